What follows belongs to an exercise in optimizing a design on an open flow for small area and a short achievable clock period; a production flow would make more cautious choices.
At most, simulation tests tie the RTL to the original design; equivalence was not proved.
The runs stand in the order in which they began. Some may have run side by side, so a run need not build on the results above it, and the first need not be the original design.
Not every run is shown, and edits may drop behaviour that the tests do not exercise.
Function not checked in runs 2 and 3: the RTL went through the layout flow alone.
Power is estimated from default activity; no workload was simulated.

[flow/design.v]
module span_screensaver_engine #(
  parameter int SCREEN_W   = 96,
  parameter int SCREEN_H   = 64,
  parameter int XW         = 8,
  parameter int YW         = 7,
  parameter int NUM_SPANS  = 2,
  parameter int NUM_PHASES = 2,
  parameter int SECT1_END  = 30,
  parameter int SECT2_END  = 65,
  parameter int BORDER     = 2
) (
  input  logic          clk12p5mhz_clk,
  input  logic          reset,
  input  logic          tick,
  input  logic          scroll_en,
  input  logic [XW-1:0] coordinate_x,
  input  logic [YW-1:0] coordinate_y,
  input  logic          wr_en,
  input  logic [XW-1:0] wr_col,
  input  logic [1:0]    wr_span,
  input  logic [YW-1:0] wr_lower,
  input  logic [YW-1:0] wr_upper,
  input  logic          pal_we,
  input  logic [3:0]    pal_addr,
  input  logic [15:0]   pal_data,
  output logic          wr_ready,
  output logic [1:0]    phase,
  output logic [15:0]   volume_color
);
  localparam int             IW       = $clog2(SCREEN_W);
  localparam int             SW       = (NUM_SPANS > 1) ? $clog2(NUM_SPANS) : 1;
  localparam logic [XW-1:0]  W_X      = XW'(SCREEN_W);
  localparam logic [XW-1:0]  LAST_COL = XW'(SCREEN_W - 1);
  localparam logic [XW:0]    W_EXT    = (XW+1)'(SCREEN_W);
  localparam logic [1:0]     LAST_PH  = 2'(NUM_PHASES - 1);
  localparam logic [2:0]     NSP      = 3'(NUM_SPANS);
  localparam logic [YW-1:0]  Y_LO     = YW'(BORDER);
  localparam logic [YW-1:0]  Y_HI     = YW'(SCREEN_H - BORDER);
  localparam logic [XW-1:0]  S1       = XW'(SECT1_END);
  localparam logic [XW-1:0]  S2       = XW'(SECT2_END);
  typedef enum logic {CLEAR, RUN} state_t;
  localparam logic [255:0] PAL_INIT = {
    16'h0000, 16'h001F, 16'h07E0, 16'hF800,    
    16'h0000, 16'h001F, 16'h07E0, 16'hF800,    
    16'h0000, 16'hFFFF, 16'h07FF, 16'hF81F,    
    16'h0000, 16'h001F, 16'h07E0, 16'hF800     
  };
  state_t            state_q, state_d;
  logic [XW-1:0]     col_cnt_q, col_cnt_d;
  logic [XW-1:0]     scroll_q, scroll_d;
  logic [1:0]        phase_q, phase_d;
  logic [15:0]       color_q, color_d;
  logic [15:0][15:0] pal_q, pal_d;
  localparam int     NENT = SCREEN_W * NUM_SPANS;
  logic [NENT-1:0][YW-1:0] lower_q, lower_d;
  logic [NENT-1:0][YW-1:0] upper_q, upper_d;
  logic [XW:0]       col_sum;
  logic [XW-1:0]     look_col;
  logic              hit;
  logic              visible;
  logic [1:0]        sect;
  always_comb begin
    state_d   = state_q;
    col_cnt_d = col_cnt_q;
    if (state_q == CLEAR) begin
      if (col_cnt_q == LAST_COL) state_d = RUN;
      else                       col_cnt_d = col_cnt_q + 1'b1;
    end
  end
  logic wr_ok;
  assign wr_ok = (state_q == RUN) && wr_en && (wr_col < W_X) && ({1'b0, wr_span} < NSP);
  always_comb begin
    for (int c = 0; c < SCREEN_W; c++) begin
      for (int s = 0; s < NUM_SPANS; s++) begin
        lower_d[c*NUM_SPANS + s] = lower_q[c*NUM_SPANS + s];
        upper_d[c*NUM_SPANS + s] = upper_q[c*NUM_SPANS + s];
        if (state_q == CLEAR) begin
          if (col_cnt_q[IW-1:0] == IW'(c)) begin
            lower_d[c*NUM_SPANS + s] = '1;
            upper_d[c*NUM_SPANS + s] = '0;
          end
        end else if (wr_ok && (wr_col[IW-1:0] == IW'(c)) && (wr_span[SW-1:0] == SW'(s))) begin
          lower_d[c*NUM_SPANS + s] = wr_lower;
          upper_d[c*NUM_SPANS + s] = wr_upper;
        end
      end
    end
  end
  always_comb begin
    scroll_d = scroll_q;
    phase_d  = phase_q;
    pal_d    = pal_q;
    if (tick) begin
      phase_d = (phase_q == LAST_PH) ? 2'd0 : phase_q + 2'd1;
      if (scroll_en) scroll_d = (scroll_q == LAST_COL) ? '0 : scroll_q + 1'b1;
    end
    if (pal_we) pal_d[pal_addr] = pal_data;
  end
  always_comb begin
    col_sum = {1'b0, coordinate_x} + {1'b0, scroll_q};
    if (col_sum >= W_EXT) col_sum = col_sum - W_EXT;
    look_col = col_sum[XW-1:0];
    hit = 1'b0;
    if (look_col < W_X) begin
      for (int s = 0; s < NUM_SPANS; s++) begin
        if ((lower_q[look_col[IW-1:0]*NUM_SPANS + s] <= upper_q[look_col[IW-1:0]*NUM_SPANS + s]) &&
            (coordinate_y >= lower_q[look_col[IW-1:0]*NUM_SPANS + s]) &&
            (coordinate_y <= upper_q[look_col[IW-1:0]*NUM_SPANS + s]))
          hit = 1'b1;
      end
    end
    if (coordinate_x <= S1)      sect = 2'd0;
    else if (coordinate_x <= S2) sect = 2'd1;
    else                         sect = 2'd2;
    visible = (state_q == RUN) && (coordinate_x < W_X) &&
              (coordinate_y >= Y_LO) && (coordinate_y < Y_HI);
    color_d = (visible && hit) ? pal_q[{phase_q, sect}] : 16'h0000;
  end
  always_ff @(posedge clk12p5mhz_clk) begin
    if (reset) begin
      state_q   <= CLEAR;
      col_cnt_q <= '0;
      scroll_q  <= '0;
      phase_q   <= 2'd0;
      color_q   <= 16'h0000;
      pal_q     <= PAL_INIT;
    end else begin
      state_q   <= state_d;
      col_cnt_q <= col_cnt_d;
      scroll_q  <= scroll_d;
      phase_q   <= phase_d;
      color_q   <= color_d;
      pal_q     <= pal_d;
    end
  end
  always_ff @(posedge clk12p5mhz_clk) begin
    lower_q <= lower_d;
    upper_q <= upper_d;
  end
  assign wr_ready     = (state_q == RUN);
  assign phase        = phase_q;
  assign volume_color = color_q;
endmodule
[flow/run.sh]
#!/bin/bash
# synth_recipe.tcl (not shown) runs the flow's synth.tcl, then flattens the netlist and writes it again
# the make line also repeats each setting of config.mk as NAME=value (left out here)
make -C /OpenROAD-flow-scripts/flow DESIGN_CONFIG=/design/flow/config.mk WORK_HOME=/design/flow/orfs CLKGATE_MAP_FILE= SYNTH_SCRIPT=/design/flow/synth_recipe.tcl finish
[flow/config.mk]
export PLATFORM = sky130hd
export DESIGN_NAME = span_screensaver_engine
export DESIGN_NICKNAME = span_screensaver_engine
export VERILOG_FILES = /design/flow/design.v
export SDC_FILE = /design/flow/constraint.sdc
export NUM_CORES = 4
export LEC_CHECK = 0
export CAP_MARGIN = 20
export CORE_MARGIN = 2
export CORE_UTILIZATION = 40
export SLEW_MARGIN = 20
[flow/constraint.sdc]
create_clock -name core_clock -period 10.0 [get_ports {clk12p5mhz_clk}]
set_input_delay 2.0000 -clock core_clock [delete_from_list [all_inputs] [get_ports {clk12p5mhz_clk}]]
set_output_delay 2.0000 -clock core_clock [all_outputs]
set_load 0.01 [all_outputs]
==> results.txt, run 1 <==
Iter 0 DRT Violations -> 7,524
max_cap viols -> 0
Reg area -> 85,260 um2
critical path startpoint -> coordinate_x[0]
dpl ws -> 0.3181 ns
Fin. Hold Viols -> 0
reg2reg end -> color_q[2]$_SDFF_PP0_
main area contributors after synthesis -> edfxtp_1 (70%), mux4_2 (14%), dfxtp_1 (3.9%), nand2_1 (2.0%), mux4_1 (1.4%)
Remaining DRCs -> 0
Setup Viol. Count Final -> 0
Via density -> 5.930
Max Clock Freq -> 111.3 MHz
status -> finished clean
Clock transition at path regs -> 0.06 ns
Final ANT Viol Nets -> 0
end of the worst hold path -> pal_q[193]$_SDFFE_PP0P_
EDFF count, synth -> 2,688
vias post-DR -> 61,180
P_leak -> 39.66 nW
hold crit path type -> reg -> reg
Initial Util -> 40.24%
post-cts resize count -> 0
worst slew pin tran -> 1.183 ns
number of port buffers -> 83
slowest CP cell -> clkdlybuf4s50_1
IO Pins -> 84
Die Height -> 542.6 um
H-tree Lvls -> 5
GRT Residual Overflow -> 0
placed cell areas -> 122,500 um2
share of layout cells above drive strength 1 -> 24.40%
fin cells -> 10,320
number of global-route vias before repair -> 60,960
ys async rst share -> 0%
placed insts -> 9,752
hold_buf cts -> 0
initial antenna violation count -> 16
Max-slew headroom -> 21.12%
GRT Util Overall -> 21.40%
clk sink count -> 2,915
area of the multi-input gates -> 29,120 um2
WL/cell -> 30.92 um
final WL -> 319,000 um
Worst R2R Path Depth -> 25
fin crit period -> 8.989 ns
setup ws final -> 1.011 ns
number of buffers created by CTS -> 310
Largest stage delay, worst path -> 0.63 ns
cell count after synthesis -> 5,999
synthesized flop and latch total -> 2,915
DPL Wire Length -> 196,900 um
TritonCTS clock tree -> done
top cell type by total area after synthesis -> edfxtp_1
unrepaired setup endpoints after global routing -> no
fin util -> 45.91%
Critical Path End Type -> register
Die Wd -> 542.6 um
Clock Latency Late Sink -> 0.88 ns
CTS Buffer Depth -> 4
power density cells -> 201.9 nW/um2
hold path depth -> 2
Final Cell Area -> 132,400 um2
delay-heaviest family, CP -> compound AO/OA/AOI/OAI gates
Post CTS Setup Buffer Count -> 0
Root Buffer -> clkbuf_16
setup total negative slack -> 0 ns
total chip power -> 26.73 mW
Synth top cells by count -> edfxtp_1 (2,688), mux4_2 (706), nand2_1 (619), clkbuf_1 (233), dfxtp_1 (227)
Peak VDD IR -> 0.0001538 V
Hold Path Origin -> pal_q[193]$_SDFFE_PP0P_
Crit Path Category -> in -> reg
synthesized cell area -> 116,100 um2
gpl congestion -> 0.9474
first-pass GRT wire length -> 454,600 um
Filler cells -> 24,160
Max Slew Vio Count -> 0
Area Growth Syn to Fin -> 14.08%
CP arrival -> 9.67 ns
DRT Pass-1 Iters -> 6
yosys warns -> 1
post-synth top area share -> 69.55%
final setup skew -> 0.06428 ns
RR Startpoint -> scroll_q[0]$_SDFFE_PP0P_
Worst EP required -> 10.68 ns
most numerous cell in the Yosys netlist -> edfxtp_1
Distinct cells, synth -> 91
core area -> 288,400 um2
die area -> 294,500 um2
post-synthesis sequential area ratio -> 73.47%
CP Buf/Inv Count -> 4
worst-path maximum fanout -> 28
NumNets Final -> 6,395
largest net degree at the start of global routing -> 108
Avg Cell Area, Syn -> 19.35 um2
startpoint types -> input pin
ys flop type -> edfxtp_1
Reg2Reg Setup Slack -> 2.41 ns
crit share post-route -> 89.89%
worst hold slack -> 0.4554 ns
FP Rows -> 197
-- worst reg2reg max path: cells and delay by family, from the launching register on --
| family | cells | cell delay [ns] |
|---|---|---|
| compound gates | 10 | 3.46 |
| xor+xnor | 1 | 0.21 |
| fa+ha+maj | 5 | 1.59 |
| buf+inv | 3 | 0.52 |
| flops | 1 | 0.43 |
| simple gates | 6 | 1.25 |
-- where the power goes --
group	total, mW	switching, mW	leakage, nW	internal [mW]
Sequential	13.2	0.0144	23.8	13.2
Combinational	2.44	1.40	11.1	1.04
Clock	11.1	4.73	4.77	6.39
Total	26.7	6.15	39.7	20.6
-- sequential cells by signal (all words and copies together), names as in the netlist --
name       count
scroll_q       8
phase_q        2
pal_q        192
color_q       16
col_cnt_q      8
upper_q     1344
lower_q     1344
state_q        1
-- worst max path at each step --
stage                                        end  slack, ns  cells past startpoint
after floorplan           color_q[10]$_SDFF_PP0_       1.54                     29
after detailed placement   color_q[2]$_SDFF_PP0_       0.32                     26
after global routing       color_q[2]$_SDFF_PP0_       0.67                     26
after global placement     color_q[1]$_SDFF_PP0_       0.48                     26
after CTS                  color_q[2]$_SDFF_PP0_       1.18                     26
final                      color_q[2]$_SDFF_PP0_       1.01                     26
-- cell families (layout without fill, tap and decap cells) --
family | Yosys count | after routing | share of synthesized area (%)
multiplexers | 809 | 809 | 15.46
XOR/XNOR | 32 | 32 | 0.2415
buffers and inverters | 432 | 961 | 2.010
AO/OA/AOI/OAI | 699 | 699 | 4.270
other | 0 | 7 | 0
AND/OR/NAND/NOR | 1058 | 1058 | 3.986
flip-flops | 2915 | 2915 | 73.47
adder cells (fa/ha/maj) | 54 | 54 | 0.5671
-- metal layers --
metal	up-vias	share of wire (%)	GRT usage, %
li1	25270	-	-
met1	32850	42	30.23
met2	2588	48	34.59
met3	470	6.9	3.001
met4	0	3.1	6.340
met5	-	0	0
-- final cells by class --
| type | instances | area share, % |
|---|---|---|
| timing repair buffer | 381 | 2.569 |
| clock inverter | 176 | 1.242 |
| inverter | 27 | 0.07655 |
| sequential | 2915 | 64.40 |
| clock buffer | 377 | 6.135 |
| tap | 3781 | 3.573 |
| antenna | 7 | 0.01323 |
| multi-input combinational | 2652 | 21.99 |
-- cell usage in the layout, fill, tap and decap left out, drive strengths merged, types with 127 or more instances in the layout --
master and count:
nand3 145, edfxtp 2688, mux4 768, o21ai 175, clkbuf 377, buf 299
dfxtp 227, nor2 136, nand2 620, clkinv 127
==> inputs of run 2 (changes only) <==
==> flow/design.v (replaced) <==
module span_screensaver_engine (
  input  logic          clk12p5mhz_clk,
  input  logic          reset,
  input  logic          tick,
  input  logic          scroll_en,
  input  logic [7:0]    coordinate_x,
  input  logic [6:0]    coordinate_y,
  input  logic          wr_en,
  input  logic [7:0]    wr_col,
  input  logic [1:0]    wr_span,
  input  logic [6:0]    wr_lower,
  input  logic [6:0]    wr_upper,
  input  logic          pal_we,
  input  logic [3:0]    pal_addr,
  input  logic [15:0]   pal_data,
  output logic          wr_ready,
  output logic [1:0]    phase,
  output logic [15:0]   volume_color
);
  localparam int NCOL = 96;
  logic              run_q;         
  logic [6:0]        cnt_q;         
  logic [6:0]        scroll_q;
  logic              ph_q;
  logic [15:0]       color_q;
  logic [5:0][15:0]  pal_q;         
  logic [NCOL-1:0][11:0] span0_q, span1_q;    
  logic        wr_ok;
  logic [6:0]  waddr;
  logic [11:0] wdata;
  logic        we0, we1;
  assign wr_ok = wr_en && (wr_col < 8'd96) && !wr_span[1];
  assign waddr = run_q ? wr_col[6:0] : cnt_q;
  assign wdata = run_q ? {wr_lower[5:0] | {6{wr_lower[6]}}, wr_upper[5:0] | {6{wr_upper[6]}}}
                       : {6'h3f, 6'h00};
  assign we0   = run_q ? (wr_ok && !wr_span[0]) : 1'b1;
  assign we1   = run_q ? (wr_ok &&  wr_span[0]) : 1'b1;
  always_ff @(posedge clk12p5mhz_clk) begin
    for (int c = 0; c < NCOL; c++) begin
      if (we0 && waddr == 7'(c)) span0_q[c] <= wdata;
      if (we1 && waddr == 7'(c)) span1_q[c] <= wdata;
    end
  end
  always_ff @(posedge clk12p5mhz_clk) begin
    if (reset) begin
      run_q    <= 1'b0;
      cnt_q    <= '0;
      scroll_q <= '0;
      ph_q     <= 1'b0;
    end else begin
      if (!run_q) begin
        if (cnt_q == 7'd95) run_q <= 1'b1;
        else                cnt_q <= cnt_q + 7'd1;
      end
      if (tick) begin
        ph_q <= !ph_q;
        if (scroll_en) scroll_q <= (scroll_q == 7'd95) ? 7'd0 : scroll_q + 7'd1;
      end
    end
  end
  localparam logic [95:0] PAL_INIT = {
    16'hFFFF, 16'h07FF, 16'hF81F,     
    16'h001F, 16'h07E0, 16'hF800      
  };
  always_ff @(posedge clk12p5mhz_clk) begin
    if (reset) pal_q <= PAL_INIT;
    else if (pal_we && !pal_addr[3] && pal_addr[1:0] != 2'd3)
      pal_q[pal_addr[2] ? 3 + pal_addr[1:0] : pal_addr[1:0]] <= pal_data;
  end
  logic [4:0]  xl, sl, pp, gg, oo;
  logic [31:0] lo_sel;
  logic        c5;
  logic [1:0]  xh, sh;
  logic [2:0]  hi_sel;
  logic [2:0][11:0] g0, g1;
  logic [2:0]  ghit;
  logic        hit, visible;
  logic [1:0]  sect;
  logic [15:0] pcol;
  always_comb begin
    xl = coordinate_x[4:0];
    sl = scroll_q[4:0];
    pp = xl ^ sl;
    gg = xl & sl;
    oo = xl | sl;
    for (int j = 0; j < 32; j++) begin
      lo_sel[j] = (pp[0] == j[0]);
      for (int i = 1; i < 5; i++)
        lo_sel[j] = lo_sel[j] & ((pp[i] ^ j[i]) == (j[i-1] ? gg[i-1] : oo[i-1]));
    end
    c5 = ({1'b0, xl} + {1'b0, sl}) >= 6'd32;
    xh = coordinate_x[6:5];
    sh = scroll_q[6:5];
    for (int k = 0; k < 3; k++)
      hi_sel[k] = (xh == 2'(k)              && ((sh == 2'd0 && !c5) || (sh == 2'd2 && c5))) ||
                  (xh == 2'((k + 2) % 3)    && ((sh == 2'd1 && !c5) || (sh == 2'd0 && c5))) ||
                  (xh == 2'((k + 1) % 3)    && ((sh == 2'd2 && !c5) || (sh == 2'd1 && c5)));
    for (int k = 0; k < 3; k++) begin
      g0[k] = '0;
      g1[k] = '0;
      for (int j = 0; j < 32; j++) begin
        g0[k] = g0[k] | ({12{lo_sel[j]}} & span0_q[32*k + j]);
        g1[k] = g1[k] | ({12{lo_sel[j]}} & span1_q[32*k + j]);
      end
      ghit[k] = ((g0[k][11:6] <= coordinate_y[5:0]) && (coordinate_y[5:0] <= g0[k][5:0])) ||
                ((g1[k][11:6] <= coordinate_y[5:0]) && (coordinate_y[5:0] <= g1[k][5:0]));
    end
    hit = |(ghit & hi_sel);
    if (coordinate_x <= 8'd30)      sect = 2'd0;
    else if (coordinate_x <= 8'd65) sect = 2'd1;
    else                            sect = 2'd2;
    visible = run_q && (coordinate_x < 8'd96) &&
              (coordinate_y >= 7'd2) && (coordinate_y < 7'd62);
    pcol = (visible && !reset) ? pal_q[ph_q ? 3 + sect : sect] : 16'h0000;
  end
  always_ff @(posedge clk12p5mhz_clk) color_q <= hit ? pcol : 16'h0000;
  assign wr_ready     = run_q;
  assign phase        = {1'b0, ph_q};
  assign volume_color = color_q;
endmodule
--- a/flow/config.mk
+++ b/flow/config.mk
@@ -9,3 +9,4 @@
 export CORE_MARGIN = 2
 export CORE_UTILIZATION = 40
+export SETUP_SLACK_MARGIN = 5
 export SLEW_MARGIN = 20
==> results.txt, run 2 <==
status -> finished clean (unchanged)
Avg Cell Area, Syn -> 16.01 um2 (was 19.35 um2)
Root Buffer -> clkbuf_16 (unchanged)
Max Clock Freq -> 155.3 MHz (was 111.3 MHz)
Max Slew Vio Count -> 0 (unchanged)
Initial Util -> 40.18% (was 40.24%)
RR Startpoint -> scroll_q[0]$_SDFFE_PP0P_ (unchanged)
Hold Path Origin -> pal_q[93]$_SDFFE_PP1P_ (was pal_q[193]$_SDFFE_PP0P_)
reg2reg end -> color_q[7]$_SDFF_PN0_ (was color_q[2]$_SDFF_PP0_)
H-tree Lvls -> 4 (was 5)
fin util -> 47.26% (was 45.91%)
max_cap viols -> 0 (unchanged)
dpl ws -> 0.5549 ns (was 0.3181 ns)
post-synth top area share -> 74.89% (was 69.55%)
top cell type by total area after synthesis -> edfxtp_1 (unchanged)
hold path depth -> 1 (was 2)
P_leak -> 35.65 nW (was 39.66 nW)
synthesized flop and latch total -> 2,432 (was 2,915)
Remaining DRCs -> 0 (unchanged)
final setup skew -> 0.04196 ns (was 0.06428 ns)
initial antenna violation count -> 20 (was 16)
unrepaired setup endpoints after global routing -> yes (was no)
GRT Util Overall -> 28.06% (was 21.40%)
Max-slew headroom -> 13.20% (was 21.12%)
share of layout cells above drive strength 1 -> 16.56% (was 24.40%)
number of buffers created by CTS -> 238 (was 310)
crit share post-route -> 64.37% (was 89.89%)
vias post-DR -> 60,770 (was 61,180)
commonest non-fill, non-tap cell in the layout -> edfxtp_1 (unchanged)
setup total negative slack -> 0 ns (unchanged)
EDFF count, synth -> 2,304 (was 2,688)
Final Cell Area -> 108,600 um2 (was 132,400 um2)
synthesized cell area -> 92,380 um2 (was 116,100 um2)
Synth top cells by count -> edfxtp_1 (2,304), a22oi_1 (590), nand2_1 (497), nor2_1 (337), clkbuf_1 (228) (was edfxtp_1 (2,688), mux4_2 (706), nand2_1 (619), clkbuf_1 (233), dfxtp_1 (227))
Top Registers -> span0_q: 1152 flops, span1_q: 1152 flops, pal_q: 96 flops (was lower_q: 1344 flops, upper_q: 1344 flops, pal_q: 192 flops)
most frequent cells in the layout -> edfxtp_1 (2,304), a22oi_1 (583), nand2_1 (488), buf_4 (348), clkbuf_16 (241) (was edfxtp_1 (2,688), mux4_2 (706), nand2_1 (618), clkbuf_16 (313), buf_4 (272))
IO Pins -> 84 (unchanged)
fin crit period -> 6.437 ns (was 8.989 ns)
die area -> 234,800 um2 (was 294,500 um2)
post-synthesis sequential area ratio -> 77.67% (was 73.47%)
main area contributors after synthesis -> edfxtp_1 (75%), a22oi_1 (4.8%), dfxtp_1 (2.8%), nand2_1 (2.0%), nor2_1 (1.4%) (was edfxtp_1 (70%), mux4_2 (14%), dfxtp_1 (3.9%), nand2_1 (2.0%), mux4_1 (1.4%))
Distinct cells, synth -> 72 (was 91)
number of port buffers -> 82 (was 83)
hold crit path type -> reg -> reg (unchanged)
GRT Residual Overflow -> 0 (unchanged)
NumNets Final -> 6,338 (was 6,395)
Via density -> 6.455 (was 5.930)
Reg2Reg Setup Slack -> 4.33 ns (was 2.41 ns)
number of global-route vias before repair -> 56,190 (was 60,960)
DPL Wire Length -> 199,900 um (was 196,900 um)
DRT Pass-1 Iters -> 10 (was 6)
Worst R2R Path Depth -> 18 (was 25)
cell count after synthesis -> 5,769 (was 5,999)
Peak VDD IR -> 0.0001487 V (was 0.0001538 V)
largest net degree at the start of global routing -> 132 (was 108)
Clock transition at path regs -> 0.06 ns (about the same)
Die Height -> 484.6 um (was 542.6 um)
setup ws final -> 3.563 ns (was 1.011 ns)
clk sink count -> 2,432 (was 2,915)
core area -> 229,900 um2 (was 288,400 um2)
placed cell areas -> 99,050 um2 (was 122,500 um2)
Area Growth Syn to Fin -> 17.61% (was 14.08%)
first-pass GRT wire length -> 461,200 um (was 454,600 um)
hold_buf cts -> 0 (unchanged)
Setup Viol. Count Final -> 0 (unchanged)
WL/cell -> 36.03 um (was 30.92 um)
most numerous cell in the Yosys netlist -> edfxtp_1 (unchanged)
Iter 0 DRT Violations -> 10,610 (was 7,524)
Crit Path Category -> in -> reg (unchanged)
TritonCTS clock tree -> done (unchanged)
worst-path maximum fanout -> 21 (was 28)
startpoint types -> input pin (unchanged)
ys flop type -> edfxtp_1 (unchanged)
Fin. Hold Viols -> 0 (unchanged)
final WL -> 339,200 um (was 319,000 um)
Critical Path End Type -> register (unchanged)
CP arrival -> 7.18 ns (was 9.67 ns)
ys async rst share -> 0% (unchanged)
worst slew pin tran -> 1.299 ns (was 1.183 ns)
FP Rows -> 176 (was 197)
yosys warns -> 1 (unchanged)
Clock Latency Late Sink -> 0.92 ns (was 0.88 ns)
Die Wd -> 484.6 um (was 542.6 um)
worst hold slack -> 0.4880 ns (was 0.4554 ns)
end of the worst hold path -> pal_q[93]$_SDFFE_PP1P_ (was pal_q[193]$_SDFFE_PP0P_)
Worst EP required -> 10.74 ns (was 10.68 ns)
Final ANT Viol Nets -> 0 (unchanged)
gpl congestion -> 0.9232 (was 0.9474)
power density cells -> 195.6 nW/um2 (was 201.9 nW/um2)
CTS Buffer Depth -> 3 (was 4)
==> run 2: cell types whose count changed after synthesis, moves of 61 or more <==
| cell | delta |
|---|---|
| dfxtp_1 | -99 |
| o21ai_0 | -71 |
| a221oi_1 | +142 |
| a21oi_1 | +116 |
| a22oi_1 | +494 |
| edfxtp_1 | -384 |
| nor2_1 | +201 |
| mux2i_1 | +61 |
| mux4_1 | -62 |
| mux4_2 | -706 |
| nand2_1 | -122 |
| nand4_1 | +76 |
==> run 2: where the power goes <==
group | internal, mW | switching, mW
Sequential | 11.0 | 0.0126
Combinational | 0.534 | 1.15
Clock | 4.64 | 3.91
==> run 2: how the worst max path moves through the flow <==
stage / startpoint / to / cells past startpoint
after CTS: coordinate_x[3] / color_q[14]$_SDFF_PN0_ / 21
final: coordinate_x[4] / color_q[7]$_SDFF_PN0_ / 20
after floorplan: coordinate_x[0] / color_q[10]$_SDFF_PN0_ / 18
after global placement: coordinate_x[3] / color_q[9]$_SDFF_PN0_ / 17
after global routing: coordinate_x[2] / color_q[14]$_SDFF_PN0_ / 24
after detailed placement: coordinate_x[3] / color_q[14]$_SDFF_PN0_ / 17
==> run 2: final cells by class <==
cell class / instances / area (um2)
antenna: 12 / 30.03
clock buffer: 300 / 6231
clock inverter: 137 / 1077
fill: 19460 / 121300
inverter: 55 / 241.5
multi-input combinational: 2955 / 20930
sequential: 2432 / 71750
tap: 3026 / 3786
timing repair buffer: 497 / 4599
==> run 2: stage by stage <==
stage | power [mW] | cells
after floorplan | 11.98 | 5769
after global placement | 12.65 | 8839
after detailed placement | 12.66 | 8840
after CTS | 21.16 | 9384
after global routing | 21.68 | 9405
final | 21.25 | 9414
==> run 2: repair_timing <==
action                                  4_1_cts  5_1_grt
gates cloned                                 13        1
setup buffers                                94       16
hold endpoints to repair                      0        0
pin swaps                                    44       28
endpoints found under the setup margin       40      104
resized for setup                           148       90
==> run 2: worst max-delay path, cell delays in order <==
cell and delay (ns):
buf_4 0.14, ha_1 0.51, xor2_4 0.47, buf_6 0.40
nand2_1 0.15, buf_4 0.25, nor2_4 0.38, buf_6 0.33
a221oi_1 0.19, o2111ai_1 0.27, nor3_1 0.12, ha_1 0.35
nand4_1 0.16, a21oi_1 0.21, o32ai_2 0.12, a22oi_2 0.46
a31oi_2 0.10, a211oi_4 0.22, buf_12 0.19, nor3_1 0.06
==> run 2: cells by family (layout without fill, tap and decap cells) <==
family                     count (synthesis)  after routing  synth area share [%]
DFF                                     2432           2432                 77.67
AOI/OAI and AO/OA                       1501           1501                 12.01
and+or+nand+nor                         1213           1225                 5.839
buffers and inverters                    394            989                 1.700
muxes                                    114            114                 1.253
adders and majority gates                 94             94                 1.306
xor gates and xnor gates                  20             20                0.2221
other                                      1             13              0.004059
==> run 2: routing by layer <==
layer / global-route usage [%] / routed length [um]
met2: 41.90 / 149900
met1: 38.21 / 126500
met3: 7.884 / 46190
met4: 12.57 / 16550
met5: 0 / 95
==> inputs of run 3 (changes only) <==
--- a/flow/design.v
+++ b/flow/design.v
@@ -68,5 +68,17 @@
       pal_q[pal_addr[2] ? 3 + pal_addr[1:0] : pal_addr[1:0]] <= pal_data;
   end
-  logic [4:0]  xl, sl, pp, gg, oo;
+  function automatic logic le6(input logic [5:0] a, input logic [5:0] b);
+    logic r;
+    r = 1'b1;
+    for (int i = 0; i < 6; i++) r = (!a[i] & b[i]) | (!(a[i] & !b[i]) & r);
+    le6 = r;
+  endfunction
+  logic [4:0]  xl, sl;
+  logic [4:0]        d;
+  logic [1:0]        t0;    
+  logic [3:0]        t1;
+  logic [7:0]        t2;
+  logic [15:0]       t3;
+  logic [31:0]       t4;
   logic [31:0] lo_sel;
   logic        c5;
@@ -79,15 +91,21 @@
   logic [15:0] pcol;
   always_comb begin
+    sl = scroll_q[4:0];
+    for (int v = 0; v < 32; v++) begin
+      d = v[4:0] - sl;
+      if (v < 2)  t0[v] = d[0];
+      if (v < 4)  t1[v] = d[1];
+      if (v < 8)  t2[v] = d[2];
+      if (v < 16) t3[v] = d[3];
+      t4[v] = d[4];
+    end
+  end
+  always_comb begin
     xl = coordinate_x[4:0];
-    sl = scroll_q[4:0];
-    pp = xl ^ sl;
-    gg = xl & sl;
-    oo = xl | sl;
-    for (int j = 0; j < 32; j++) begin
-      lo_sel[j] = (pp[0] == j[0]);
-      for (int i = 1; i < 5; i++)
-        lo_sel[j] = lo_sel[j] & ((pp[i] ^ j[i]) == (j[i-1] ? gg[i-1] : oo[i-1]));
-    end
-    c5 = ({1'b0, xl} + {1'b0, sl}) >= 6'd32;
+    for (int j = 0; j < 32; j++)
+      lo_sel[j] = (xl[0] == t0[j % 2]) & (xl[1] == t1[j % 4]) & (xl[2] == t2[j % 8]) &
+                  (xl[3] == t3[j % 16]) & (xl[4] == t4[j]);
+    c5 = 1'b0;
+    for (int i = 0; i < 5; i++) c5 = (xl[i] & sl[i]) | ((xl[i] | sl[i]) & c5);
     xh = coordinate_x[6:5];
     sh = scroll_q[6:5];
@@ -103,6 +121,6 @@
         g1[k] = g1[k] | ({12{lo_sel[j]}} & span1_q[32*k + j]);
       end
-      ghit[k] = ((g0[k][11:6] <= coordinate_y[5:0]) && (coordinate_y[5:0] <= g0[k][5:0])) ||
-                ((g1[k][11:6] <= coordinate_y[5:0]) && (coordinate_y[5:0] <= g1[k][5:0]));
+      ghit[k] = (le6(g0[k][11:6], coordinate_y[5:0]) && le6(coordinate_y[5:0], g0[k][5:0])) ||
+                (le6(g1[k][11:6], coordinate_y[5:0]) && le6(coordinate_y[5:0], g1[k][5:0]));
     end
     hit = |(ghit & hi_sel);
==> results.txt, run 3 <==
status -> finished clean (unchanged)
ys async rst share -> 0% (unchanged)
area of the multi-input gates -> 24,000 um2 (was 20,930 um2)
most frequent cells in the layout -> edfxtp_1 (2,304), nand2_1 (674), buf_4 (399), mux2i_1 (326), a21oi_1 (278) (was edfxtp_1 (2,304), a22oi_1 (583), nand2_1 (488), buf_4 (348), clkbuf_16 (241))
Final ANT Viol Nets -> 0 (unchanged)
Max Slew Vio Count -> 0 (unchanged)
Die Height -> 491.2 um (was 484.6 um)
crit share post-route -> 54.52% (was 64.37%)
yosys warns -> 1 (unchanged)
final WL -> 387,900 um (was 339,200 um)
synthesized cell area -> 94,940 um2 (was 92,380 um2)
Reg area -> 71,760 um2 (was 71,750 um2)
slowest CP cell -> nor3_4 (was ha_1)
placed insts -> 9,284 (was 8,840)
fin crit period -> 5.452 ns (was 6.437 ns)
Simple-Gate Fraction of Synth Area -> 6.594% (was 5.839%)
Critical Path Most Common Cell -> buf_4
IO Pins -> 84 (unchanged)
hold crit path type -> reg -> reg (unchanged)
power density cells -> 189.3 nW/um2 (was 195.6 nW/um2)
Top Registers -> span0_q: 1152 flops, span1_q: 1152 flops, pal_q: 96 flops (unchanged)
Max-slew headroom -> 10.50% (was 13.20%)
CTS Buffer Depth -> 3 (unchanged)
Area Growth Syn to Fin -> 19.11% (was 17.61%)
DPL Wire Length -> 238,200 um (was 199,900 um)
vias post-DR -> 64,790 (was 60,770)
Via density -> 6.521 (was 6.455)
unrepaired setup endpoints after global routing -> yes (unchanged)
Critical Path End Type -> register (unchanged)
clk sink count -> 2,432 (unchanged)
core area -> 235,600 um2 (was 229,900 um2)
share of layout cells above drive strength 1 -> 19.64% (was 16.56%)
worst slew pin tran -> 1.343 ns (was 1.299 ns)
Peak VDD IR -> 0.0001820 V (was 0.0001487 V)
main combinational cell family by area after synthesis -> compound AO/OA/AOI/OAI gates (unchanged)
Iter 0 DRT Violations -> 12,390 (was 10,610)
CP Cell Sequence -> buf_16 > xnor2_4 > buf_4 > nor3_2 > nor2_4 > buf_4 > buf_6 > mux2_2 > o211ai_1 > and4_1 > nand3_1 > nor2_1 > a2111oi_4 > nor3_4 > o32a_4 > buf_12 > a31oi_2 (was buf_4 > ha_1 > xor2_4 > buf_6 > nand2_1 > buf_4 > nor2_4 > buf_6 > a221oi_1 > o2111ai_1 > nor3_1 > ha_1 > nand4_1 > a21oi_1 > o32ai_2 > a22oi_2 > a31oi_2 > a211oi_4 > buf_12 > nor3_1)
H-tree Lvls -> 4 (unchanged)
Remaining DRCs -> 0 (unchanged)
Die Wd -> 491.2 um (was 484.6 um)
largest net degree at the start of global routing -> 192 (was 132)
CP Buf/Inv Count -> 5 (unchanged)
worst-path maximum fanout -> 18 (was 21)
FP Rows -> 178 (was 176)
GRT Util Overall -> 31.06% (was 28.06%)
post-synthesis xor/xnor area fraction -> 0.7591% (was 0.2221%)
post-synthesis sequential area ratio -> 75.57% (was 77.67%)
ys flop type -> edfxtp_1 (unchanged)
number of port buffers -> 82 (unchanged)
main area contributors after synthesis -> edfxtp_1 (73%), mux2i_1 (3.4%), nand2_1 (2.8%), dfxtp_1 (2.7%), a22oi_1 (1.7%) (was edfxtp_1 (75%), a22oi_1 (4.8%), dfxtp_1 (2.8%), nand2_1 (2.0%), nor2_1 (1.4%))
post-synth top area share -> 72.88% (was 74.89%)
DRT Pass-1 Iters -> 9 (was 10)
hold_buf cts -> 0 (unchanged)
Largest stage delay, worst path -> 0.49 ns (was 0.51 ns)
max_cap viols -> 0 (unchanged)
top cell type by total area after synthesis -> edfxtp_1 (unchanged)
Max Clock Freq -> 183.4 MHz (was 155.3 MHz)
Clock transition at path regs -> 0.06 ns (about the same)
setup total negative slack -> 0 ns (unchanged)
Fin. Hold Viols -> 0 (unchanged)
Worst EP required -> 10.77 ns (was 10.74 ns)
initial antenna violation count -> 25 (was 20)
WL/cell -> 39.04 um (was 36.03 um)
adder and majority cell fraction of the synthesized area -> 0.5575% (was 1.306%)
delay-heaviest family, CP -> simple AND/OR/NAND/NOR gates (was compound AO/OA/AOI/OAI gates)
EDFF count, synth -> 2,304 (unchanged)
most numerous cell in the Yosys netlist -> edfxtp_1 (unchanged)
Setup Viol. Count Final -> 0 (unchanged)
gpl congestion -> 0.9975 (was 0.9232)
final setup skew -> 0.04979 ns (was 0.04196 ns)
TritonCTS clock tree -> done (unchanged)
synthesized flop and latch total -> 2,432 (unchanged)
Distinct cells, synth -> 102 (was 72)
number of buffers created by CTS -> 235 (was 238)
mux share of post-synthesis cell area -> 4.497% (was 1.253%)
commonest non-fill, non-tap cell in the layout -> edfxtp_1 (unchanged)
P_leak -> 37.37 nW (was 35.65 nW)
compound-gate portion of the synthesized area -> 10.27% (was 12.01%)
CP arrival -> 6.22 ns (was 7.18 ns)
number of global-route vias before repair -> 59,580 (was 56,190)
Crit Path Category -> in -> reg (unchanged)
Synth top cells by count -> edfxtp_1 (2,304), nand2_1 (699), mux2i_1 (326), nor2_1 (312), a21oi_1 (296) (was edfxtp_1 (2,304), a22oi_1 (590), nand2_1 (497), nor2_1 (337), clkbuf_1 (228))
first-pass GRT wire length -> 514,200 um (was 461,200 um)
Filler cells -> 19,970 (was 19,460)
GRT Residual Overflow -> 0 (unchanged)
Clock Latency Late Sink -> 0.93 ns (was 0.92 ns)
Avg Cell Area, Syn -> 15.63 um2 (was 16.01 um2)
fin cells -> 9,935 (was 9,414)
Initial Util -> 40.29% (was 40.18%)
Root Buffer -> clkbuf_16 (unchanged)
startpoint types -> input pin (unchanged)
cell count after synthesis -> 6,073 (was 5,769)
NumNets Final -> 6,652 (was 6,338)
die area -> 241,300 um2 (was 234,800 um2)
## run 3: cell types whose count changed after synthesis, sizes merged, moves of 44 or more
cell	before	now
a22oi	590	212
mux2i	101	326
nand2	497	699
a21oi	209	297
ha	90	30
o22ai	42	102
a221oi	143	84
mux2	13	57
## run 3: cell families after synthesis
kind of cell             Yosys count
AND/OR/NAND/NOR                 1414
other                              1
adder cells (fa/ha/maj)           45
flip-flops                      2432
XOR/XNOR                          54
buffers and inverters            386
AO/OA/AOI/OAI                   1342
multiplexers                     399
## run 3: report_power, final
part	leakage [nW]	internal (mW)	switching [mW]
combinational	11.6	0.559	1.20
sequential	22.1	11.0	0.0131
clock	3.60	4.70	3.93
total	37.4	16.3	5.14
## run 3: metrics by stage
stage | total power, mW | area (um2) | hold WS [ns] | util (%) | worst slack [ns]
floorplan | 11.94 | 95220 | 0.4515 | - | 4.707
global placement | 12.66 | 101700 | 0.4631 | 43.14 | 1.075
detailed placement | 12.66 | 101700 | 0.4701 | 43.17 | 1.163
CTS | 21.24 | 111700 | 0.4845 | 47.40 | 4.728
global route | 21.77 | 113000 | 0.4978 | 47.96 | 4.635
finish | 21.41 | 113100 | 0.4849 | 47.99 | 4.548
## run 3: path summary, 6_finish.rpt
| kind | slack, ns | depth (start not counted) | to | from |
|---|---|---|---|---|
| worst max-delay path | 4.55 | 17 | color_q[12]$_SDFF_PN0_ | coordinate_x[4] |
| worst min-delay path | 0.48 | 1 | pal_q[12]$_SDFFE_PP1P_ | pal_q[12]$_SDFFE_PP1P_ |
| worst max register to register | 4.62 | 17 | color_q[12]$_SDFF_PN0_ | scroll_q[1]$_SDFFE_PP0P_ |
| worst min register to register | 0.48 | 1 | pal_q[12]$_SDFFE_PP1P_ | pal_q[12]$_SDFFE_PP1P_ |
## run 3: area by class of cell
| class | instances | share of cell area, % |
|---|---|---|
| multi-input combinational | 3258 | 21.22 |
| clock buffer | 297 | 5.507 |
| clock inverter | 141 | 0.9571 |
| antenna | 27 | 0.05975 |
| timing repair buffer | 594 | 5.182 |
| inverter | 36 | 0.1328 |
| sequential | 2432 | 63.46 |
| tap | 3150 | 3.485 |
## run 3: what timing repair did
action                     CTS  global route
setup buffers              119            47
setup endpoints to repair  375            76
resized for setup          333           149
cloned                       9             5
pin swaps                   68            41
## run 3: routing by layer
metal | track usage (%) | vias up | part of all wire (%) | wire, um
met5 | 0.5159 | - | 0.075 | 290
met4 | 18.94 | 21 | 7.3 | 28310
met3 | 8.887 | 1177 | 14 | 54310
met2 | 45.98 | 5470 | 43 | 167700
met1 | 40.39 | 32910 | 35 | 137300
li1 | - | 25200 | - | -
==> inputs of run 4 (changes only) <==
--- a/flow/design.v
+++ b/flow/design.v
@@ -23,15 +23,28 @@
   logic [6:0]        scroll_q;
   logic              ph_q;
-  logic [15:0]       color_q;
+  logic [15:0]       pcol_q;
+  logic [2:0]        hsel_q;
+  logic [1:0][2:0]   ha_q, hb_q, mb_q;
   logic [5:0][15:0]  pal_q;         
-  logic [NCOL-1:0][11:0] span0_q, span1_q;    
+  logic [NCOL-1:0][10:0] span0_q, span1_q;    
   logic        wr_ok;
   logic [6:0]  waddr;
-  logic [11:0] wdata;
+  logic [10:0] wdata;
+  logic [6:0]  wa, wb;
+  logic        wempty, wcaseb;
+  logic [4:0]  wp;
+  logic [5:0]  wq;
   logic        we0, we1;
   assign wr_ok = wr_en && (wr_col < 8'd96) && !wr_span[1];
   assign waddr = run_q ? wr_col[6:0] : cnt_q;
-  assign wdata = run_q ? {wr_lower[5:0] | {6{wr_lower[6]}}, wr_upper[5:0] | {6{wr_upper[6]}}}
-                       : {6'h3f, 6'h00};
+  always_comb begin
+    wa     = (wr_lower < 7'd2)  ? 7'd2  : wr_lower;
+    wb     = (wr_upper > 7'd61) ? 7'd61 : wr_upper;
+    wempty = wa > wb;
+    wcaseb = wa[5];
+    wp     = wcaseb ? wb[4:0] + 5'd1 : wa[4:0];
+    wq     = wcaseb ? {1'b0, wa[4:0]} : wb[5:0];
+    wdata  = (run_q && !wempty) ? {wp, wq} : 11'd0;
+  end
   assign we0   = run_q ? (wr_ok && !wr_span[0]) : 1'b1;
   assign we1   = run_q ? (wr_ok &&  wr_span[0]) : 1'b1;
@@ -68,24 +81,18 @@
       pal_q[pal_addr[2] ? 3 + pal_addr[1:0] : pal_addr[1:0]] <= pal_data;
   end
-  function automatic logic le6(input logic [5:0] a, input logic [5:0] b);
-    logic r;
-    r = 1'b1;
-    for (int i = 0; i < 6; i++) r = (!a[i] & b[i]) | (!(a[i] & !b[i]) & r);
-    le6 = r;
-  endfunction
-  logic [4:0]  xl, sl;
-  logic [4:0]        d;
-  logic [1:0]        t0;    
-  logic [3:0]        t1;
-  logic [7:0]        t2;
-  logic [15:0]       t3;
-  logic [31:0]       t4;
-  logic [31:0] lo_sel;
+  logic [4:0]  sl, d;
+  logic [1:0]  t0;
+  logic [3:0]  t1;
+  logic [7:0]  t2;
+  logic [15:0] t3;
+  logic [31:0] t4, below;
+  logic [2:0][31:0] lo_sel;
   logic        c5;
   logic [1:0]  xh, sh;
   logic [2:0]  hi_sel;
-  logic [2:0][11:0] g0, g1;
-  logic [2:0]  ghit;
-  logic        hit, visible;
+  logic [2:0][10:0] g0_n, g1_n;      
+  logic [1:0][2:0] ha, hb, mb;
+  logic [1:0][2:0] hit_q;
+  logic        visible;
   logic [1:0]  sect;
   logic [15:0] pcol;
@@ -99,13 +106,27 @@
       if (v < 16) t3[v] = d[3];
       t4[v] = d[4];
-    end
-  end
-  always_comb begin
-    xl = coordinate_x[4:0];
-    for (int j = 0; j < 32; j++)
-      lo_sel[j] = (xl[0] == t0[j % 2]) & (xl[1] == t1[j % 4]) & (xl[2] == t2[j % 8]) &
-                  (xl[3] == t3[j % 16]) & (xl[4] == t4[j]);
-    c5 = 1'b0;
-    for (int i = 0; i < 5; i++) c5 = (xl[i] & sl[i]) | ((xl[i] | sl[i]) & c5);
+      below[v] = v[4:0] < sl;
+    end
+  end
+  for (genvar k = 0; k < 3; k++) begin : g_grp
+    span_screensaver_losel u_dec (
+      .x(coordinate_x[4:0]), .t0(t0), .t1(t1), .t2(t2), .t3(t3), .t4(t4), .sel(lo_sel[k])
+    );
+    for (genvar b = 0; b < 11; b++) begin : g_bit
+      logic [31:0] d0, d1;
+      for (genvar j = 0; j < 32; j++) begin : g_col
+        assign d0[j] = span0_q[32*k + j][b];
+        assign d1[j] = span1_q[32*k + j][b];
+      end
+      span_screensaver_gather32 u_g0 (.sel(lo_sel[k]), .d(d0), .y_n(g0_n[k][b]));
+      span_screensaver_gather32 u_g1 (.sel(lo_sel[k]), .d(d1), .y_n(g1_n[k][b]));
+    end
+    span_screensaver_hit u_h0 (.e_n(g0_n[k]), .y(coordinate_y[5:0]),
+                               .hit_a(ha[0][k]), .hit_b(hb[0][k]), .mode_b(mb[0][k]));
+    span_screensaver_hit u_h1 (.e_n(g1_n[k]), .y(coordinate_y[5:0]),
+                               .hit_a(ha[1][k]), .hit_b(hb[1][k]), .mode_b(mb[1][k]));
+  end
+  always_comb begin
+    c5 = |(lo_sel[0] & below);
     xh = coordinate_x[6:5];
     sh = scroll_q[6:5];
@@ -114,15 +135,4 @@
                   (xh == 2'((k + 2) % 3)    && ((sh == 2'd1 && !c5) || (sh == 2'd0 && c5))) ||
                   (xh == 2'((k + 1) % 3)    && ((sh == 2'd2 && !c5) || (sh == 2'd1 && c5)));
-    for (int k = 0; k < 3; k++) begin
-      g0[k] = '0;
-      g1[k] = '0;
-      for (int j = 0; j < 32; j++) begin
-        g0[k] = g0[k] | ({12{lo_sel[j]}} & span0_q[32*k + j]);
-        g1[k] = g1[k] | ({12{lo_sel[j]}} & span1_q[32*k + j]);
-      end
-      ghit[k] = (le6(g0[k][11:6], coordinate_y[5:0]) && le6(coordinate_y[5:0], g0[k][5:0])) ||
-                (le6(g1[k][11:6], coordinate_y[5:0]) && le6(coordinate_y[5:0], g1[k][5:0]));
-    end
-    hit = |(ghit & hi_sel);
     if (coordinate_x <= 8'd30)      sect = 2'd0;
     else if (coordinate_x <= 8'd65) sect = 2'd1;
@@ -132,7 +142,94 @@
     pcol = (visible && !reset) ? pal_q[ph_q ? 3 + sect : sect] : 16'h0000;
   end
-  always_ff @(posedge clk12p5mhz_clk) color_q <= hit ? pcol : 16'h0000;
+  always_ff @(posedge clk12p5mhz_clk) begin
+    pcol_q <= pcol;
+    ha_q   <= ha;
+    hb_q   <= hb;
+    mb_q   <= mb;
+    hsel_q <= hi_sel;
+  end
   assign wr_ready     = run_q;
   assign phase        = {1'b0, ph_q};
-  assign volume_color = color_q;
-endmodule
+  always_comb
+    for (int sp = 0; sp < 2; sp++)
+      for (int k = 0; k < 3; k++)
+        hit_q[sp][k] = mb_q[sp][k] ? hb_q[sp][k] : ha_q[sp][k];
+  assign volume_color = (|((hit_q[0] | hit_q[1]) & hsel_q)) ? pcol_q : 16'h0000;
+endmodule
+module span_screensaver_gather32 (
+  input  logic [31:0] sel,
+  input  logic [31:0] d,
+  output logic        y_n
+);
+  logic [10:0] n;
+  for (genvar i = 0; i < 10; i++) begin : g_aoi
+    span_screensaver_aoi222 u_aoi (.s(sel[3*i +: 3]), .d(d[3*i +: 3]), .y(n[i]));
+  end
+  span_screensaver_aoi22 u_aoi22 (.s(sel[31:30]), .d(d[31:30]), .y(n[10]));
+  assign y_n = ~(~&n[3:0] | ~&n[7:4] | ~&n[10:8]);
+endmodule
+module span_screensaver_aoi22 (
+  input  logic [1:0] s,
+  input  logic [1:0] d,
+  output logic       y
+);
+  assign y = ~|(s & d);
+endmodule
+module span_screensaver_aoi222 (
+  input  logic [2:0] s,
+  input  logic [2:0] d,
+  output logic       y
+);
+  assign y = ~|(s & d);
+endmodule
+module span_screensaver_losel (
+  input  logic [4:0]  x,
+  input  logic [1:0]  t0,
+  input  logic [3:0]  t1,
+  input  logic [7:0]  t2,
+  input  logic [15:0] t3,
+  input  logic [31:0] t4,
+  output logic [31:0] sel
+);
+  always_comb begin
+    for (int j = 0; j < 32; j++)
+      sel[j] = (x[0] == t0[j % 2]) & (x[1] == t1[j % 4]) & (x[2] == t2[j % 8]) &
+               (x[3] == t3[j % 16]) & (x[4] == t4[j]);
+  end
+endmodule
+module span_screensaver_hit (
+  input  logic [10:0] e_n,
+  input  logic [5:0]  y,
+  output logic        hit_a,
+  output logic        hit_b,
+  output logic        mode_b
+);
+  logic [5:0] p, q;
+  logic       y_lt_p, q_lt_y, yl_lt_ql, yl_lt_p;
+  assign p = {1'b0, ~e_n[10:6]};
+  assign q = ~e_n[5:0];
+  span_screensaver_lt6 u_mode (.a(q),                 .b(p),                 .lt(mode_b));
+  span_screensaver_lt6 u_a1   (.a(y),                 .b(p),                 .lt(y_lt_p));
+  span_screensaver_lt6 u_a2   (.a(q),                 .b(y),                 .lt(q_lt_y));
+  span_screensaver_lt6 u_b1   (.a({1'b0, y[4:0]}),    .b({1'b0, q[4:0]}),    .lt(yl_lt_ql));
+  span_screensaver_lt6 u_b2   (.a({1'b0, y[4:0]}),    .b(p),                 .lt(yl_lt_p));
+  assign hit_a = !y_lt_p && !q_lt_y;
+  assign hit_b = y[5] && !yl_lt_ql && yl_lt_p;
+endmodule
+module span_screensaver_lt6 (
+  input  logic [5:0] a,
+  input  logic [5:0] b,
+  output logic       lt
+);
+  logic [5:0] g, l;
+  logic [2:0] lp, gp;
+  always_comb begin
+    g = a & ~b;
+    l = ~a & b;
+    for (int i = 0; i < 3; i++) begin
+      lp[i] = l[2*i+1] | (~g[2*i+1] & l[2*i]);
+      gp[i] = g[2*i+1] | (~l[2*i+1] & g[2*i]);
+    end
+    lt = lp[2] | (~gp[2] & (lp[1] | (~gp[1] & lp[0])));
+  end
+endmodule
--- a/flow/config.mk
+++ b/flow/config.mk
@@ -8,5 +8,9 @@
 export CAP_MARGIN = 20
 export CORE_MARGIN = 2
-export CORE_UTILIZATION = 40
+export CORE_UTILIZATION = 55
+export CTS_CLUSTER_DIAMETER = 80
+export CTS_CLUSTER_SIZE = 25
 export SETUP_SLACK_MARGIN = 5
 export SLEW_MARGIN = 20
+export SYNTH_HIERARCHICAL = 1
+export SYNTH_MINIMUM_KEEP_SIZE = 0
==> results.txt, run 4 <==
status -> finished clean (unchanged)
Peak VDD IR -> 0.0001982 V (was 0.0001820 V)
Clock Power Share -> 31.0% (was 40.3%)
fin util -> 61.71% (was 47.99%)
Max-slew headroom -> 7.501% (was 10.50%)
Initial Util -> 55.36% (was 40.29%)
Clock Latency Late Sink -> 0.78 ns (was 0.93 ns)
slowest CP cell -> clkdlybuf4s50_1 (was nor3_4)
largest net degree at the start of global routing -> 193 (was 192)
hold_buf cts -> 0 (unchanged)
final setup skew -> 0.02874 ns (was 0.04979 ns)
Top Registers -> span0_q: 1056 flops, span1_q: 1056 flops, pal_q: 96 flops (was span0_q: 1152 flops, span1_q: 1152 flops, pal_q: 96 flops)
Max Slew Vio Count -> 0 (unchanged)
share of layout cells above drive strength 1 -> 17.20% (was 19.64%)
final WL -> 244,400 um (was 387,900 um)
worst-path maximum fanout -> 192 (was 18)
Iter 0 DRT Violations -> 7,731 (was 12,390)
Area Growth Syn to Fin -> 11.47% (was 19.11%)
GRT Util Overall -> 29.68% (was 31.06%)
max_cap viols -> 0 (unchanged)
power density cells -> 172.2 nW/um2 (was 189.3 nW/um2)
setup total negative slack -> 0 ns (unchanged)
Max Clock Freq -> 195.4 MHz (was 183.4 MHz)
post-synth top area share -> 72.41% (was 72.88%)
Clock transition at path regs -> 0.09 ns (was 0.06 ns)
Distinct cells, synth -> 68 (was 102)
fin cells -> 7,609 (was 9,935)
CTS Buffer Depth -> 3 (unchanged)
top cell type by total area after synthesis -> edfxtp_1 (unchanged)
Critical Path Most Common Cell -> inv_1 (was buf_4)
Crit Path Category -> in -> reg (unchanged)
most numerous cell in the Yosys netlist -> edfxtp_1 (unchanged)
DPL Wire Length -> 148,000 um (was 238,200 um)
EDFF count, synth -> 2,112 (was 2,304)
Via density -> 6.750 (was 6.521)
ys flop type -> edfxtp_1 (unchanged)
post-synthesis sequential area ratio -> 75.82% (was 75.57%)
Root Buffer -> clkbuf_16 (unchanged)
Net Sw Frac -> 22.99% (was 24.01%)
worst slew pin tran -> 1.387 ns (was 1.343 ns)
CP Cell Sequence -> clkdlybuf4s50_1 > and3_4 > a31oi_4 > nor2b_4 > inv_1 > ha_1 > inv_1 > a21o_1 > a21oi_1 > a31oi_1 > nor2_1 > o311ai_4 > buf_6 > nor2_4 > buf_16 (was buf_16 > xnor2_4 > buf_4 > nor3_2 > nor2_4 > buf_4 > buf_6 > mux2_2 > o211ai_1 > and4_1 > nand3_1 > nor2_1 > a2111oi_4 > nor3_4 > o32a_4 > buf_12 > a31oi_2)
Synth top cells by count -> edfxtp_1 (2,112), a222oi_1 (660), nor2_1 (297), inv_1 (208), xor2_1 (177) (was edfxtp_1 (2,304), nand2_1 (699), mux2i_1 (326), nor2_1 (312), a21oi_1 (296))
Critical Path End Type -> register (unchanged)
ys async rst share -> 0% (unchanged)
synthesized flop and latch total -> 2,261 (was 2,432)
combinational power share -> 7.9% (was 8.2%)
Fin. Hold Viols -> 0 (unchanged)
gpl congestion -> 0.8290 (was 0.9975)
first-pass GRT wire length -> 348,600 um (was 514,200 um)
Remaining DRCs -> 0 (unchanged)
fin crit period -> 5.118 ns (was 5.452 ns)
core area -> 158,200 um2 (was 235,600 um2)
die area -> 162,500 um2 (was 241,300 um2)
commonest non-fill, non-tap cell in the layout -> edfxtp_1 (unchanged)
WL/cell -> 32.13 um (was 39.04 um)
number of port buffers -> 82 (unchanged)
vias post-DR -> 51,360 (was 64,790)
P_leak -> 32.74 nW (was 37.37 nW)
TritonCTS clock tree -> done (unchanged)
initial antenna violation count -> 9 (was 25)
worst hold slack -> 0.4953 ns (was 0.4849 ns)
crit share post-route -> 51.18% (was 54.52%)
GRT Residual Overflow -> 0 (unchanged)
cell count after synthesis -> 5,054 (was 6,073)
placed insts -> 7,383 (was 9,284)
Avg Cell Area, Syn -> 17.33 um2 (was 15.63 um2)
synthesized cell area -> 87,580 um2 (was 94,940 um2)
NumNets Final -> 5,560 (was 6,652)
IO Pins -> 84 (unchanged)
most frequent cells in the layout -> edfxtp_1 (2,112), a222oi_1 (660), buf_4 (247), nor2_1 (228), inv_1 (205) (was edfxtp_1 (2,304), nand2_1 (674), buf_4 (399), mux2i_1 (326), a21oi_1 (278))
CP arrival -> 5.29 ns (was 6.22 ns)
FP Rows -> 146 (was 178)
main area contributors after synthesis -> edfxtp_1 (72%), a222oi_1 (7.5%), dfxtp_1 (3.4%), xor2_1 (1.8%), nor2_1 (1.3%) (was edfxtp_1 (73%), mux2i_1 (3.4%), nand2_1 (2.8%), dfxtp_1 (2.7%), a22oi_1 (1.7%))
Final ANT Viol Nets -> 0 (unchanged)
number of global-route vias before repair -> 48,780 (was 59,580)
Die Wd -> 403.1 um (was 491.2 um)
startpoint types -> input pin (unchanged)
internal cell power -> 12.95 mW (was 16.27 mW)
Setup Viol. Count Final -> 0 (unchanged)
clk sink count -> 2,261 (was 2,432)
Worst EP required -> 10.17 ns (was 10.77 ns)
unrepaired setup endpoints after global routing -> yes (unchanged)
yosys warns -> 9 (was 1)
Die Height -> 403.1 um (was 491.2 um)
H-tree Lvls -> 3 (was 4)
Flop pwr share -> 61.1% (was 51.5%)
number of buffers created by CTS -> 112 (was 235)
hold crit path type -> reg -> reg (unchanged)
Largest stage delay, worst path -> 0.46 ns (was 0.49 ns)
DRT Pass-1 Iters -> 10 (was 9)
NetSw -> 3.866 mW (was 5.141 mW)
## run 4: cell type report
type                    instances  area (um2)
multi-input cells            2522       21240
clock inverters                46       519.2
inverters                     210       802.0
repair buffers                356        3089
clock buffers                 140        2960
diodes                          2       5.005
well taps                    2072        2592
flip-flops and latches       2261       66420
fillers                     11670       60570
## run 4: cell families after synthesis
group / Yosys count / synth area share (%)
flops: 2261 / 75.82
compound gates: 998 / 10.84
simple gates: 998 / 6.336
buf+inv: 319 / 1.503
xor+xnor: 222 / 2.413
fa+ha+maj: 182 / 2.300
mux: 66 / 0.7571
other cells: 8 / 0.03429
## run 4: timing repair
item                                    in CTS  in global routing
setup buffers                               13                 15
cloned                                       6                  0
endpoints found under the setup margin     983                600
resized for setup                           56                 29
pin swaps                                    7                 20
## run 4: Yosys stat by module, one instance, submodules excluded
module	area, um2	copies in the design
span_screensaver_losel	879.6	3
span_screensaver_aoi222	10.01	660
span_screensaver_engine	72050	1
span_screensaver_lt6	110.1	30
span_screensaver_hit	57.56	6
span_screensaver_aoi22	12.51	66
span_screensaver_gather32	27.53	66
## run 4: per-stage QoR
stage	instance area [um2]	setup slack (ns)	power [mW]
after floorplan	87910	3.039	11.28
after global placement	93260	3.310	11.73
after detailed placement	93300	3.286	11.75
after CTS	97140	5.008	16.86
after global routing	97630	4.990	17.27
final	97630	4.882	16.82
## run 4: layer usage
metal	GRT usage, %	up-vias	wire [um]
met5	0	-	75
li1	-	22110	-
met1	43.10	26540	100300
met3	4.312	287	21560
met2	47.69	2407	116000
met4	7.484	10	6550
## run 4: critical path, delay by kind of cell
| kind | cells | cell delay [ns] |
|---|---|---|
| buf+inv | 5 | 1.12 |
| compound gates | 5 | 0.83 |
| simple gates | 4 | 0.59 |
| fa+ha+maj | 1 | 0.19 |
## run 4: path summary, 6_finish.rpt
check                           start                     end  slack [ns]  depth (start not counted)
max                       wr_upper[2]   span1_q[47]$_DFFE_PP_        4.88                         15
min            pal_q[92]$_SDFFE_PP1P_  pal_q[92]$_SDFFE_PP1P_        0.50                          1
max reg2reg  scroll_q[0]$_SDFFE_PP0P_         hb_q[4]$_DFF_P_        5.14                         15
min reg2reg    pal_q[92]$_SDFFE_PP1P_  pal_q[92]$_SDFFE_PP1P_        0.50                          1
## run 4: power groups by stage
stage | logic [mW] | clock network [mW] | registers (mW)
after detailed placement | 1.27 | 0 | 10.5
after CTS | 1.32 | 5.28 | 10.3
after floorplan | 0.816 | 0 | 10.5
after global placement | 1.26 | 0 | 10.5
final | 1.34 | 5.21 | 10.3
after global routing | 1.43 | 5.57 | 10.3
==> inputs of run 5 (changes only) <==
--- a/flow/design.v
+++ b/flow/design.v
@@ -29,28 +29,25 @@
   logic [NCOL-1:0][10:0] span0_q, span1_q;    
   logic        wr_ok;
-  logic [6:0]  waddr;
-  logic [10:0] wdata;
-  logic [6:0]  wa, wb;
-  logic        wempty, wcaseb;
-  logic [4:0]  wp;
-  logic [5:0]  wq;
-  logic        we0, we1;
-  assign wr_ok = wr_en && (wr_col < 8'd96) && !wr_span[1];
-  assign waddr = run_q ? wr_col[6:0] : cnt_q;
-  always_comb begin
-    wa     = (wr_lower < 7'd2)  ? 7'd2  : wr_lower;
-    wb     = (wr_upper > 7'd61) ? 7'd61 : wr_upper;
-    wempty = wa > wb;
-    wcaseb = wa[5];
-    wp     = wcaseb ? wb[4:0] + 5'd1 : wa[4:0];
-    wq     = wcaseb ? {1'b0, wa[4:0]} : wb[5:0];
-    wdata  = (run_q && !wempty) ? {wp, wq} : 11'd0;
-  end
-  assign we0   = run_q ? (wr_ok && !wr_span[0]) : 1'b1;
-  assign we1   = run_q ? (wr_ok &&  wr_span[0]) : 1'b1;
+  logic [1:0][3:0] pa;
+  logic [3:0]  pb;
+  logic [5:0]  pc;
+  logic [2:0][10:0] wdata;           
+  assign wr_ok = wr_en && !wr_col[7] && !wr_span[1];
+  always_comb begin
+    for (int i = 0; i < 4; i++) begin
+      pa[0][i] = run_q ? (wr_ok && !wr_span[0] && wr_col[1:0] == 2'(i)) : (cnt_q[1:0] == 2'(i));
+      pa[1][i] = run_q ? (wr_ok &&  wr_span[0] && wr_col[1:0] == 2'(i)) : (cnt_q[1:0] == 2'(i));
+      pb[i]    = run_q ? (wr_col[3:2] == 2'(i)) : (cnt_q[3:2] == 2'(i));
+    end
+    for (int i = 0; i < 6; i++)
+      pc[i]    = run_q ? (wr_col[6:4] == 3'(i)) : (cnt_q[6:4] == 3'(i));
+  end
+  for (genvar k = 0; k < 3; k++) begin : g_wenc
+    span_screensaver_wenc u_wenc (.run(run_q), .lower(wr_lower), .upper(wr_upper), .data(wdata[k]));
+  end
   always_ff @(posedge clk12p5mhz_clk) begin
     for (int c = 0; c < NCOL; c++) begin
-      if (we0 && waddr == 7'(c)) span0_q[c] <= wdata;
-      if (we1 && waddr == 7'(c)) span1_q[c] <= wdata;
+      if (pa[0][c % 4] && pb[(c / 4) % 4] && pc[c / 16]) span0_q[c] <= wdata[c / 32];
+      if (pa[1][c % 4] && pb[(c / 4) % 4] && pc[c / 16]) span1_q[c] <= wdata[c / 32];
     end
   end
@@ -87,5 +84,5 @@
   logic [15:0] t3;
   logic [31:0] t4, below;
-  logic [2:0][31:0] lo_sel;
+  logic [31:0] lo_sel;
   logic        c5;
   logic [1:0]  xh, sh;
@@ -109,8 +106,8 @@
     end
   end
+  span_screensaver_losel u_dec (
+    .x(coordinate_x[4:0]), .t0(t0), .t1(t1), .t2(t2), .t3(t3), .t4(t4), .sel(lo_sel)
+  );
   for (genvar k = 0; k < 3; k++) begin : g_grp
-    span_screensaver_losel u_dec (
-      .x(coordinate_x[4:0]), .t0(t0), .t1(t1), .t2(t2), .t3(t3), .t4(t4), .sel(lo_sel[k])
-    );
     for (genvar b = 0; b < 11; b++) begin : g_bit
       logic [31:0] d0, d1;
@@ -119,6 +116,6 @@
         assign d1[j] = span1_q[32*k + j][b];
       end
-      span_screensaver_gather32 u_g0 (.sel(lo_sel[k]), .d(d0), .y_n(g0_n[k][b]));
-      span_screensaver_gather32 u_g1 (.sel(lo_sel[k]), .d(d1), .y_n(g1_n[k][b]));
+      span_screensaver_gather32 u_g0 (.sel(lo_sel), .d(d0), .y_n(g0_n[k][b]));
+      span_screensaver_gather32 u_g1 (.sel(lo_sel), .d(d1), .y_n(g1_n[k][b]));
     end
     span_screensaver_hit u_h0 (.e_n(g0_n[k]), .y(coordinate_y[5:0]),
@@ -128,5 +125,5 @@
   end
   always_comb begin
-    c5 = |(lo_sel[0] & below);
+    c5 = |(lo_sel & below);
     xh = coordinate_x[6:5];
     sh = scroll_q[6:5];
@@ -157,4 +154,24 @@
   assign volume_color = (|((hit_q[0] | hit_q[1]) & hsel_q)) ? pcol_q : 16'h0000;
 endmodule
+module span_screensaver_wenc (
+  input  logic        run,
+  input  logic [6:0]  lower,
+  input  logic [6:0]  upper,
+  output logic [10:0] data
+);
+  logic [6:0] wa, wb;
+  logic       wempty, wcaseb;
+  logic [4:0] wp;
+  logic [5:0] wq;
+  always_comb begin
+    wa     = (lower < 7'd2)  ? 7'd2  : lower;
+    wb     = (upper > 7'd61) ? 7'd61 : upper;
+    wempty = wa > wb;
+    wcaseb = wa[5];
+    wp     = wcaseb ? wb[4:0] + 5'd1 : wa[4:0];
+    wq     = wcaseb ? {1'b0, wa[4:0]} : wb[5:0];
+    data   = (run && !wempty) ? {wp, wq} : 11'd0;
+  end
+endmodule
 module span_screensaver_gather32 (
   input  logic [31:0] sel,
@@ -205,24 +222,7 @@
   output logic        mode_b
 );
-  logic [5:0] p, q;
-  logic       y_lt_p, q_lt_y, yl_lt_ql, yl_lt_p;
-  assign p = {1'b0, ~e_n[10:6]};
-  assign q = ~e_n[5:0];
-  span_screensaver_lt6 u_mode (.a(q),                 .b(p),                 .lt(mode_b));
-  span_screensaver_lt6 u_a1   (.a(y),                 .b(p),                 .lt(y_lt_p));
-  span_screensaver_lt6 u_a2   (.a(q),                 .b(y),                 .lt(q_lt_y));
-  span_screensaver_lt6 u_b1   (.a({1'b0, y[4:0]}),    .b({1'b0, q[4:0]}),    .lt(yl_lt_ql));
-  span_screensaver_lt6 u_b2   (.a({1'b0, y[4:0]}),    .b(p),                 .lt(yl_lt_p));
-  assign hit_a = !y_lt_p && !q_lt_y;
-  assign hit_b = y[5] && !yl_lt_ql && yl_lt_p;
-endmodule
-module span_screensaver_lt6 (
-  input  logic [5:0] a,
-  input  logic [5:0] b,
-  output logic       lt
-);
-  logic [5:0] g, l;
-  logic [2:0] lp, gp;
-  always_comb begin
+  function automatic logic lt6(input logic [5:0] a, input logic [5:0] b);
+    logic [5:0] g, l;
+    logic [2:0] lp, gp;
     g = a & ~b;
     l = ~a & b;
@@ -231,5 +231,13 @@
       gp[i] = g[2*i+1] | (~l[2*i+1] & g[2*i]);
     end
-    lt = lp[2] | (~gp[2] & (lp[1] | (~gp[1] & lp[0])));
-  end
-endmodule
+    lt6 = lp[2] | (~gp[2] & (lp[1] | (~gp[1] & lp[0])));
+  endfunction
+  logic [5:0] p, q;
+  always_comb begin
+    p      = {1'b0, ~e_n[10:6]};
+    q      = ~e_n[5:0];
+    mode_b = lt6(q, p);
+    hit_a  = !lt6(y, p) && !lt6(q, y);
+    hit_b  = y[5] && !lt6({1'b0, y[4:0]}, {1'b0, q[4:0]}) && lt6({1'b0, y[4:0]}, p);
+  end
+endmodule
==> flow/flow/run.sh (new file) <==
#!/bin/bash
# Layout flow: the standard layout (standard.sh, every step up to finish) with one
# change: the buffers that global placement puts on the input and output ports are
# sky130_fd_sc_hd__buf_4 cells (buffer_ports -buffer_cell), instead of the buffer cell
# the resizer picks by itself, which here is a slow delay buffer on every port.
# The ORFS tools write their full logs under orfs/logs/ as usual; standard.sh's own
# output goes to standard_flow.log in this folder.
cp standard.sh standard_sh_used.log 2>/dev/null
export BUFFER_PORTS_ARGS="-buffer_cell sky130_fd_sc_hd__buf_4"
bash standard.sh > standard_flow.log 2>&1
exit $?
==> flow/standard.sh (new file) <==
#!/bin/bash
# synth_recipe.tcl (not shown) runs the flow's synth.tcl, then flattens the netlist and writes it again
# the make line also repeats each setting of config.mk as NAME=value (left out here)
make -C /OpenROAD-flow-scripts/flow DESIGN_CONFIG=/design/flow/config.mk WORK_HOME=/design/flow/orfs CLKGATE_MAP_FILE= SYNTH_SCRIPT=/design/flow/synth_recipe.tcl "${@:-finish}"
removed: flow/run.sh
==> results.txt, run 5 <==
RR Startpoint -> scroll_q[2]$_SDFFE_PP0P_ (was scroll_q[0]$_SDFFE_PP0P_)
Worst path depth -> 5 (was 15)
reg2reg end -> ha_q[2]$_DFF_P_ (was hb_q[4]$_DFF_P_)
placed cell areas -> 90,670 um2 (was 93,300 um2)
Largest stage delay, worst path -> 0.55 ns (was 0.46 ns)
Setup Viol. Count Final -> 0 (unchanged)
unrepaired setup endpoints after global routing -> yes (unchanged)
Critical Path End Type -> output pin (was register)
TritonCTS clock tree -> done (unchanged)
synthesized cell area -> 85,480 um2 (was 87,580 um2)
CP arrival -> 2.91 ns (was 5.29 ns)
most used routing layer -> met2 (unchanged)
Clock Latency Late Sink -> 0.78 ns (about the same)
Clock transition at path regs -> 0.09 ns (about the same)
NetSw -> 3.867 mW (was 3.866 mW)
ys flop type -> edfxtp_1 (unchanged)
GRT Residual Overflow -> 0 (unchanged)
Max Clock Freq -> 203.8 MHz (was 195.4 MHz)
main area contributors after synthesis -> edfxtp_1 (74%), a222oi_1 (7.7%), dfxtp_1 (3.5%), nor2_1 (1.4%), nand4_1 (1.0%) (was edfxtp_1 (72%), a222oi_1 (7.5%), dfxtp_1 (3.4%), xor2_1 (1.8%), nor2_1 (1.3%))
Final ANT Viol Nets -> 0 (unchanged)
max_cap viols -> 0 (unchanged)
number of global-route vias before repair -> 47,590 (was 48,780)
share of layout cells above drive strength 1 -> 16.02% (was 17.20%)
M1 GR Usage -> 45.35% (was 43.10%)
cell count after synthesis -> 4,816 (was 5,054)
Initial Util -> 55.43% (was 55.36%)
CP Buf/Inv Count -> 1 (was 5)
post-synthesis sequential area ratio -> 77.68% (was 75.82%)
Die Height -> 398.2 um (was 403.1 um)
most frequent cells in the layout -> edfxtp_1 (2,112), a222oi_1 (661), nor2_1 (250), buf_4 (248), dfxtp_1 (144) (was edfxtp_1 (2,112), a222oi_1 (660), buf_4 (247), nor2_1 (228), inv_1 (205))
final setup skew -> 0.03653 ns (was 0.02874 ns)
Iter 0 DRT Violations -> 8,457 (was 7,731)
FP Rows -> 144 (was 146)
critical path startpoint -> mb_q[4]$_DFF_P_ (was wr_upper[2])
CP Cell Sequence -> mux2i_2 > a21boi_0 > a221o_2 > and2_1 > buf_4 (was clkdlybuf4s50_1 > and3_4 > a31oi_4 > nor2b_4 > inv_1 > ha_1 > inv_1 > a21o_1 > a21oi_1 > a31oi_1 > nor2_1 > o311ai_4 > buf_6 > nor2_4 > buf_16)
startpoint types -> register (was input pin)
Via density -> 6.967 (was 6.750)
Worst R2R Path Depth -> 16 (was 15)
Top Registers -> span0_q: 1056 flops, span1_q: 1056 flops, pal_q: 96 flops (unchanged)
P_leak -> 30.36 nW (was 32.74 nW)
post-synth top area share -> 74.19% (was 72.41%)
Remaining DRCs -> 0 (unchanged)
Reg2Reg Setup Slack -> 5.16 ns (was 5.14 ns)
final WL -> 240,800 um (was 244,400 um)
CTS Buffer Depth -> 3 (unchanged)
Flop pwr share -> 60.6% (was 61.1%)
Clock Power Share -> 32.1% (was 31.0%)
largest net degree at the start of global routing -> 69 (was 193)
vias post-DR -> 50,470 (was 51,360)
Final Cell Area -> 94,780 um2 (was 97,630 um2)
Net Sw Frac -> 22.82% (was 22.99%)
slowest CP cell -> mux2i_2 (was clkdlybuf4s50_1)
internal cell power -> 13.08 mW (was 12.95 mW)
CP endpoint -> volume_color[12] (was span1_q[47]$_DFFE_PP_)
most numerous cell in the Yosys netlist -> edfxtp_1 (unchanged)
Distinct cells, synth -> 90 (was 68)
worst slew pin tran -> 1.144 ns (was 1.387 ns)
H-tree Lvls -> 3 (unchanged)
met2 Track Usage GR -> 45.81% (was 47.69%)
Crit Path Category -> reg -> out (was in -> reg)
WL/cell -> 33.24 um (was 32.13 um)
commonest non-fill, non-tap cell in the layout -> edfxtp_1 (unchanged)
combinational power share -> 7.3% (was 7.9%)
GRT Util Overall -> 30.02% (was 29.68%)
setup total negative slack -> 0 ns (unchanged)
Root Buffer -> clkbuf_16 (unchanged)
NumNets Final -> 5,223 (was 5,560)
Worst EP required -> 8.00 ns (was 10.17 ns)
Max-slew headroom -> 23.48% (was 7.501%)
power density cells -> 178.8 nW/um2 (was 172.2 nW/um2)
delay-heaviest family, CP -> compound AO/OA/AOI/OAI gates (was buffers and inverters)
Avg Cell Area, Syn -> 17.75 um2 (was 17.33 um2)
ys async rst share -> 0% (unchanged)
EDFF count, synth -> 2,112 (unchanged)
Max Slew Vio Count -> 0 (unchanged)
Die Wd -> 398.2 um (was 403.1 um)
Fin. Hold Viols -> 0 (unchanged)
top cell type by total area after synthesis -> edfxtp_1 (unchanged)
worst-path maximum fanout -> 16 (was 192)
core area -> 154,200 um2 (was 158,200 um2)
hold crit path type -> reg -> reg (unchanged)
DPL Wire Length -> 145,300 um (was 148,000 um)
GRT met3 Usage -> 4.696% (was 4.312%)
Area Growth Syn to Fin -> 10.87% (was 11.47%)
fin crit period -> 4.908 ns (was 5.118 ns)
Synth top cells by count -> edfxtp_1 (2,112), a222oi_1 (661), nor2_1 (327), dfxtp_1 (149), nand2_1 (140) (was edfxtp_1 (2,112), a222oi_1 (660), nor2_1 (297), inv_1 (208), xor2_1 (177))
crit share post-route -> 49.08% (was 51.18%)
number of buffers created by CTS -> 112 (unchanged)
first-pass GRT wire length -> 343,300 um (was 348,600 um)
IO Pins -> 84 (unchanged)
DRT Pass-1 Iters -> 10 (unchanged)
initial antenna violation count -> 4 (was 9)
status -> finished clean (unchanged)
number of port buffers -> 82 (unchanged)
total chip power -> 16.95 mW (was 16.82 mW)
die area -> 158,600 um2 (was 162,500 um2)
gpl congestion -> 0.8543 (was 0.8290)
clk sink count -> 2,261 (unchanged)
yosys warns -> 10 (was 9)
Peak VDD IR -> 0.0001606 V (was 0.0001982 V)
synthesized flop and latch total -> 2,261 (unchanged)
run 5: power groups by stage:
stage               clock, mW  sequential, mW  combinational [mW]
floorplan                   0            10.5               0.791
global placement            0            10.5                1.20
detailed placement          0            10.5                1.21
CTS                      5.51            10.3                1.22
global route             5.81            10.3                1.32
finish                   5.44            10.3                1.24
run 5: what timing repair did:
action / 4_1_cts / 5_1_grt
hold buffers: 0 / 0
pin swaps: 0 / 4
resized for setup: 17 / 32
cloned: 0 / 1
endpoints found under the hold margin: 0 / 0
setup buffers: 0 / 3
endpoints found under the setup margin: 37 / 99
run 5: metrics by stage:
stage	setup slack (ns)	hold slack, ns	cells	utilization (%)
3_3_place_gp	4.155	0.4681	7019	58.69
4_1_cts	5.000	0.4967	7235	61.25
3_5_place_dp	4.119	0.4717	7027	58.79
5_1_grt	4.966	0.5077	7243	61.45
2_1_floorplan	3.234	0.4550	4816	-
6_report	5.092	0.4955	7244	61.45
run 5: cell families after synthesis:
group	after synthesis	share of synthesized area, %
XOR/XNOR	96	1.067
AND/OR/NAND/NOR	979	6.222
buffers and inverters	190	0.9499
other	4	0.01756
AO/OA/AOI/OAI	1149	12.27
flip-flops	2261	77.68
multiplexers	72	0.8577
adder cells (fa/ha/maj)	65	0.9338
run 5: how the worst min path moves through the flow:
stage | from | to | cells after the start | slack [ns]
after detailed placement | pal_q[68]$_SDFFE_PP1P_ | pal_q[68]$_SDFFE_PP1P_ | 1 | 0.47
final | pal_q[92]$_SDFFE_PP1P_ | pal_q[92]$_SDFFE_PP1P_ | 1 | 0.50
after global placement | pal_q[50]$_SDFFE_PP1P_ | pal_q[50]$_SDFFE_PP1P_ | 1 | 0.47
after global routing | pal_q[51]$_SDFFE_PP1P_ | pal_q[51]$_SDFFE_PP1P_ | 1 | 0.51
after CTS | pal_q[34]$_SDFFE_PP1P_ | pal_q[34]$_SDFFE_PP1P_ | 1 | 0.50
after floorplan | pal_q[26]$_SDFFE_PP1P_ | pal_q[26]$_SDFFE_PP1P_ | 1 | 0.46
run 5: per-module statistics from Yosys, one instance, submodules excluded, excerpt:
module,cell area [um2],times used
span_screensaver_aoi22,12.51,66
span_screensaver_gather32,27.53,66
span_screensaver_losel,879.6,1
span_screensaver_hit,309.0,6
span_screensaver_aoi222,10.01,660
span_screensaver_wenc,591.8,3
run 5: layout make-up:
cell class	count	area [um2]
clock buffers	155	3102
multi-input cells	2366	19540
well taps	2044	2557
flip-flops and latches	2261	66410
repair buffers	273	2192
clock inverters	53	624.3
fillers	11260	59450
inverters	91	346.6
diodes	1	2.502
run 5: metal layers:
metal | wire length [um] | up-vias
met2 | 110100 | 2766
met4 | 6518 | 0
met3 | 25190 | 298
met1 | 99030 | 25980
met5 | 0 | -
li1 | - | 21420
==> inputs of run 6 (changes only) <==
--- a/flow/design.v
+++ b/flow/design.v
@@ -73,9 +73,16 @@
     16'h001F, 16'h07E0, 16'hF800      
   };
-  always_ff @(posedge clk12p5mhz_clk) begin
-    if (reset) pal_q <= PAL_INIT;
-    else if (pal_we && !pal_addr[3] && pal_addr[1:0] != 2'd3)
-      pal_q[pal_addr[2] ? 3 + pal_addr[1:0] : pal_addr[1:0]] <= pal_data;
-  end
+  logic [5:0]  pal_ld;
+  logic [15:0] pal_d1, pal_d0;      
+  always_comb begin
+    for (int e = 0; e < 6; e++)
+      pal_ld[e] = reset || (pal_we && !pal_addr[3] &&
+                            pal_addr[2:0] == ((e < 3) ? 3'(e) : 3'(e + 1)));
+    pal_d1 = pal_data | {16{reset}};
+    pal_d0 = pal_data & {16{!reset}};
+  end
+  always_ff @(posedge clk12p5mhz_clk)
+    for (int e = 0; e < 6; e++)
+      if (pal_ld[e]) pal_q[e] <= (pal_d1 & PAL_INIT[16*e +: 16]) | (pal_d0 & ~PAL_INIT[16*e +: 16]);
   logic [4:0]  sl, d;
   logic [1:0]  t0;
@@ -90,5 +97,4 @@
   logic [2:0][10:0] g0_n, g1_n;      
   logic [1:0][2:0] ha, hb, mb;
-  logic [1:0][2:0] hit_q;
   logic        visible;
   logic [1:0]  sect;
@@ -148,9 +154,26 @@
   assign wr_ready     = run_q;
   assign phase        = {1'b0, ph_q};
-  always_comb
+  for (genvar i = 0; i < 4; i++) begin : g_out
+    span_screensaver_out4 u_out (
+      .ha(ha_q), .hb(hb_q), .mb(mb_q), .hsel(hsel_q), .pcol(pcol_q[4*i +: 4]),
+      .color(volume_color[4*i +: 4])
+    );
+  end
+endmodule
+module span_screensaver_out4 (
+  input  logic [1:0][2:0] ha,
+  input  logic [1:0][2:0] hb,
+  input  logic [1:0][2:0] mb,
+  input  logic [2:0]      hsel,
+  input  logic [3:0]      pcol,
+  output logic [3:0]      color
+);
+  logic [1:0][2:0] h;
+  always_comb begin
     for (int sp = 0; sp < 2; sp++)
       for (int k = 0; k < 3; k++)
-        hit_q[sp][k] = mb_q[sp][k] ? hb_q[sp][k] : ha_q[sp][k];
-  assign volume_color = (|((hit_q[0] | hit_q[1]) & hsel_q)) ? pcol_q : 16'h0000;
+        h[sp][k] = mb[sp][k] ? hb[sp][k] : ha[sp][k];
+    color = (|((h[0] | h[1]) & hsel)) ? pcol : 4'h0;
+  end
 endmodule
 module span_screensaver_wenc (
==> flow/flow/run.sh (replaced) <==
#!/bin/bash
cp standard.sh standard_sh_used.log 2>/dev/null
export BUFFER_PORTS_ARGS="-buffer_cell sky130_fd_sc_hd__buf_4"
export SETUP_SLACK_MARGIN=5.6
bash standard.sh > standard_flow.log 2>&1
exit $?
--- a/flow/config.mk
+++ b/flow/config.mk
@@ -11,5 +11,4 @@
 export CTS_CLUSTER_DIAMETER = 80
 export CTS_CLUSTER_SIZE = 25
-export SETUP_SLACK_MARGIN = 5
 export SLEW_MARGIN = 20
 export SYNTH_HIERARCHICAL = 1
==> results.txt, run 6 <==
M1 WL -> 104,900 um (was 99,030 um)
met3 wire len -> 34,760 um (was 25,190 um)
Hold Path Origin -> pal_q[83]$_DFFE_PP_ (was pal_q[92]$_SDFFE_PP1P_)
number of buffers created by CTS -> 112 (unchanged)
GRT Util Overall -> 30.64% (was 30.02%)
crit share post-route -> 45.94% (was 49.08%)
Reg area -> 67,380 um2 (was 66,410 um2)
Die Height -> 398.4 um (was 398.2 um)
hold_buf cts -> 0 (unchanged)
Final Cell Area -> 99,040 um2 (was 94,780 um2)
cell count after synthesis -> 4,669 (was 4,816)
first-pass GRT wire length -> 346,200 um (was 343,300 um)
vias post-DR -> 51,940 (was 50,470)
status -> finished clean (unchanged)
Via density -> 7.162 (was 6.967)
Routed met2 length -> 121,900 um (was 110,100 um)
final setup skew -> 0.04202 ns (was 0.03653 ns)
number of port buffers -> 82 (unchanged)
NumNets Final -> 5,222 (was 5,223)
end of the worst hold path -> pcol_q[3]$_SDFF_PN0_ (was pal_q[92]$_SDFFE_PP1P_)
fin crit period -> 4.594 ns (was 4.908 ns)
unrepaired setup endpoints after global routing -> yes (unchanged)
placed cell areas -> 90,550 um2 (was 90,670 um2)
gpl congestion -> 0.8623 (was 0.8543)
GRT Residual Overflow -> 0 (unchanged)
DR top layer -> met4 (unchanged)
setup total negative slack -> 0 ns (unchanged)
CP arrival -> 5.28 ns (was 2.91 ns)
reg2reg end -> ha_q[5]$_DFF_P_ (was ha_q[2]$_DFF_P_)
post-synthesis xor/xnor area fraction -> 1.018% (was 1.067%)
Peak VDD IR -> 0.0001331 V (was 0.0001606 V)
clk sink count -> 2,261 (unchanged)
largest net degree at the start of global routing -> 69 (unchanged)
Setup Viol. Count Final -> 0 (unchanged)
synthesized cell area -> 85,550 um2 (was 85,480 um2)
placed insts -> 6,868 (was 7,027)
Worst EP required -> 10.68 ns (was 8.00 ns)
fin cells -> 7,251 (was 7,244)
synthesized flop and latch total -> 2,261 (unchanged)
Critical Path End Type -> register (was output pin)
ys flop type -> edfxtp_1 (unchanged)
core area -> 154,200 um2 (unchanged)
yosys warns -> 11 (was 10)
FP Rows -> 144 (unchanged)
Largest stage delay, worst path -> 0.52 ns (was 0.55 ns)
hold crit path type -> reg -> reg (unchanged)
Fin. Hold Viols -> 0 (unchanged)
Reg2Reg Setup Slack -> 5.52 ns (was 5.16 ns)
RR Startpoint -> scroll_q[1]$_SDFFE_PP0P_ (was scroll_q[2]$_SDFFE_PP0P_)
Avg Cell Area, Syn -> 18.32 um2 (was 17.75 um2)
DRT Pass-1 Iters -> 10 (unchanged)
most numerous cell in the Yosys netlist -> edfxtp_1 (unchanged)
Max Slew Vio Count -> 0 (unchanged)
commonest non-fill, non-tap cell in the layout -> edfxtp_1 (unchanged)
power density cells -> 175.5 nW/um2 (was 178.8 nW/um2)
Iter 0 DRT Violations -> 10,380 (was 8,457)
P_leak -> 31.61 nW (was 30.36 nW)
Clock Latency Late Sink -> 0.77 ns (was 0.78 ns)
hold path depth -> 2 (was 1)
most frequent cells in the layout -> edfxtp_1 (2,208), a222oi_1 (660), buf_4 (263), clkbuf_16 (144), nand4_1 (134) (was edfxtp_1 (2,112), a222oi_1 (661), nor2_1 (250), buf_4 (248), dfxtp_1 (144))
Worst R2R Path Depth -> 17 (was 16)
startpoint types -> input pin (was register)
top cell type by total area after synthesis -> edfxtp_1 (unchanged)
initial antenna violation count -> 16 (was 4)
CP Cell Sequence -> buf_16 > buf_16 > buf_8 > xor2_4 > nor4_4 > buf_6 > clkbuf_16 > buf_4 > a222oi_1 > nand4_1 > nor3_4 > o31a_2 > o21ai_1 > or3_1 > a21oi_1 (was mux2i_2 > a21boi_0 > a221o_2 > and2_1 > buf_4)
adder and majority cell fraction of the synthesized area -> 0.8161% (was 0.9338%)
die area -> 158,700 um2 (was 158,600 um2)
Remaining DRCs -> 0 (unchanged)
post-synth top area share -> 77.50% (was 74.19%)
Filler cells -> 10,820 (was 11,260)
TritonCTS clock tree -> done (unchanged)
slowest CP cell -> a222oi_1 (was mux2i_2)
CTS Buffer Depth -> 3 (unchanged)
Crit Path Category -> in -> reg (was reg -> out)
Die Wd -> 398.4 um (was 398.2 um)
Distinct cells, synth -> 88 (was 90)
WL/cell -> 37.28 um (was 33.24 um)
Initial Util -> 55.47% (was 55.43%)
final WL -> 270,300 um (was 240,800 um)
main combinational cell family by area after synthesis -> compound AO/OA/AOI/OAI gates (unchanged)
Final ANT Viol Nets -> 0 (unchanged)
number of global-route vias before repair -> 46,990 (was 47,590)
Area Growth Syn to Fin -> 15.77% (was 10.87%)
max_cap viols -> 0 (unchanged)
Synth top cells by count -> edfxtp_1 (2,208), a222oi_1 (660), nor2_1 (277), nand2_1 (135), nand4_1 (134) (was edfxtp_1 (2,112), a222oi_1 (661), nor2_1 (327), dfxtp_1 (149), nand2_1 (140))
main area contributors after synthesis -> edfxtp_1 (78%), a222oi_1 (7.7%), dfxtp_1 (1.2%), nor2_1 (1.2%), nand4_1 (0.98%) (was edfxtp_1 (74%), a222oi_1 (7.7%), dfxtp_1 (3.5%), nor2_1 (1.4%), nand4_1 (1.0%))
Max Clock Freq -> 217.7 MHz (was 203.8 MHz)
share of layout cells above drive strength 1 -> 22.03% (was 16.02%)
mux share of post-synthesis cell area -> 1.109% (was 0.8577%)
compound-gate portion of the synthesized area -> 11.62% (was 12.27%)
area of the multi-input gates -> 20,330 um2 (was 19,540 um2)
IO Pins -> 84 (unchanged)
Critical Path Most Common Cell -> buf_16
EDFF count, synth -> 2,208 (was 2,112)
Clock transition at path regs -> 0.09 ns (about the same)
Simple-Gate Fraction of Synth Area -> 5.792% (was 6.222%)
ys async rst share -> 0% (unchanged)
worst slew pin tran -> 1.309 ns (was 1.144 ns)
Root Buffer -> clkbuf_16 (unchanged)
worst-path maximum fanout -> 8 (was 16)
DPL Wire Length -> 145,100 um (was 145,300 um)
H-tree Lvls -> 3 (unchanged)
post-synthesis sequential area ratio -> 78.74% (was 77.68%)
Max-slew headroom -> 12.44% (was 23.48%)
Top Registers -> span0_q: 1056 flops, span1_q: 1056 flops, pal_q: 96 flops (unchanged)
==> run 6: cell types whose count changed in the layout (fill, tap and decap cells not counted), sizes merged, moves of 10 or more <==
| cell | before | now |
|---|---|---|
| buf | 272 | 373 |
| dfxtp | 149 | 53 |
| edfxtp | 2112 | 2208 |
| a221o | 55 | 0 |
| nor2 | 330 | 283 |
| a22oi | 112 | 70 |
| clkbuf | 156 | 185 |
| mux2 | 1 | 25 |
| and2 | 16 | 1 |
| a31oi | 17 | 31 |
| or2 | 5 | 19 |
| mux2i | 71 | 61 |
==> run 6: cell type report <==
class / instances / area share (%)
clock buffer: 157 / 3.096
tap: 2044 / 2.582
antenna: 5 / 0.01263
sequential: 2261 / 68.03
inverter: 99 / 0.3941
multi-input combinational: 2236 / 20.53
timing repair buffer: 402 / 4.770
clock inverter: 47 / 0.5811
==> run 6: report_power, final <==
part / internal [mW] / switching [mW] / total [mW]
Sequential: 10.3 / 0.0884 / 10.4
Clock: 2.40 / 3.01 / 5.41
Combinational: 0.605 / 0.947 / 1.55
Total: 13.3 / 4.05 / 17.4
==> run 6: stage by stage <==
step           setup WS [ns]  hold WS, ns  util (%)  total power [mW]
6_report               5.406       0.5125     64.22             17.38
5_1_grt                5.398       0.5444     64.21             17.80
4_1_cts                5.299       0.5197     62.38             17.21
3_5_place_dp           3.973       0.5010     58.71             11.90
3_3_place_gp           3.942       0.4904     58.66             11.88
2_1_floorplan          3.252       0.4816         -             11.44
==> run 6: worst max-delay path: cells and delay by family <==
kind	cells	cell delay [ns]
simple gates	4	1.20
compound gates	4	0.94
buf+inv	6	0.88
xor+xnor	1	0.23
==> run 6: worst max path at each step <==
stage | from | cells after the start | slack [ns] | endpoint
3_5_place_dp | coordinate_x[2] | 13 | 3.97 | ha_q[4]$_DFF_P_
2_1_floorplan | coordinate_x[3] | 12 | 3.25 | mb_q[0]$_DFF_P_
3_3_place_gp | wr_col[7] | 6 | 3.94 | span0_q[90]$_DFFE_PP_
4_1_cts | wr_col[7] | 6 | 5.30 | span0_q[1039]$_DFFE_PP_
5_1_grt | coordinate_x[3] | 15 | 5.40 | ha_q[3]$_DFF_P_
6_report | coordinate_x[3] | 15 | 5.41 | hb_q[3]$_DFF_P_
==> run 6: kinds of logic (layout without fill, tap and decap cells) <==
kind of cell	count (synthesis)	after routing
DFF	2261	2261
muxes	86	86
AOI/OAI and AO/OA	1091	1091
xor gates and xnor gates	93	93
other	4	9
and+or+nand+nor	902	905
buffers and inverters	175	705
adders and majority gates	57	57
==> run 6: modules after synthesis, one instance, submodules excluded, a selection <==
module / cell area, um2 / flops+latches / times used / cells
span_screensaver_losel: 879.6 / 0 / 1 / 106
span_screensaver_wenc: 591.8 / 0 / 3 / 84
span_screensaver_gather32: 27.53 / 0 / 66 / 4
span_screensaver_hit: 309.0 / 0 / 6 / 52
span_screensaver_engine: 71210 / 2261 / 1 / 2941
span_screensaver_out4: 145.1 / 0 / 4 / 17
==> run 6: what timing repair did <==
action | in CTS | in global routing
pin swaps | 45 | 152
setup endpoints to repair | 2042 | 2095
cloned | 8 | 36
gates resized for setup | 356 | 254
setup buffers | 32 | 95
==> run 6: per-layer routing <==
layer | vias up | global-route usage [%]
met4 | 0 | 7.756
met5 | - | 0
met2 | 3485 | 46.47
met1 | 26840 | 46.42
li1 | 21220 | -
met3 | 383 | 5.478
==> inputs of run 7 (changes only) <==
--- a/flow/design.v
+++ b/flow/design.v
@@ -23,7 +23,6 @@
   logic [6:0]        scroll_q;
   logic              ph_q;
-  logic [15:0]       pcol_q;
-  logic [2:0]        hsel_q;
-  logic [1:0][2:0]   ha_q, hb_q, mb_q;
+  logic [15:0]       color_q;
+  logic [15:0]       color_d;
   logic [5:0][15:0]  pal_q;         
   logic [NCOL-1:0][10:0] span0_q, span1_q;    
@@ -146,9 +145,5 @@
   end
   always_ff @(posedge clk12p5mhz_clk) begin
-    pcol_q <= pcol;
-    ha_q   <= ha;
-    hb_q   <= hb;
-    mb_q   <= mb;
-    hsel_q <= hi_sel;
+    color_q <= color_d;
   end
   assign wr_ready     = run_q;
@@ -156,8 +151,9 @@
   for (genvar i = 0; i < 4; i++) begin : g_out
     span_screensaver_out4 u_out (
-      .ha(ha_q), .hb(hb_q), .mb(mb_q), .hsel(hsel_q), .pcol(pcol_q[4*i +: 4]),
-      .color(volume_color[4*i +: 4])
+      .ha(ha), .hb(hb), .mb(mb), .hsel(hi_sel), .pcol(pcol[4*i +: 4]),
+      .color(color_d[4*i +: 4])
     );
   end
+  assign volume_color = color_q;
 endmodule
 module span_screensaver_out4 (
==> flow/flow/run.sh (replaced) <==
#!/bin/bash
cp standard.sh standard_sh_used.log 2>/dev/null
export BUFFER_PORTS_ARGS="-buffer_cell sky130_fd_sc_hd__buf_4"
export SETUP_SLACK_MARGIN=5.3
bash standard.sh > standard_flow.log 2>&1
exit $?
==> results.txt, run 7 <==
crit share post-route -> 52.54% (was 45.94%)
post-synth top area share -> 77.78% (was 77.50%)
power density cells -> 175.7 nW/um2 (was 175.5 nW/um2)
CP arrival -> 5.89 ns (was 5.28 ns)
area of the multi-input gates -> 20,070 um2 (was 20,330 um2)
yosys warns -> 11 (unchanged)
clk sink count -> 2,240 (was 2,261)
Top Registers -> span0_q: 1056 flops, span1_q: 1056 flops, pal_q: 96 flops (unchanged)
Root Buffer -> clkbuf_16 (unchanged)
Max Clock Freq -> 190.3 MHz (was 217.7 MHz)
DPL Wire Length -> 147,700 um (was 145,100 um)
initial antenna violation count -> 2 (was 16)
critical path startpoint -> coordinate_x[2] (was coordinate_x[3])
number of global-route vias before repair -> 47,200 (was 46,990)
internal cell power -> 13.23 mW (was 13.33 mW)
fin cells -> 7,177 (was 7,251)
max_cap viols -> 0 (unchanged)
TritonCTS clock tree -> done (unchanged)
end of the worst hold path -> cnt_q[1]$_SDFFE_PP0P_ (was pcol_q[3]$_SDFF_PN0_)
CP Cell Sequence -> buf_16 > buf_12 > xor2_4 > nor4_4 > buf_12 > buf_12 > a222oi_1 > nand4_1 > nor3_4 > nor2b_4 > maj3_2 > maj3_2 > o211ai_1 > a21boi_4 > buf_12 > mux2_4 > o21ai_4 > a31oi_1 (was buf_16 > buf_16 > buf_8 > xor2_4 > nor4_4 > buf_6 > clkbuf_16 > buf_4 > a222oi_1 > nand4_1 > nor3_4 > o31a_2 > o21ai_1 > or3_1 > a21oi_1)
Peak VDD IR -> 0.0001456 V (was 0.0001331 V)
NumNets Final -> 5,176 (was 5,222)
Flop pwr share -> 59.6% (was 60.0%)
most numerous cell in the Yosys netlist -> edfxtp_1 (unchanged)
Fin. Hold Viols -> 0 (unchanged)
core area -> 154,000 um2 (was 154,200 um2)
Filler cells -> 10,830 (was 10,820)
worst-path maximum fanout -> 20 (was 8)
Iter 0 DRT Violations -> 8,304 (was 10,380)
hold path depth -> 2 (unchanged)
CTS Buffer Depth -> 3 (unchanged)
slowest CP cell -> a222oi_1 (unchanged)
Remaining DRCs -> 0 (unchanged)
vias post-DR -> 50,120 (was 51,940)
synthesized cell area -> 85,250 um2 (was 85,550 um2)
final setup skew -> 0.03079 ns (was 0.04202 ns)
Crit Path Category -> in -> reg (unchanged)
commonest non-fill, non-tap cell in the layout -> edfxtp_1 (unchanged)
Net Sw Frac -> 22.94% (was 23.28%)
Final ANT Viol Nets -> 0 (unchanged)
Initial Util -> 55.34% (was 55.47%)
Max-slew headroom -> 22.37% (was 12.44%)
status -> finished clean (unchanged)
Avg Cell Area, Syn -> 18.31 um2 (was 18.32 um2)
GRT Residual Overflow -> 0 (unchanged)
Distinct cells, synth -> 87 (was 88)
IO Pins -> 84 (unchanged)
WL/cell -> 34.81 um (was 37.28 um)
top cell type by total area after synthesis -> edfxtp_1 (unchanged)
share of layout cells above drive strength 1 -> 22.42% (was 22.03%)
H-tree Lvls -> 3 (unchanged)
startpoint types -> input pin (unchanged)
largest net degree at the start of global routing -> 68 (was 69)
hold_buf cts -> 0 (unchanged)
cell count after synthesis -> 4,655 (was 4,669)
Clock Power Share -> 31.1% (about the same)
final WL -> 249,900 um (was 270,300 um)
worst slew pin tran -> 1.164 ns (was 1.309 ns)
Hold Path Origin -> cnt_q[1]$_SDFFE_PP0P_ (was pal_q[83]$_DFFE_PP_)
unrepaired setup endpoints after global routing -> yes (unchanged)
post-synthesis sequential area ratio -> 78.53% (was 78.74%)
Critical Path Most Common Cell -> buf_12 (was buf_16)
fin crit period -> 5.254 ns (was 4.594 ns)
Reg area -> 66,950 um2 (was 67,380 um2)
setup ws final -> 4.746 ns (was 5.406 ns)
setup total negative slack -> 0 ns (unchanged)
reg2reg end -> color_q[9]$_DFF_P_ (was ha_q[5]$_DFF_P_)
main area contributors after synthesis -> edfxtp_1 (78%), a222oi_1 (7.8%), nor2_1 (1.3%), nand4_1 (0.99%), a22oi_2 (0.97%) (was edfxtp_1 (78%), a222oi_1 (7.7%), dfxtp_1 (1.2%), nor2_1 (1.2%), nand4_1 (0.98%))
Via density -> 6.983 (was 7.162)
Largest stage delay, worst path -> 0.57 ns (was 0.52 ns)
Worst EP required -> 10.64 ns (was 10.68 ns)
Clock transition at path regs -> 0.09 ns (about the same)
delay-heaviest family, CP -> compound AO/OA/AOI/OAI gates (was simple AND/OR/NAND/NOR gates)
Setup Viol. Count Final -> 0 (unchanged)
number of port buffers -> 82 (unchanged)
number of buffers created by CTS -> 111 (was 112)
Die Wd -> 397.7 um (was 398.4 um)
gpl congestion -> 0.8940 (was 0.8623)
most frequent cells in the layout -> edfxtp_1 (2,208), a222oi_1 (661), buf_4 (272), nor2_1 (144), nand4_1 (135) (was edfxtp_1 (2,208), a222oi_1 (660), buf_4 (263), clkbuf_16 (144), nand4_1 (134))
ys async rst share -> 0% (unchanged)
RR Startpoint -> scroll_q[2]$_SDFFE_PP0P_ (was scroll_q[1]$_SDFFE_PP0P_)
GRT Util Overall -> 31.09% (was 30.64%)
Area Growth Syn to Fin -> 14.62% (was 15.77%)
P_leak -> 31.16 nW (was 31.61 nW)
Ant. Diodes -> 0 (was 5)
EDFF count, synth -> 2,208 (unchanged)
Synth top cells by count -> edfxtp_1 (2,208), a222oi_1 (661), nor2_1 (295), nand4_1 (135), nand2_1 (134) (was edfxtp_1 (2,208), a222oi_1 (660), nor2_1 (277), nand2_1 (135), nand4_1 (134))
dpl ws -> 2.966 ns (was 3.973 ns)
DRT Pass-1 Iters -> 14 (was 10)
synthesized flop and latch total -> 2,240 (was 2,261)
die area -> 158,200 um2 (was 158,700 um2)
Clock Latency Late Sink -> 0.76 ns (was 0.77 ns)
hold crit path type -> reg -> reg (unchanged)
combinational power share -> 9.3% (was 8.9%)
ys flop type -> edfxtp_1 (unchanged)
placed insts -> 6,879 (was 6,868)
Max Slew Vio Count -> 0 (unchanged)
CP Buf/Inv Count -> 5 (was 6)
Critical Path End Type -> register (unchanged)
Reg2Reg Setup Slack -> 4.82 ns (was 5.52 ns)
Worst R2R Path Depth -> 20 (was 17)
first-pass GRT wire length -> 349,100 um (was 346,200 um)
NetSw -> 3.938 mW (was 4.047 mW)
FP Rows -> 144 (unchanged)
Die Height -> 397.7 um (was 398.4 um)
## run 7: cell count changes in the layout (fill, tap and decap cells not counted), moves of 17 or more
cell,before,now
o21ai_1,44,20
nor2_4,121,50
nand2_1,125,108
clkbuf_1,40,10
mux2i_1,58,25
clkbuf_16,144,117
nor2_2,48,104
nor2_1,114,144
dfxtp_1,46,29
## run 7: per-stage QoR
stage	area [um2]	hold slack, ns	power, mW	utilization [%]
CTS	96980	0.5759	17.15	62.96
global route	97710	0.6017	17.63	63.43
floorplan	86080	0.5046	11.32	-
finish	97710	0.5712	17.17	63.43
global placement	90320	0.5550	11.77	58.63
detailed placement	90450	0.5587	11.79	58.72
## run 7: worst max-delay path by stage
stage | endpoint | depth (start not counted) | slack [ns]
after floorplan | color_q[0]$_DFF_P_ | 15 | 2.59
after global placement | color_q[8]$_DFF_P_ | 15 | 3.05
after detailed placement | color_q[8]$_DFF_P_ | 15 | 2.97
after CTS | color_q[15]$_DFF_P_ | 17 | 4.90
after global routing | color_q[7]$_DFF_P_ | 19 | 4.66
final | color_q[9]$_DFF_P_ | 18 | 4.75
## run 7: what timing repair did
action,4_1_cts,5_1_grt
hold endpoints to repair,0,0
gates cloned,14,4
setup endpoints to repair,1556,670
setup buffers,65,35
pin swaps,96,68
resized for setup,423,73
## run 7: area by class of cell
class	instances	share of cell area, %
Sequential cell	2240	68.52
Multi-Input combinational cell	2236	20.53
Timing Repair Buffer	378	4.264
Clock buffer	126	2.957
Tap cell	2044	2.617
Clock inverter	54	0.7043
Inverter	99	0.4033
## run 7: power groups by stage
stage,clock (mW),sequential [mW],combinational (mW)
after floorplan,0,10.4,0.868
after global placement,0,10.5,1.32
after detailed placement,0,10.5,1.33
after CTS,5.39,10.2,1.52
after global routing,5.70,10.2,1.68
final,5.34,10.2,1.59
## run 7: tightest hold or removal path, stage by stage, from the launching register on
cell and delay [ns]:
dfxtp_1 0.36, mux2i_1 0.13, nor2_1 0.05
## run 7: kinds of logic (layout without fill, tap and decap cells)
kind of cell | Yosys count | in the layout | share of synthesized area, %
xor+xnor | 94 | 94 | 1.054
simple gates | 920 | 920 | 5.894
flops | 2240 | 2240 | 78.53
compound gates | 1076 | 1076 | 11.56
buf+inv | 179 | 657 | 0.9188
fa+ha+maj | 57 | 57 | 0.8190
mux | 85 | 85 | 1.209
other cells | 4 | 4 | 0.01761
## run 7: Yosys stat by module (local to each module, per instance)
module	cells	cell area, um2
span_screensaver_hit	52	309.0
span_screensaver_losel	106	879.6
span_screensaver_wenc	84	591.8
span_screensaver_gather32	4	27.53
span_screensaver_aoi222	1	10.01
span_screensaver_out4	17	145.1
span_screensaver_aoi22	1	12.51
span_screensaver_engine	2927	70910
## run 7: metal layers
layer	global-route usage (%)	routed length [um]
met1	45.54	98780
met2	48.48	116000
met3	5.208	27120
met4	9.199	7982
met5	0	0
==> inputs of run 8 (changes only) <==
==> flow/run.sh (new file) <==
#!/bin/bash
# synth_recipe.tcl (not shown) runs the flow's synth.tcl, then flattens the netlist and writes it again
# the make line also repeats each setting of config.mk as NAME=value (left out here)
make -C /OpenROAD-flow-scripts/flow DESIGN_CONFIG=/design/flow/config.mk WORK_HOME=/design/flow/orfs CLKGATE_MAP_FILE= SYNTH_SCRIPT=/design/flow/synth_recipe.tcl finish
--- a/flow/config.mk
+++ b/flow/config.mk
@@ -11,4 +11,5 @@
 export CTS_CLUSTER_DIAMETER = 80
 export CTS_CLUSTER_SIZE = 25
+export SETUP_SLACK_MARGIN = 5
 export SLEW_MARGIN = 20
 export SYNTH_HIERARCHICAL = 1
removed: flow/flow/run.sh
removed: flow/standard.sh
==> results.txt, run 8 <==
Die Height -> 397.7 um (unchanged)
DRT Pass-1 Iters -> 13 (was 14)
Worst R2R Path Depth -> 21 (was 20)
first-pass GRT wire length -> 378,500 um (was 349,100 um)
hold crit path type -> reg -> reg (unchanged)
power density cells -> 174.3 nW/um2 (was 175.7 nW/um2)
hold path depth -> 2 (unchanged)
FP Rows -> 144 (unchanged)
number of buffers created by CTS -> 110 (was 111)
Final ANT Viol Nets -> 0 (unchanged)
max_cap viols -> 0 (unchanged)
Peak VDD IR -> 0.0001471 V (was 0.0001456 V)
main area contributors after synthesis -> edfxtp_1 (78%), a222oi_1 (7.8%), nor2_1 (1.3%), nand4_1 (0.99%), a22oi_2 (0.97%) (unchanged)
clk sink count -> 2,240 (unchanged)
Distinct cells, synth -> 87 (unchanged)
Via density -> 7.188 (was 6.983)
cell count after synthesis -> 4,655 (unchanged)
ys async rst share -> 0% (unchanged)
Crit Path Category -> in -> reg (unchanged)
WL/cell -> 38.27 um (was 34.81 um)
NumNets Final -> 5,259 (was 5,176)
Max Slew Vio Count -> 0 (unchanged)
Iter 0 DRT Violations -> 9,880 (was 8,304)
Initial Util -> 55.34% (unchanged)
setup ws final -> 4.653 ns (was 4.746 ns)
GRT Residual Overflow -> 0 (unchanged)
M1 GR Usage -> 49.33% (was 45.54%)
worst slew pin tran -> 1.133 ns (was 1.164 ns)
Max Clock Freq -> 187.0 MHz (was 190.3 MHz)
dpl ws -> 2.249 ns (was 2.966 ns)
compound-gate portion of the synthesized area -> 11.56% (unchanged)
most frequent cells in the layout -> edfxtp_1 (2,208), a222oi_1 (661), buf_4 (231), nor2_1 (170), nand4_1 (135) (was edfxtp_1 (2,208), a222oi_1 (661), buf_4 (272), nor2_1 (144), nand4_1 (135))
synthesized cell area -> 85,250 um2 (unchanged)
GRT Util Overall -> 34.37% (was 31.09%)
post-synth top area share -> 77.78% (unchanged)
ys flop type -> edfxtp_1 (unchanged)
fin crit period -> 5.347 ns (was 5.254 ns)
Simple-Gate Fraction of Synth Area -> 5.894% (unchanged)
most numerous cell in the Yosys netlist -> edfxtp_1 (unchanged)
gpl congestion -> 0.8474 (was 0.8940)
Avg Cell Area, Syn -> 18.31 um2 (unchanged)
hold_buf cts -> 0 (unchanged)
TritonCTS clock tree -> done (unchanged)
Area Growth Syn to Fin -> 15.88% (was 14.62%)
Top Registers -> span0_q: 1056 flops, span1_q: 1056 flops, pal_q: 96 flops (unchanged)
main combinational cell family by area after synthesis -> compound AO/OA/AOI/OAI gates (unchanged)
post-synthesis xor/xnor area fraction -> 1.054% (unchanged)
Worst EP required -> 10.65 ns (was 10.64 ns)
Die Wd -> 397.7 um (unchanged)
core area -> 154,000 um2 (unchanged)
Max-slew headroom -> 24.46% (was 22.37%)
yosys warns -> 11 (unchanged)
Clock transition at path regs -> 0.09 ns (about the same)
Synth top cells by count -> edfxtp_1 (2,208), a222oi_1 (661), nor2_1 (295), nand4_1 (135), nand2_1 (134) (unchanged)
final WL -> 278,000 um (was 249,900 um)
synthesized flop and latch total -> 2,240 (unchanged)
adder and majority cell fraction of the synthesized area -> 0.8190% (unchanged)
post-synthesis sequential area ratio -> 78.53% (unchanged)
mux share of post-synthesis cell area -> 1.209% (unchanged)
H-tree Lvls -> 3 (unchanged)
most used routing layer -> met2 (unchanged)
top cell type by total area after synthesis -> edfxtp_1 (unchanged)
GRT met3 Usage -> 7.932% (was 5.208%)
Root Buffer -> clkbuf_16 (unchanged)
P_leak -> 31.62 nW (was 31.16 nW)
largest net degree at the start of global routing -> 69 (was 68)
number of global-route vias before repair -> 48,570 (was 47,200)
vias post-DR -> 52,210 (was 50,120)
CTS Buffer Depth -> 3 (unchanged)
met2 Track Usage GR -> 52.71% (was 48.48%)
status -> finished clean (unchanged)
commonest non-fill, non-tap cell in the layout -> edfxtp_1 (unchanged)
final setup skew -> 0.03250 ns (was 0.03079 ns)
share of layout cells above drive strength 1 -> 21.47% (was 22.42%)
EDFF count, synth -> 2,208 (unchanged)
DPL Wire Length -> 146,200 um (was 147,700 um)
Fin. Hold Viols -> 0 (unchanged)
number of port buffers -> 82 (unchanged)
CP arrival -> 5.99 ns (was 5.89 ns)
Critical Path End Type -> register (unchanged)
Remaining DRCs -> 0 (unchanged)
Clock Latency Late Sink -> 0.78 ns (was 0.76 ns)
initial antenna violation count -> 11 (was 2)
crit share post-route -> 53.47% (was 52.54%)
startpoint types -> input pin (unchanged)
IO Pins -> 84 (unchanged)
worst-path maximum fanout -> 17 (was 20)
die area -> 158,200 um2 (unchanged)
setup total negative slack -> 0 ns (unchanged)
Setup Viol. Count Final -> 0 (unchanged)
unrepaired setup endpoints after global routing -> yes (unchanged)
==> run 8: area by class of cell <==
| cell class | instances | area (um2) |
|---|---|---|
| clock buffer | 127 | 2912 |
| fill | 10740 | 55260 |
| inverter | 99 | 394.1 |
| multi-input combinational | 2236 | 19850 |
| antenna | 8 | 20.02 |
| timing repair buffer | 462 | 5540 |
| tap | 2044 | 2557 |
| sequential | 2240 | 66960 |
| clock inverter | 47 | 555.5 |
==> run 8: logic make-up after synthesis <==
family,after synthesis
AOI/OAI and AO/OA,1076
xor gates and xnor gates,94
muxes,85
buffers and inverters,179
other,4
adders and majority gates,57
and+or+nand+nor,920
DFF,2240
==> run 8: per-module statistics from Yosys, one instance, submodules excluded, a selection <==
module                     flip-flops and latches  area, um2  cells inside
span_screensaver_gather32                       0      27.53             4
span_screensaver_losel                          0      879.6           106
span_screensaver_aoi222                         0      10.01             1
span_screensaver_engine                      2240      70910          2927
span_screensaver_aoi22                          0      12.51             1
span_screensaver_wenc                           0      591.8            84
==> run 8: worst paths after layout <==
kind	from	endpoint	slack, ns
min	scroll_q[6]$_SDFFE_PP0P_	scroll_q[6]$_SDFFE_PP0P_	0.56
max	coordinate_x[3]	color_q[11]$_DFF_P_	4.65
max reg2reg	scroll_q[1]$_SDFFE_PP0P_	color_q[11]$_DFF_P_	4.66
min reg2reg	scroll_q[6]$_SDFFE_PP0P_	scroll_q[6]$_SDFFE_PP0P_	0.56
==> run 8: through the flow <==
| step | std cells | power (mW) | util (%) | instance area, um2 | hold slack, ns |
|---|---|---|---|---|---|
| after floorplan | 4655 | 11.31 | - | 86040 | 0.5046 |
| after global placement | 6876 | 11.78 | 58.92 | 90770 | 0.5418 |
| after detailed placement | 6879 | 11.80 | 58.98 | 90860 | 0.5483 |
| after CTS | 7219 | 17.14 | 63.55 | 97900 | 0.5616 |
| after global routing | 7255 | 17.63 | 64.11 | 98770 | 0.6145 |
| final | 7263 | 17.22 | 64.13 | 98790 | 0.5564 |
==> run 8: power by group <==
part | switching (mW) | internal (mW) | total [mW]
combinational | 1.04 | 0.692 | 1.73
clock | 2.96 | 2.29 | 5.25
sequential | 0.0212 | 10.2 | 10.2
total | 4.02 | 13.2 | 17.2
==> run 8: worst max-delay path, cell delays in order <==
cell	delay, ns
buf_16	0.13
buf_16	0.16
buf_4	0.16
xor2_4	0.22
nor4_4	0.06
buf_4	0.20
buf_12	0.19
a222oi_1	0.60
nand3_1	0.28
nor3_2	0.22
inv_1	0.07
maj3_2	0.31
maj3_2	0.32
o211ai_1	0.14
a21boi_4	0.10
buf_12	0.16
mux2_4	0.32
o21ai_4	0.19
a31oi_1	0.12
==> run 8: metal layers <==
metal | share of wire (%) | vias up
li1 | - | 21240
met1 | 37 | 26930
met2 | 46 | 3643
met3 | 14 | 389
met4 | 3.2 | 4
met5 | 0.061 | -
==> run 8: timing repair <==
action	in CTS	in global routing
endpoints found under the setup margin	2877	2330
setup buffers	136	29
cloned	30	3
resized for setup	266	122
pin swaps	154	103
==> inputs of run 9 (changes only) <==
--- a/flow/design.v
+++ b/flow/design.v
@@ -23,6 +23,7 @@
   logic [6:0]        scroll_q;
   logic              ph_q;
-  logic [15:0]       color_q;
-  logic [15:0]       color_d;
+  logic [15:0]       pcol_q;
+  logic [2:0]        hsel_q;
+  logic [1:0][2:0]   ha_q, hb_q, mb_q;
   logic [5:0][15:0]  pal_q;         
   logic [NCOL-1:0][10:0] span0_q, span1_q;    
@@ -145,5 +146,9 @@
   end
   always_ff @(posedge clk12p5mhz_clk) begin
-    color_q <= color_d;
+    pcol_q <= pcol;
+    ha_q   <= ha;
+    hb_q   <= hb;
+    mb_q   <= mb;
+    hsel_q <= hi_sel;
   end
   assign wr_ready     = run_q;
@@ -151,9 +156,8 @@
   for (genvar i = 0; i < 4; i++) begin : g_out
     span_screensaver_out4 u_out (
-      .ha(ha), .hb(hb), .mb(mb), .hsel(hi_sel), .pcol(pcol[4*i +: 4]),
-      .color(color_d[4*i +: 4])
+      .ha(ha_q), .hb(hb_q), .mb(mb_q), .hsel(hsel_q), .pcol(pcol_q[4*i +: 4]),
+      .color(volume_color[4*i +: 4])
     );
   end
-  assign volume_color = color_q;
 endmodule
 module span_screensaver_out4 (
==> flow/flow/run.sh (new file) <==
#!/bin/bash
cp standard.sh standard_sh_used.log 2>/dev/null
export BUFFER_PORTS_ARGS="-buffer_cell sky130_fd_sc_hd__buf_4"
export SETUP_SLACK_MARGIN=5.4
bash standard.sh > standard_flow.log 2>&1
exit $?
==> flow/standard.sh (new file) <==
#!/bin/bash
# synth_recipe.tcl (not shown) runs the flow's synth.tcl, then flattens the netlist and writes it again
# the make line also repeats each setting of config.mk as NAME=value (left out here)
make -C /OpenROAD-flow-scripts/flow DESIGN_CONFIG=/design/flow/config.mk WORK_HOME=/design/flow/orfs CLKGATE_MAP_FILE= SYNTH_SCRIPT=/design/flow/synth_recipe.tcl "${@:-finish}"
--- a/flow/config.mk
+++ b/flow/config.mk
@@ -8,8 +8,7 @@
 export CAP_MARGIN = 20
 export CORE_MARGIN = 2
-export CORE_UTILIZATION = 55
+export CORE_UTILIZATION = 62
 export CTS_CLUSTER_DIAMETER = 80
 export CTS_CLUSTER_SIZE = 25
-export SETUP_SLACK_MARGIN = 5
 export SLEW_MARGIN = 20
 export SYNTH_HIERARCHICAL = 1
removed: flow/run.sh
==> results.txt, run 9 <==
GRT Residual Overflow -> 0 (unchanged)
Crit Path Category -> in -> reg (unchanged)
Final ANT Viol Nets -> 0 (unchanged)
fin crit period -> 4.753 ns (was 5.347 ns)
Critical Path End Type -> register (unchanged)
hold crit path type -> reg -> reg (unchanged)
Max-slew headroom -> 20.10% (was 24.46%)
Clock Power Share -> 30.1% (was 30.5%)
Net Sw Frac -> 22.55% (was 23.33%)
Root Buffer -> clkbuf_16 (unchanged)
internal cell power -> 13.03 mW (was 13.20 mW)
Avg Cell Area, Syn -> 18.32 um2 (was 18.31 um2)
cell count after synthesis -> 4,669 (was 4,655)
total chip power -> 16.82 mW (was 17.22 mW)
number of port buffers -> 82 (unchanged)
top cell type by total area after synthesis -> edfxtp_1 (unchanged)
Clock Latency Late Sink -> 0.77 ns (was 0.78 ns)
Iter 0 DRT Violations -> 9,016 (was 9,880)
worst hold slack -> 0.5103 ns (was 0.5564 ns)
DPL Wire Length -> 141,600 um (was 146,200 um)
Distinct cells, synth -> 88 (was 87)
P_leak -> 30.34 nW (was 31.62 nW)
Reg area -> 67,380 um2 (was 66,960 um2)
power density cells -> 176.7 nW/um2 (was 174.3 nW/um2)
Remaining DRCs -> 0 (unchanged)
synthesized cell area -> 85,550 um2 (was 85,250 um2)
post-synthesis sequential area ratio -> 78.74% (was 78.53%)
NumNets Final -> 5,099 (was 5,259)
WL/cell -> 34.37 um (was 38.27 um)
share of layout cells above drive strength 1 -> 17.73% (was 21.47%)
gpl congestion -> 0.8687 (was 0.8474)
Clock transition at path regs -> 0.09 ns (about the same)
commonest non-fill, non-tap cell in the layout -> edfxtp_1 (unchanged)
dpl ws -> 3.906 ns (was 2.249 ns)
final WL -> 235,600 um (was 278,000 um)
crit share post-route -> 47.53% (was 53.47%)
fin util -> 69.41% (was 64.13%)
DR top layer -> met5 (unchanged)
Via density -> 7.272 (was 7.188)
Area Growth Syn to Fin -> 11.27% (was 15.88%)
IO Pins -> 84 (unchanged)
clk sink count -> 2,261 (was 2,240)
Initial Util -> 62.38% (was 55.34%)
Top Registers -> span0_q: 1056 flops, span1_q: 1056 flops, pal_q: 96 flops (unchanged)
area of the multi-input gates -> 19,180 um2 (was 19,850 um2)
core area -> 137,200 um2 (was 154,000 um2)
Die Wd -> 375.5 um (was 397.7 um)
most frequent cells in the layout -> edfxtp_1 (2,208), a222oi_1 (660), buf_4 (228), nor2_1 (183), nand2_1 (135) (was edfxtp_1 (2,208), a222oi_1 (661), buf_4 (231), nor2_1 (170), nand4_1 (135))
status -> finished clean (unchanged)
NetSw -> 3.794 mW (was 4.018 mW)
EDFF count, synth -> 2,208 (unchanged)
max_cap viols -> 0 (unchanged)
M1 WL -> 91,090 um (was 104,000 um)
TritonCTS clock tree -> done (unchanged)
Die Height -> 375.5 um (was 397.7 um)
CTS Buffer Depth -> 3 (unchanged)
post-synth top area share -> 77.50% (was 77.78%)
ys flop type -> edfxtp_1 (unchanged)
die area -> 141,000 um2 (was 158,200 um2)
worst slew pin tran -> 1.196 ns (was 1.133 ns)
CP arrival -> 5.13 ns (was 5.99 ns)
setup ws final -> 5.247 ns (was 4.653 ns)
unrepaired setup endpoints after global routing -> yes (unchanged)
FP Rows -> 136 (was 144)
Synth top cells by count -> edfxtp_1 (2,208), a222oi_1 (660), nor2_1 (277), nand2_1 (135), nand4_1 (134) (was edfxtp_1 (2,208), a222oi_1 (661), nor2_1 (295), nand4_1 (135), nand2_1 (134))
worst-path maximum fanout -> 11 (was 17)
largest net degree at the start of global routing -> 65 (was 69)
H-tree Lvls -> 3 (unchanged)
Filler cells -> 8,878 (was 10,740)
DRT Pass-1 Iters -> 7 (was 13)
most numerous cell in the Yosys netlist -> edfxtp_1 (unchanged)
Setup Viol. Count Final -> 0 (unchanged)
vias post-DR -> 49,840 (was 52,210)
Fin. Hold Viols -> 0 (unchanged)
combinational power share -> 8.0% (was 10.0%)
Peak VDD IR -> 0.0001766 V (was 0.0001471 V)
met3 wire len -> 28,110 um (was 37,890 um)
Max Clock Freq -> 210.4 MHz (was 187.0 MHz)
GRT Util Overall -> 32.95% (was 34.37%)
synthesized flop and latch total -> 2,261 (was 2,240)
Max Slew Vio Count -> 0 (unchanged)
Worst EP required -> 10.38 ns (was 10.65 ns)
Routed met2 length -> 109,700 um (was 127,000 um)
number of global-route vias before repair -> 46,700 (was 48,570)
final setup skew -> 0.03190 ns (was 0.03250 ns)
Flop pwr share -> 61.9% (was 59.5%)
first-pass GRT wire length -> 332,800 um (was 378,500 um)
main area contributors after synthesis -> edfxtp_1 (78%), a222oi_1 (7.7%), dfxtp_1 (1.2%), nor2_1 (1.2%), nand4_1 (0.98%) (was edfxtp_1 (78%), a222oi_1 (7.8%), nor2_1 (1.3%), nand4_1 (0.99%), a22oi_2 (0.97%))
startpoint types -> input pin (unchanged)
number of buffers created by CTS -> 106 (was 110)
setup total negative slack -> 0 ns (unchanged)
ys async rst share -> 0% (unchanged)
initial antenna violation count -> 11 (unchanged)
yosys warns -> 11 (unchanged)
[run 9: per-layer routing]
metal / up-vias / track usage (%)
met5: - / 0
met4: 4 / 9.949
met3: 321 / 7.333
met2: 3055 / 50.89
met1: 25540 / 47.67
li1: 20920 / -
[run 9: critical path, stage by stage]
cell and delay (ns):
buf_4 0.11, nor4bb_1 0.34, nand2b_1 0.28, o31ai_1 0.50
nand2_1 0.78, nor2_1 1.12
[run 9: metrics by stage]
stage | cells | instance area, um2
5_1_grt | 6852 | 95190
2_1_floorplan | 4669 | 86480
3_3_place_gp | 6638 | 90330
3_5_place_dp | 6642 | 90390
4_1_cts | 6825 | 94190
6_report | 6854 | 95190
[run 9: Yosys stat by module, one instance, submodules excluded]
module | flops+latches | area, um2 | times used | cells inside
span_screensaver_wenc | 0 | 591.8 | 3 | 84
span_screensaver_out4 | 0 | 145.1 | 4 | 17
span_screensaver_aoi22 | 0 | 12.51 | 66 | 1
span_screensaver_losel | 0 | 879.6 | 1 | 106
span_screensaver_aoi222 | 0 | 10.01 | 660 | 1
span_screensaver_gather32 | 0 | 27.53 | 66 | 4
span_screensaver_engine | 2261 | 71210 | 1 | 2941
span_screensaver_hit | 0 | 309.0 | 6 | 52
[run 9: final timing paths]
| path | end | cells past startpoint | startpoint | slack (ns) |
|---|---|---|---|---|
| setup reg to reg | ha_q[3]$_DFF_P_ | 15 | scroll_q[1]$_SDFFE_PP0P_ | 5.41 |
| hold / removal | pcol_q[12]$_SDFF_PN0_ | 2 | pal_q[92]$_DFFE_PP_ | 0.51 |
| hold reg to reg | pcol_q[12]$_SDFF_PN0_ | 2 | pal_q[92]$_DFFE_PP_ | 0.51 |
| setup / recovery | span0_q[310]$_DFFE_PP_ | 6 | wr_col[7] | 5.25 |
[run 9: repair_timing]
| action | CTS | global route |
|---|---|---|
| endpoints found under the setup margin | 103 | 844 |
| setup buffers | 6 | 21 |
| pin swaps | 26 | 39 |
| resized for setup | 86 | 152 |
| gates cloned | 0 | 2 |
| hold buffers | 0 | 0 |
[run 9: layout make-up]
class / count / share of cell area (%)
Antenna cell: 2 / 0.005257
Inverter: 99 / 0.4088
Multi-Input combinational cell: 2233 / 20.15
Clock buffer: 151 / 3.086
Sequential cell: 2261 / 70.78
Timing Repair Buffer: 288 / 2.822
Clock inverter: 26 / 0.3904
Tap cell: 1794 / 2.358
[run 9: power groups by stage]
stage	clock network (mW)	registers (mW)	logic, mW
after CTS	5.11	10.4	1.28
after global placement	0	10.6	1.24
after global routing	5.41	10.4	1.43
final	5.06	10.4	1.34
after detailed placement	0	10.6	1.25
after floorplan	0	10.6	0.857
[run 9: cells by family after synthesis]
group                      count (synthesis)  share of synthesized area, %
adders and majority gates                 57                        0.8161
other                                      4                       0.01755
xor gates and xnor gates                  93                         1.018
muxes                                     86                         1.109
and+or+nand+nor                          902                         5.792
buffers and inverters                    175                        0.8804
AOI/OAI and AO/OA                       1091                         11.62
DFF                                     2261                         78.74

[static timing again, ports no longer ideal]
In the flow no input, the clock included, has a driving cell. The finished layouts below were timed again as built, in two steps. Step 1 assumes that a clkbuf_16 drives the clock port and a buf_2 every other input. Step 2 adds t to the input delays and takes it off the output delays; t is the mean of the earliest and latest rising clock arrival at the registers after step 1. Input paths then give back, and output paths get back, about the clock's delay inside the block. Three values: no drivers, after step 1, after step 2; two values: the first two.
run	t (ns)	slack for setup (ns)	latest minus earliest clock arrival (ns)
run 1	0.954	1.011 / 1.082 / 0.129	0.079 / 0.079
run 2	0.994	3.563 / 3.641 / 2.647	0.049 / 0.048
run 3	1.003	4.548 / 4.581 / 3.577	0.052 / 0.051
run 4	0.853	4.882 / 4.948 / 4.095	0.034 / 0.035
run 5	0.858	5.092 / 5.002 / 4.322	0.045 / 0.044
run 6	0.845	5.406 / 5.430 / 4.585	0.047 / 0.047
run 7	0.843	4.746 / 4.687 / 3.845	0.051 / 0.051
run 8	0.853	4.653 / 4.632 / 3.779	0.041 / 0.041
run 9	0.835	5.247 / 5.308 / 4.473	0.038 / 0.038
After both steps setup and hold are still met in every run listed. The setup slack of run 3, which loses most, moves by +0.033 ns with the drivers and by -0.971 ns with both steps.
